This design comes from an exercise in tuning for a short achievable clock period and few clock cycles on the open sky130 flow, not from production work. At most, simulation tests tie the RTL to the original design; equivalence was not proved. Runs are listed by start time; runs that overlapped did not see each other's results, and the first one shown may already differ from the original design. Some runs may be left out. An edit can pass the tests and still lose a function that they never use. Only the layout flow was run in runs 2 and 6; the RTL was not checked for function there. No activity file was given, so power comes from the tool's default toggle rates.

<file path="flow/config.mk">
export PLATFORM = sky130hd
export DESIGN_NAME = pipeline_cpu
export DESIGN_NICKNAME = pipeline_cpu
export VERILOG_FILES = /design/flow/design.v
export SDC_FILE = /design/flow/constraint.sdc
export NUM_CORES = 4
export LEC_CHECK = 0
export CAP_MARGIN = 20
export CORE_MARGIN = 2
export CORE_UTILIZATION = 40
export SLEW_MARGIN = 20
</file>
<file path="flow/constraint.sdc">
create_clock -name core_clock -period 7.5 [get_ports {clk}]
set_input_delay 1.5000 -clock core_clock [delete_from_list [all_inputs] [get_ports {clk}]]
set_output_delay 1.5000 -clock core_clock [all_outputs]
set_load 0.01 [all_outputs]
</file>
<file path="flow/design.v">
`default_nettype none
package cpu_pkg;
  localparam int xlen       = 32;    
  localparam int reg_addr_w = 5;
  localparam int pc_step    = 4;     
  typedef logic [xlen-1:0]       word_t;
  typedef logic [reg_addr_w-1:0] reg_addr_t;
  typedef enum logic [5:0] {
    op_rtype = 6'h00,                
    op_beq   = 6'h04,
    op_bne   = 6'h05,
    op_addi  = 6'h08,
    op_slti  = 6'h0A,
    op_lw    = 6'h23,
    op_sw    = 6'h2B                 
  } opcode_e;
  typedef enum logic [6:0] {
    fn_add = 7'h20,
    fn_sub = 7'h22,
    fn_slt = 7'h2A                   
  } funct_e;
  typedef enum logic [1:0] {
    fwd_none,                        
    fwd_mem,
    fwd_wb,
    fwd_retire
  } fwd_sel_e;
endpackage
`default_nettype wire
`default_nettype none
module reg_file (
  input  logic               clk,
  input  logic               nrst,
  input  cpu_pkg::reg_addr_t rd_addr_a,
  input  cpu_pkg::reg_addr_t rd_addr_b,
  input  logic               wr_en,
  input  cpu_pkg::reg_addr_t wr_addr,
  input  cpu_pkg::word_t     wr_data,
  output cpu_pkg::word_t     rd_data_a,
  output cpu_pkg::word_t     rd_data_b
);
  cpu_pkg::word_t regs [2**cpu_pkg::reg_addr_w];
  assign rd_data_a = regs[rd_addr_a];
  assign rd_data_b = regs[rd_addr_b];
  always_ff @(posedge clk) begin
    if (!nrst) begin
      for (int i = 0; i < 2**cpu_pkg::reg_addr_w; i++) begin
        regs[i] <= '0;
      end
    end else if (wr_en && wr_addr != '0) begin    
      regs[wr_addr] <= wr_data;
    end
  end
endmodule
`default_nettype wire
`default_nettype none
module hazard_unit (
  input  cpu_pkg::reg_addr_t src_a,
  input  cpu_pkg::reg_addr_t src_b,
  input  logic               use_a,
  input  logic               use_b,
  input  logic               ex_reg_write,
  input  logic               ex_load,
  input  cpu_pkg::reg_addr_t ex_dest,
  input  logic               mem_reg_write,
  input  cpu_pkg::reg_addr_t mem_dest,
  input  logic               wb_reg_write,
  input  cpu_pkg::reg_addr_t wb_dest,
  output logic               stall,
  output cpu_pkg::fwd_sel_e  fwd_a,
  output cpu_pkg::fwd_sel_e  fwd_b
);
  logic live_a;
  logic live_b;
  assign live_a = use_a && (src_a != '0);
  assign live_b = use_b && (src_b != '0);
  assign stall = 1'b0;
  function automatic cpu_pkg::fwd_sel_e pick(input logic live, input cpu_pkg::reg_addr_t src);
    pick = cpu_pkg::fwd_none;
    if (live) begin
      if (ex_reg_write && src == ex_dest) begin
        pick = cpu_pkg::fwd_mem;         
      end else if (mem_reg_write && src == mem_dest) begin
        pick = cpu_pkg::fwd_wb;
      end else if (wb_reg_write && src == wb_dest) begin
        pick = cpu_pkg::fwd_retire;      
      end
    end
  endfunction
  always_comb begin
    fwd_a = pick(live_a, src_a);
    fwd_b = pick(live_b, src_b);
  end
endmodule
`default_nettype wire
`default_nettype none
module fetch_stage (
  input  logic           clk,
  input  logic           nrst,
  input  cpu_pkg::word_t inst,
  input  logic           stall,
  input  logic           branch_taken,
  input  cpu_pkg::word_t branch_target,
  output cpu_pkg::word_t inst_addr,
  output cpu_pkg::word_t if_inst,
  output cpu_pkg::word_t if_pc_next
);
  cpu_pkg::word_t pc;
  cpu_pkg::word_t pc_plus;
  assign pc_plus   = pc + cpu_pkg::word_t'(cpu_pkg::pc_step);
  assign inst_addr = pc;
  always_ff @(posedge clk) begin
    if (!nrst) begin
      pc      <= '0;
      if_inst <= '0;                     
    end else if (branch_taken) begin
      pc      <= branch_target;
      if_inst <= '0;                     
    end else if (!stall) begin
      pc      <= pc_plus;
      if_inst <= inst;
    end
  end
  always_ff @(posedge clk) begin
    if (!stall) begin
      if_pc_next <= pc_plus;
    end
  end
endmodule
`default_nettype wire
`default_nettype none
module decode_stage (
  input  logic               clk,
  input  logic               nrst,
  input  cpu_pkg::word_t     if_inst,
  input  cpu_pkg::word_t     if_pc_next,
  input  logic               branch_taken,
  input  logic               ex_reg_write,
  input  logic               ex_load,
  input  cpu_pkg::reg_addr_t ex_dest,
  input  cpu_pkg::reg_addr_t mem_dest,
  input  logic               mem_reg_write,
  input  logic               wb_reg_write,
  input  cpu_pkg::reg_addr_t wb_dest,
  input  cpu_pkg::word_t     wb_result,
  output logic               stall,
  output cpu_pkg::opcode_e   id_op,
  output cpu_pkg::funct_e    id_funct,
  output cpu_pkg::word_t     id_a,
  output cpu_pkg::word_t     id_b,
  output cpu_pkg::word_t     id_imm,
  output cpu_pkg::word_t     id_pc_next,
  output cpu_pkg::reg_addr_t id_dest,
  output cpu_pkg::fwd_sel_e  id_fwd_a,
  output cpu_pkg::fwd_sel_e  id_fwd_b
);
  cpu_pkg::opcode_e   op;
  cpu_pkg::reg_addr_t rd;
  cpu_pkg::reg_addr_t rs1;
  cpu_pkg::reg_addr_t src_b;
  cpu_pkg::word_t     imm_alu;
  cpu_pkg::word_t     imm_bra;
  cpu_pkg::word_t     rf_a;
  cpu_pkg::word_t     rf_b;
  cpu_pkg::fwd_sel_e  fwd_a;
  cpu_pkg::fwd_sel_e  fwd_b;
  logic               is_branch;
  logic               use_a;
  logic               use_b;
  assign op      = cpu_pkg::opcode_e'(if_inst[5:0]);
  assign rd      = if_inst[10:6];
  assign rs1     = if_inst[19:15];
  assign src_b   = (op == cpu_pkg::op_sw) ? rd : if_inst[24:20];    
  assign imm_alu = {{16{if_inst[31]}}, if_inst[31:20], if_inst[14:11]};
  assign imm_bra = {{16{if_inst[31]}}, if_inst[31:25], if_inst[14:6]};
  assign is_branch = (op == cpu_pkg::op_beq) || (op == cpu_pkg::op_bne);
  always_comb begin
    case (op)
      cpu_pkg::op_rtype, cpu_pkg::op_beq, cpu_pkg::op_bne, cpu_pkg::op_sw: begin
        use_a = 1'b1;
        use_b = 1'b1;
      end
      cpu_pkg::op_addi, cpu_pkg::op_slti, cpu_pkg::op_lw: begin
        use_a = 1'b1;
        use_b = 1'b0;
      end
      default: begin                     
        use_a = 1'b0;
        use_b = 1'b0;
      end
    endcase
  end
  reg_file u_rf (
    .clk       (clk),
    .nrst      (nrst),
    .rd_addr_a (rs1),
    .rd_addr_b (src_b),
    .wr_en     (wb_reg_write),
    .wr_addr   (wb_dest),
    .wr_data   (wb_result),
    .rd_data_a (rf_a),
    .rd_data_b (rf_b)
  );
  hazard_unit u_hazard (
    .src_a         (rs1),
    .src_b         (src_b),
    .use_a         (use_a),
    .use_b         (use_b),
    .ex_reg_write  (ex_reg_write),
    .ex_load       (ex_load),
    .ex_dest       (ex_dest),
    .mem_reg_write (mem_reg_write),
    .mem_dest      (mem_dest),
    .wb_reg_write  (wb_reg_write),
    .wb_dest       (wb_dest),
    .stall         (stall),
    .fwd_a         (fwd_a),
    .fwd_b         (fwd_b)
  );
  always_ff @(posedge clk) begin
    if (!nrst || stall || branch_taken) begin
      id_op    <= cpu_pkg::op_rtype;
      id_dest  <= '0;
      id_fwd_a <= cpu_pkg::fwd_none;
      id_fwd_b <= cpu_pkg::fwd_none;
    end else begin
      id_op    <= op;
      id_dest  <= rd;
      id_fwd_a <= fwd_a;
      id_fwd_b <= fwd_b;
    end
  end
  always_ff @(posedge clk) begin
    id_funct   <= cpu_pkg::funct_e'(if_inst[31:25]);
    id_a       <= rf_a;
    id_b       <= rf_b;
    id_imm     <= is_branch ? imm_bra : imm_alu;
    id_pc_next <= if_pc_next;
  end
endmodule
`default_nettype wire
`default_nettype none
module execute_stage (
  input  logic               clk,
  input  logic               nrst,
  input  cpu_pkg::opcode_e   id_op,
  input  cpu_pkg::funct_e    id_funct,
  input  cpu_pkg::word_t     id_a,
  input  cpu_pkg::word_t     id_b,
  input  cpu_pkg::word_t     id_imm,
  input  cpu_pkg::word_t     id_pc_next,
  input  cpu_pkg::reg_addr_t id_dest,
  input  cpu_pkg::fwd_sel_e  id_fwd_a,
  input  cpu_pkg::fwd_sel_e  id_fwd_b,
  input  cpu_pkg::word_t     mem_result,
  input  cpu_pkg::word_t     wb_result,
  input  cpu_pkg::word_t     retire_result,
  output logic               branch_taken,
  output cpu_pkg::word_t     branch_target,
  output logic               ex_reg_write,     
  output logic               ex_load,
  output cpu_pkg::reg_addr_t ex_dest,
  output cpu_pkg::word_t     ex_alu,
  output cpu_pkg::word_t     ex_store_data,
  output logic               ex_store          
);
  cpu_pkg::word_t opnd_a;
  cpu_pkg::word_t opnd_b;
  cpu_pkg::word_t alu_b;
  cpu_pkg::word_t diff;
  cpu_pkg::word_t alu_y;
  logic           use_imm;
  logic           less;
  function automatic cpu_pkg::word_t resolve(input cpu_pkg::fwd_sel_e sel,
                                             input cpu_pkg::word_t rf_val);
    case (sel)
      cpu_pkg::fwd_mem:    resolve = mem_result;
      cpu_pkg::fwd_wb:     resolve = wb_result;
      cpu_pkg::fwd_retire: resolve = retire_result;
      default:             resolve = rf_val;
    endcase
  endfunction
  always_comb begin
    opnd_a = resolve(id_fwd_a, id_a);
    opnd_b = resolve(id_fwd_b, id_b);
  end
  assign use_imm = (id_op == cpu_pkg::op_addi) || (id_op == cpu_pkg::op_slti) ||
                   (id_op == cpu_pkg::op_lw)   || (id_op == cpu_pkg::op_sw);
  assign alu_b   = use_imm ? id_imm : opnd_b;
  assign diff    = opnd_a - alu_b;
  assign less    = $signed(opnd_a) < $signed(alu_b);
  always_comb begin
    case (id_op)
      cpu_pkg::op_rtype: begin
        case (id_funct)
          cpu_pkg::fn_add: alu_y = opnd_a + alu_b;
          cpu_pkg::fn_sub: alu_y = diff;
          cpu_pkg::fn_slt: alu_y = cpu_pkg::word_t'(less);
          default:         alu_y = '0;       
        endcase
      end
      cpu_pkg::op_addi, cpu_pkg::op_lw, cpu_pkg::op_sw: alu_y = opnd_a + alu_b;
      cpu_pkg::op_slti:                                 alu_y = cpu_pkg::word_t'(less);
      cpu_pkg::op_beq, cpu_pkg::op_bne:                 alu_y = diff;
      default:                                          alu_y = '0;
    endcase
  end
  assign branch_taken  = ((id_op == cpu_pkg::op_beq) && (diff == '0)) ||
                         ((id_op == cpu_pkg::op_bne) && (diff != '0));
  assign branch_target = id_pc_next + id_imm;    
  assign ex_reg_write = ((id_op == cpu_pkg::op_rtype) || (id_op == cpu_pkg::op_addi) ||
                         (id_op == cpu_pkg::op_slti)  || (id_op == cpu_pkg::op_lw)) &&
                        (id_dest != '0);
  assign ex_load      = (id_op == cpu_pkg::op_lw);
  assign ex_dest      = id_dest;
  always_ff @(posedge clk) begin
    if (!nrst) begin
      ex_store <= 1'b0;
    end else begin
      ex_store <= (id_op == cpu_pkg::op_sw);
    end
  end
  always_ff @(posedge clk) begin
    ex_alu        <= alu_y;
    ex_store_data <= opnd_b;                     
  end
endmodule
`default_nettype wire
`default_nettype none
module result_stage (
  input  logic               clk,
  input  logic               nrst,
  input  cpu_pkg::word_t     ex_alu,
  input  cpu_pkg::word_t     ex_store_data,
  input  logic               ex_store,
  input  logic               ex_load,
  input  logic               ex_reg_write,
  input  cpu_pkg::reg_addr_t ex_dest,
  input  cpu_pkg::word_t     data_in,
  output cpu_pkg::word_t     data_addr,
  output cpu_pkg::word_t     data_out,
  output logic               data_wr,
  output logic               mem_reg_write,
  output cpu_pkg::reg_addr_t mem_dest,
  output cpu_pkg::word_t     mem_result,
  output logic               wb_reg_write,
  output cpu_pkg::reg_addr_t wb_dest,
  output cpu_pkg::word_t     wb_result,
  output cpu_pkg::word_t     retire_result
);
  logic mem_load;
  always_ff @(posedge clk) begin
    if (!nrst) begin
      mem_load      <= 1'b0;
      mem_reg_write <= 1'b0;
      mem_dest      <= '0;
    end else begin
      mem_load      <= ex_load;
      mem_reg_write <= ex_reg_write;
      mem_dest      <= ex_dest;
    end
  end
  assign data_addr  = ex_alu;
  assign data_out   = ex_store_data;
  assign data_wr    = ex_store;
  assign mem_result = mem_load ? data_in : ex_alu;    
  always_ff @(posedge clk) begin
    if (!nrst) begin
      wb_reg_write <= 1'b0;
      wb_dest      <= '0;
    end else begin
      wb_reg_write <= mem_reg_write;
      wb_dest      <= mem_dest;
    end
  end
  always_ff @(posedge clk) begin
    wb_result     <= mem_result;
    retire_result <= wb_result;            
  end
endmodule
`default_nettype wire
`default_nettype none
module pipeline_cpu (
  input  logic           clk,
  input  logic           nrst,
  input  cpu_pkg::word_t inst,
  input  cpu_pkg::word_t data_in,
  output cpu_pkg::word_t inst_addr,
  output cpu_pkg::word_t data_addr,
  output cpu_pkg::word_t data_out,
  output logic           data_wr
);
  cpu_pkg::word_t     if_inst;
  cpu_pkg::word_t     if_pc_next;
  logic               stall;
  logic               branch_taken;
  cpu_pkg::word_t     branch_target;
  cpu_pkg::opcode_e   id_op;
  cpu_pkg::funct_e    id_funct;
  cpu_pkg::word_t     id_a;
  cpu_pkg::word_t     id_b;
  cpu_pkg::word_t     id_imm;
  cpu_pkg::word_t     id_pc_next;
  cpu_pkg::reg_addr_t id_dest;
  cpu_pkg::fwd_sel_e  id_fwd_a;
  cpu_pkg::fwd_sel_e  id_fwd_b;
  logic               ex_reg_write;      
  logic               ex_load;
  cpu_pkg::reg_addr_t ex_dest;
  cpu_pkg::word_t     ex_alu;
  cpu_pkg::word_t     ex_store_data;
  logic               ex_store;
  logic               mem_reg_write;
  cpu_pkg::reg_addr_t mem_dest;
  cpu_pkg::word_t     mem_result;
  logic               wb_reg_write;
  cpu_pkg::reg_addr_t wb_dest;
  cpu_pkg::word_t     wb_result;
  cpu_pkg::word_t     retire_result;
  fetch_stage u_fetch (
    .clk           (clk),
    .nrst          (nrst),
    .inst          (inst),
    .stall         (stall),
    .branch_taken  (branch_taken),
    .branch_target (branch_target),
    .inst_addr     (inst_addr),
    .if_inst       (if_inst),
    .if_pc_next    (if_pc_next)
  );
  decode_stage u_decode (
    .clk           (clk),
    .nrst          (nrst),
    .if_inst       (if_inst),
    .if_pc_next    (if_pc_next),
    .branch_taken  (branch_taken),
    .ex_reg_write  (ex_reg_write),
    .ex_load       (ex_load),
    .ex_dest       (ex_dest),
    .mem_dest      (mem_dest),
    .mem_reg_write (mem_reg_write),
    .wb_reg_write  (wb_reg_write),
    .wb_dest       (wb_dest),
    .wb_result     (wb_result),
    .stall         (stall),
    .id_op         (id_op),
    .id_funct      (id_funct),
    .id_a          (id_a),
    .id_b          (id_b),
    .id_imm        (id_imm),
    .id_pc_next    (id_pc_next),
    .id_dest       (id_dest),
    .id_fwd_a      (id_fwd_a),
    .id_fwd_b      (id_fwd_b)
  );
  execute_stage u_execute (
    .clk           (clk),
    .nrst          (nrst),
    .id_op         (id_op),
    .id_funct      (id_funct),
    .id_a          (id_a),
    .id_b          (id_b),
    .id_imm        (id_imm),
    .id_pc_next    (id_pc_next),
    .id_dest       (id_dest),
    .id_fwd_a      (id_fwd_a),
    .id_fwd_b      (id_fwd_b),
    .mem_result    (mem_result),
    .wb_result     (wb_result),
    .retire_result (retire_result),
    .branch_taken  (branch_taken),
    .branch_target (branch_target),
    .ex_reg_write  (ex_reg_write),
    .ex_load       (ex_load),
    .ex_dest       (ex_dest),
    .ex_alu        (ex_alu),
    .ex_store_data (ex_store_data),
    .ex_store      (ex_store)
  );
  result_stage u_result (
    .clk           (clk),
    .nrst          (nrst),
    .ex_alu        (ex_alu),
    .ex_store_data (ex_store_data),
    .ex_store      (ex_store),
    .ex_load       (ex_load),
    .ex_reg_write  (ex_reg_write),
    .ex_dest       (ex_dest),
    .data_in       (data_in),
    .data_addr     (data_addr),
    .data_out      (data_out),
    .data_wr       (data_wr),
    .mem_reg_write (mem_reg_write),
    .mem_dest      (mem_dest),
    .mem_result    (mem_result),
    .wb_reg_write  (wb_reg_write),
    .wb_dest       (wb_dest),
    .wb_result     (wb_result),
    .retire_result (retire_result)
  );
endmodule
`default_nettype wire
</file>
<file path="flow/run.sh">
#!/bin/bash
# synth_recipe.tcl (not shown) runs the flow's synth.tcl, then flattens the netlist and writes it again
# the make line also repeats each setting of config.mk as NAME=value (left out here)
make -C /OpenROAD-flow-scripts/flow DESIGN_CONFIG=/design/flow/config.mk WORK_HOME=/design/flow/orfs CLKGATE_MAP_FILE= SYNTH_SCRIPT=/design/flow/synth_recipe.tcl finish
</file>
==> results of run 1 <==
placed cells by master (no fill, tap or decap), types with 138 or more instances in the layout:
| master | count |
|---|---|
| a211oi_1 | 368 |
| and2_1 | 1269 |
| dfxtp_1 | 347 |
| edfxtp_1 | 1024 |
| clkdlybuf4s50_1 | 161 |
| buf_4 | 160 |
| mux4_2 | 384 |
| clkbuf_16 | 161 |
| nand2_1 | 632 |
| a31oi_1 | 138 |
| a21oi_1 | 209 |
sequential cells by signal, indices dropped and copies added, names as in the netlist:
name / count
u_decode.id_a: 32
u_decode.id_b: 32
u_decode.id_dest: 5
u_decode.id_funct: 7
u_decode.id_fwd_a: 2
u_decode.id_fwd_b: 2
u_decode.id_imm: 9
u_decode.id_op: 6
u_decode.id_pc_next: 32
u_decode.u_rf.regs: 1024
u_execute.ex_alu: 32
u_execute.ex_store: 1
u_execute.ex_store_data: 32
u_fetch.if_inst: 32
u_fetch.if_pc_next: 32
u_fetch.pc: 32
u_result.mem_dest: 5
u_result.mem_load: 1
u_result.mem_reg_write: 1
u_result.retire_result: 32
u_result.wb_dest: 5
u_result.wb_reg_write: 1
u_result.wb_result: 32
per-layer routing:
layer	GRT usage	vias to the layer above	part of all wire
li1	-	23000	-
met2	0.433	2670	0.47
met5	0.00755	-	0
met4	0.122	0	0.047
met1	0.347	26700	0.39
met3	0.0430	637	0.085
logic make-up (layout without fill, tap and decap cells):
logic type	after synthesis	in the layout	synth area share
simple gates	2313	2313	0.171
flops	1389	1389	0.517
compound gates	1186	1186	0.113
buf+inv	665	701	0.0353
mux	509	509	0.136
fa+ha+maj	99	99	0.0171
xor+xnor	92	92	0.0109
other cells	1	37	0.0000509
cell type report:
cell class	instances	area, um^2
diodes	5	12.5
clock buffers	220	4390
clock inverters	63	473
fillers	16600	99800
inverters	74	278
multi-input cells	4231	33700
flip-flops and latches	1389	38100
well taps	2464	3080
repair buffers	344	3240
worst paths after layout:
path                          startpoint                       to  slack, ns  cells after the start
setup / recovery              data_in[9]     u_decode.id_fwd_b[1]       1.12                     17
hold / removal    u_fetch.if_pc_next[19]  u_decode.id_pc_next[19]       0.32                      0
setup reg to reg       u_decode.id_op[2]     u_decode.id_fwd_b[1]       1.14                     19
hold reg to reg   u_fetch.if_pc_next[19]  u_decode.id_pc_next[19]       0.32                      0
power by group:
group | internal, mW | leakage, nW | switching, mW | total, mW
clock network | 4.24 | 2.37 | 3.16 | 7.40
registers | 8.73 | 13.6 | 0.516 | 9.24
logic | 1.49 | 14.3 | 2.64 | 4.14
per-stage QoR:
stage | area [um^2] | hold WS [ns] | setup WS (ns) | std cells
finish | 83200 | 0.323 | 1.12 | 8790
global route | 83200 | 0.332 | 0.866 | 8788
CTS | 83200 | 0.327 | 1.13 | 8784
detailed placement | 78400 | 0.313 | 0.318 | 8501
global placement | 78300 | 0.310 | 0.363 | 8499
floorplan | 73800 | 0.310 | 1.67 | 6285
==> impl_results.md, run 1 <==
* Clock slew at reported path FFs at 0.06 ns
* Initial core utilization at 0.402
* Detail Placement HPWL at 156000 um
* Skew-Pair Late Insertion Delay at 0.82 ns
* DR vias at 53000
* Post-synth cell types at 93
* Sequential fraction of the synthesis area at 0.517
* Ys async rst share at 0
* Largest net degree at the start of global routing at 159
* CTS Hold Bufs at 0
* Crit Path Category: input pin to flip-flop
* Synth top area cells: edfxtp_1, mux4_2, and2_1
* Tmin final at 6.38 ns
* Clock sink count at 1389
* Worst-path fanout max at 8
* Vias per cell at 6.03
* Post-CTS Setup Inserts at 0
* Fraction of layout cells with a size suffix above 1 at 0.157
* Area growth, synth to finish at 13.0%
* Crit path cell chain: clkdlybuf4s50_1, mux2_2, mux4_2, mux2_2, ha_1, nor2b_1, o21ai_0, a211oi_1, a211o_1, a311oi_2, o211ai_1, o21ai_0, nor4b_2, buf_4, a31o_2, nand3_1, nor4b_1
* Worst Skew at 0.0410 ns
* Post-synth EDFFs at 1024
* Fin util at 0.455
* H-tree levels at 4
* Share of Yosys cell area claimed by the top area cell type at 0.418
* Mapped Cells at 6254
* FP Rows at 157
* Full die area at 188000 um^2
* Startpoint types: input pin
* Mapped Area at 73600 um^2
* DRT iter0 DRCs at 6002
* Final Routed Wirelength at 253000 um
* Biggest area consumer among synthesized cells: edfxtp_1
* # resized after CTS at 0
* Period utilization at 0.850
* Setup tns final at 0 ns
* Required @ worst endpoint at 8.17 ns
* Initial antenna violation count at 23
* Max Fclk at 157 MHz
* Syn Area/Cell at 11.8 um^2
* Largest stage delay on the critical path at 0.56 ns
* Power per cell area at 250 nW/um^2
* Slew Limit Fails at 0
* Worst hold path class: flip-flop to flip-flop
* Crit. End Element: flip-flop
* Synth Warn # at 6
* Root Buffer: clkbuf_16
* Commonest cells in the netlist: and2_1, edfxtp_1, nand2_1, clkbuf_1, mux4_2
* Synthesized flop and latch total at 1389
* Routability cong. at 0.914
* Final Hold Fails at 0
* Slowest cell on crit path: o21ai_0
* CP top delay family: compound AO/OA/AOI/OAI gates
* Synth Flop Type: edfxtp_1
* Core ar. at 183000 um^2
* Slew margin rel. at 0.182
* CTS Buf Count at 154
* RSZ-0062 raised after global routing: false
* Worst slew pin tran at 1.22 ns
* Global-route usage over all layers at 0.266
* Maximum vdd drop at 0.000188 V
* Grt total ovfl at 0
* Worst Path Buf+Inv at 2
* DR DRC count at 0
* Setup Viol. Count Final at 0
* WP data arrival at 7.05 ns
* Die X at 433 um
* Lkg Pwr at 30.3 nW
* # port buffers at 162
* CTS tree: built
* Status: finished clean
* Tot Pwr at 20.8 mW
* I/O pins at 163
* Number of global-route vias before repair at 51900
* Most common cell in the netlist: and2_1
* Clk buf depth at 3
* Final net count at 6359
* Global-route wire length before repair at 362000 um
* Die Ht at 433 um
* Max-Cap Viols at 0
* Drt pass-1 iters at 6
* WL/cell at 28.7 um
* Antenna Nets Post-Route at 0
Testbench counts, summed over its fixed seeds: cycles 23,804.
==> inputs of run 2 (changes only) <==
==> flow/design.v (replaced) <==
`default_nettype none
package cpu_pkg;
  localparam int xlen       = 32;    
  localparam int reg_addr_w = 5;
  localparam int pc_step    = 4;     
  typedef logic [xlen-1:0]       word_t;
  typedef logic [reg_addr_w-1:0] reg_addr_t;
  localparam logic [5:0] op_rtype = 6'h00;     
  localparam logic [5:0] op_beq   = 6'h04;
  localparam logic [5:0] op_bne   = 6'h05;
  localparam logic [5:0] op_addi  = 6'h08;
  localparam logic [5:0] op_slti  = 6'h0A;
  localparam logic [5:0] op_lw    = 6'h23;
  localparam logic [5:0] op_sw    = 6'h2B;     
  localparam logic [6:0] fn_add = 7'h20;
  localparam logic [6:0] fn_sub = 7'h22;
  localparam logic [6:0] fn_slt = 7'h2A;       
endpackage
`default_nettype wire
`default_nettype none
module reg_file (
  input  logic               clk,
  input  logic               nrst,
  input  cpu_pkg::reg_addr_t rd_addr_a,
  input  cpu_pkg::reg_addr_t rd_addr_b,
  input  cpu_pkg::reg_addr_t rd_addr_c,
  input  logic               wr_en,
  input  cpu_pkg::reg_addr_t wr_addr,
  input  cpu_pkg::word_t     wr_data,
  output cpu_pkg::word_t     rd_data_a,
  output cpu_pkg::word_t     rd_data_b,
  output cpu_pkg::word_t     rd_data_c
);
  cpu_pkg::word_t regs [2**cpu_pkg::reg_addr_w];
  assign rd_data_a = regs[rd_addr_a];
  assign rd_data_b = regs[rd_addr_b];
  assign rd_data_c = regs[rd_addr_c];
  always_ff @(posedge clk) begin
    if (!nrst) begin
      for (int i = 0; i < 2**cpu_pkg::reg_addr_w; i++) begin
        regs[i] <= '0;
      end
    end else if (wr_en && wr_addr != '0) begin    
      regs[wr_addr] <= wr_data;
    end
  end
endmodule
`default_nettype wire
`default_nettype none
module pipeline_cpu (
  input  logic           clk,
  input  logic           nrst,
  input  cpu_pkg::word_t inst,
  input  cpu_pkg::word_t data_in,
  output cpu_pkg::word_t inst_addr,
  output cpu_pkg::word_t data_addr,
  output cpu_pkg::word_t data_out,
  output logic           data_wr
);
  cpu_pkg::word_t     pc;                
  cpu_pkg::word_t     pc4;               
  cpu_pkg::word_t     pc8;
  logic [5:0]         op;
  cpu_pkg::reg_addr_t rd;
  cpu_pkg::reg_addr_t rs1;
  cpu_pkg::reg_addr_t rs2;
  logic [6:0]         funct;
  cpu_pkg::word_t     imm_alu;
  cpu_pkg::word_t     off;
  cpu_pkg::word_t     target;            
  cpu_pkg::word_t     target4;
  cpu_pkg::word_t     rf_a;
  cpu_pkg::word_t     rf_b;
  cpu_pkg::word_t     rf_c;
  logic               d_rtype;
  logic               d_wr;
  logic               d_load;
  logic               d_beq;
  logic               d_bne;
  logic               d_pred;
  logic               e_wr;              
  cpu_pkg::reg_addr_t e_dest;
  logic               e_load;
  logic               e_store;
  logic               e_beq;
  logic               e_bne;
  logic               e_pred;            
  logic               e_use_imm;
  logic               e_sub;             
  logic               e_slt;             
  logic               e_zero;            
  logic               e_fa_alu;          
  logic               e_fb_alu;
  logic               e_fc_alu;
  logic               e_fa_ld;           
  logic               e_fb_ld;
  logic               e_fc_ld;
  cpu_pkg::word_t     e_a;
  cpu_pkg::word_t     e_b;
  cpu_pkg::word_t     e_c;               
  cpu_pkg::word_t     e_imm;
  cpu_pkg::word_t     e_pc4;             
  cpu_pkg::word_t     e_pc8;
  cpu_pkg::word_t     e_tgt;             
  cpu_pkg::word_t     e_tgt4;
  cpu_pkg::word_t     opa;
  cpu_pkg::word_t     opb;
  cpu_pkg::word_t     opc;
  cpu_pkg::word_t     alu_b;
  cpu_pkg::word_t     sum;
  cpu_pkg::word_t     alu_y;
  logic               less;
  logic               eq;
  logic               taken;
  logic               mispredict;
  logic               m_wr;
  cpu_pkg::reg_addr_t m_dest;
  logic               m_load;
  cpu_pkg::word_t     m_alu;
  cpu_pkg::word_t     m_sdata;
  logic               m_store;
  cpu_pkg::word_t     m_result;
  assign op      = inst[5:0];
  assign rd      = inst[10:6];
  assign rs1     = inst[19:15];
  assign rs2     = inst[24:20];
  assign funct   = inst[31:25];
  assign imm_alu = {{16{inst[31]}}, inst[31:20], inst[14:11]};
  assign off     = {{16{inst[31]}}, inst[31:25], inst[14:6]};
  assign d_rtype = (op == cpu_pkg::op_rtype);
  assign d_load  = (op == cpu_pkg::op_lw);
  assign d_wr    = (d_rtype || op == cpu_pkg::op_addi || op == cpu_pkg::op_slti || d_load) &&
                   (rd != '0);
  assign d_beq   = (op == cpu_pkg::op_beq) && (off != '0);
  assign d_bne   = (op == cpu_pkg::op_bne) && (off != '0) && (rs1 != rs2);
  assign d_pred  = d_bne || (d_beq && (off[31] || rs1 == rs2));
  assign pc8     = pc4 + 32'd4;
  assign target  = pc4 + off;
  assign target4 = pc8 + off;
  reg_file u_rf (
    .clk       (clk),
    .nrst      (nrst),
    .rd_addr_a (rs1),
    .rd_addr_b (rs2),
    .rd_addr_c (rd),
    .wr_en     (m_wr),
    .wr_addr   (m_dest),
    .wr_data   (m_result),
    .rd_data_a (rf_a),
    .rd_data_b (rf_b),
    .rd_data_c (rf_c)
  );
  assign inst_addr = pc;
  always_ff @(posedge clk) begin
    if (!nrst) begin
      pc  <= '0;
      pc4 <= 32'd4;
    end else if (mispredict) begin
      pc  <= e_pred ? e_pc4 : e_tgt;
      pc4 <= e_pred ? e_pc8 : e_tgt4;
    end else if (d_pred) begin
      pc  <= target;
      pc4 <= target4;
    end else begin
      pc  <= pc4;
      pc4 <= pc8;
    end
  end
  always_ff @(posedge clk) begin
    if (!nrst || mispredict) begin
      e_wr    <= 1'b0;
      e_load  <= 1'b0;
      e_store <= 1'b0;
      e_beq   <= 1'b0;
      e_bne   <= 1'b0;
    end else begin
      e_wr    <= d_wr;
      e_load  <= d_load;
      e_store <= (op == cpu_pkg::op_sw);
      e_beq   <= d_beq;
      e_bne   <= d_bne;
    end
  end
  always_ff @(posedge clk) begin
    e_dest    <= rd;
    e_pred    <= d_pred;
    e_fa_alu  <= e_wr && !e_load && (rs1 == e_dest);
    e_fb_alu  <= e_wr && !e_load && (rs2 == e_dest);
    e_fc_alu  <= e_wr && !e_load && (rd  == e_dest);
    e_fa_ld   <= e_wr &&  e_load && (rs1 == e_dest);
    e_fb_ld   <= e_wr &&  e_load && (rs2 == e_dest);
    e_fc_ld   <= e_wr &&  e_load && (rd  == e_dest);
    e_use_imm <= (op == cpu_pkg::op_addi) || (op == cpu_pkg::op_slti) ||
                 (op == cpu_pkg::op_lw)   || (op == cpu_pkg::op_sw);
    e_sub     <= (op == cpu_pkg::op_slti) ||
                 (d_rtype && (funct == cpu_pkg::fn_sub || funct == cpu_pkg::fn_slt));
    e_slt     <= (op == cpu_pkg::op_slti) || (d_rtype && funct == cpu_pkg::fn_slt);
    e_zero    <= d_rtype && (funct != cpu_pkg::fn_add) && (funct != cpu_pkg::fn_sub) &&
                 (funct != cpu_pkg::fn_slt);
    e_a       <= (m_wr && m_dest == rs1) ? m_result : rf_a;
    e_b       <= (m_wr && m_dest == rs2) ? m_result : rf_b;
    e_c       <= (m_wr && m_dest == rd)  ? m_result : rf_c;
    e_imm     <= imm_alu;
    e_pc4     <= pc4;
    e_pc8     <= pc8;
    e_tgt     <= target;
    e_tgt4    <= target4;
  end
  assign opa   = e_fa_ld ? data_in : (e_fa_alu ? m_alu : e_a);
  assign opb   = e_fb_ld ? data_in : (e_fb_alu ? m_alu : e_b);
  assign opc   = e_fc_ld ? data_in : (e_fc_alu ? m_alu : e_c);
  assign alu_b = e_use_imm ? e_imm : opb;
  assign sum   = e_sub ? (opa - alu_b) : (opa + alu_b);
  assign less  = (opa[31] != alu_b[31]) ? opa[31] : sum[31];
  always_comb begin
    if (e_zero) begin
      alu_y = '0;
    end else if (e_slt) begin
      alu_y = {31'b0, less};
    end else begin
      alu_y = sum;
    end
  end
  assign eq         = (opa == opb);
  assign taken      = (e_beq && eq) || (e_bne && !eq);
  assign mispredict = (e_beq || e_bne) && (taken != e_pred);
  always_ff @(posedge clk) begin
    if (!nrst) begin
      m_wr    <= 1'b0;
      m_load  <= 1'b0;
      m_store <= 1'b0;
    end else begin
      m_wr    <= e_wr;
      m_load  <= e_load;
      m_store <= e_store;
    end
  end
  always_ff @(posedge clk) begin
    m_dest  <= e_dest;
    m_alu   <= alu_y;                    
    m_sdata <= opc;
  end
  assign m_result  = m_load ? data_in : m_alu;
  assign data_addr = m_alu;
  assign data_out  = m_sdata;
  assign data_wr   = m_store;
endmodule
`default_nettype wire
--- a/flow/config.mk
+++ b/flow/config.mk
@@ -8,4 +8,5 @@
 export CAP_MARGIN = 20
 export CORE_MARGIN = 2
 export CORE_UTILIZATION = 40
+export SETUP_SLACK_MARGIN = 4.0
 export SLEW_MARGIN = 20
==> run 2 against run 1 <==
  * Register-to-register slack improved by 1.9 ns
  * Wire length rose by 31%
  * Total power rose by 11%
  * Non-clock buffer count rose by 218
  * Still clean
  * Via count rose by 18%
  * Sequential power rose by 1%
  * Combinational power rose by 36%
  * Sequential share of layout area fell by 5.7 points
  * Hold slack improved by 0.070 ns
  * Design area rose by 16%
  * Cell count rose by 7.8%
  * Critical path depth rose by 5
==> impl_results.md, run 2 <==
* Status: finished clean
* Initial core utilization at 0.402 (-0.000541)
* Clk buf depth at 3 (unchanged)
* Commonest cells in the netlist: nor2_1, edfxtp_1, mux4_2, clkbuf_1, dfxtp_1
* Clock slew at reported path FFs at 0.06 ns (about the same)
* Fraction of layout cells with a size suffix above 1 at 0.307 (+0.150)
* Most frequent cells in the layout: nor2_1, edfxtp_1, mux4_2
* Maximum vdd drop at 0.000260 V (+38%)
* Biggest area consumer among synthesized cells: edfxtp_1
* Initial antenna violation count at 19 (-17%)
* Power per cell area at 238 nW/um^2 (-4.6%)
* Most common cell after layout, fill and taps aside: nor2_1
* DR DRC count at 0 (unchanged)
* Skew-Pair Late Insertion Delay at 0.85 ns (+0.03 ns)
* Synth Warn # at 2 (-4)
* Final worst setup slack at 3.01 ns (+1.89 ns)
* Global-route usage over all layers at 0.310 (+0.0443)
* Max Fclk at 223 MHz (+42%)
* Root Buffer: clkbuf_16
* I/O pins at 163 (unchanged)
* Antenna Nets Post-Route at 0 (unchanged)
* Number of global-route vias before repair at 60000 (+16%)
* Full die area at 206000 um^2 (+9.9%)
* Largest net degree at the start of global routing at 71 (-55%)
* Worst slew pin tran at 1.23 ns (+0.00772 ns)
* Final Routed Wirelength at 330000 um (+31%)
* Fin util at 0.479 (+0.0239)
* Largest stage delay on the critical path at 0.40 ns (-0.16 ns)
* CTS tree: built
* Syn Area/Cell at 12.4 um^2 (+5.7%)
* RSZ-0062 raised after global routing: true
* Tmin final at 4.49 ns (-1.89 ns)
* Mapped Cells at 6508 (+4.1%)
* Post-synth EDFFs at 1024 (unchanged)
* Non-Filler Instances at 9474 (+7.8%)
* Slew Limit Fails at 0 (unchanged)
* Placed cell areas at 86600 um^2 (+11%)
* Mapped Area at 81000 um^2 (+10%)
* Die Ht at 454 um (+4.8%)
* Clock sink count at 1417 (+2.0%)
* Post-synth cell types at 85 (-8.6%)
* Core ar. at 202000 um^2 (+10%)
* Global-route wire length before repair at 452000 um (+25%)
* # port buffers at 162 (unchanged)
* DR vias at 62800 (+18%)
* Final net count at 6824 (+7.3%)
* Synth top area cells: edfxtp_1, mux4_2, dfxtp_1
* DRT iter0 DRCs at 9848 (+64%)
* Final Hold Fails at 0 (unchanged)
* Worst hold margin at 0.392 ns (+0.0695 ns)
* Grt total ovfl at 0 (unchanged)
* Crit path cell chain: buf_12, nand2_4, o21ai_2, nor4_2, buf_4, o211ai_1, buf_4, nor3_4, a41oi_2, xor2_1, nor2_1, a21oi_1, ha_2, nand4_1, o211ai_1, o22ai_1, o21ai_1, a21oi_2, o311ai_4, xor2_2, maj3_2, a211oi_2
* CP top delay family: compound AO/OA/AOI/OAI gates
* Lkg Pwr at 34.6 nW (+14%)
* WP data arrival at 5.24 ns (-1.81 ns)
* FP Rows at 165 (+5.1%)
* Setup Viol. Count Final at 0 (unchanged)
* Fin area at 96500 um^2 (+16%)
* Required @ worst endpoint at 8.26 ns (+0.09 ns)
* Period utilization at 0.598 (-0.252)
* WL/cell at 34.9 um (+21%)
* Worst hold path class: flip-flop to flip-flop
* Tot Pwr at 23.0 mW (+11%)
* Worst Skew at 0.0545 ns (+0.0135 ns)
* Worst-path fanout max at 6 (-2)
* Most common cell in the netlist: nor2_1
* Fill count at 17400 (+5.1%)
* Synthesized flop and latch total at 1417 (+2.0%)
* Worst Path Buf+Inv at 3 (+1)
* Drt pass-1 iters at 7 (+1)
* Place WS at 1.14 ns (+0.823 ns)
* Slowest cell on crit path: ha_2
* Slew margin rel. at 0.176 (-0.00654)
* Sequential fraction of the synthesis area at 0.477 (-0.0402)
* Share of Yosys cell area claimed by the top area cell type at 0.380 (-0.0380)
* Area growth, synth to finish at 19.2%
* H-tree levels at 4 (unchanged)
* Setup tns final at 0 ns (unchanged)
* Max FFs per register at 1024 (unchanged)
* Cell Count Post-Placement at 8977 (+5.6%)
* Biggest register: u_rf.regs
* Crit Path Category: input pin to flip-flop
* Synth Flop Type: edfxtp_1
* Crit. End Element: flip-flop
* CTS Buf Count at 157 (+1.9%)
* Die X at 454 um (+4.8%)
* Startpoint types: input pin
* Routability cong. at 0.937 (+2.5%)
* Vias per cell at 6.63 (+9.9%)
* CTS Hold Bufs at 0 (unchanged)
* Ys async rst share at 0 (unchanged)
* Max-Cap Viols at 0 (unchanged)
* Detail Placement HPWL at 194000 um (+24%)
==> run 2: final timing paths <==
| check | start | endpoint | slack (ns) | depth (start not counted) |
|---|---|---|---|---|
| max reg2reg | e_fb_alu | m_alu[0] | 3.05 | 22 |
| min reg2reg | pc4[26] | e_pc4[26] | 0.39 | 0 |
| min | pc4[26] | e_pc4[26] | 0.39 | 0 |
| max | data_in[5] | m_alu[0] | 3.01 | 22 |
==> run 2: logic make-up (layout without fill, tap and decap cells) <==
logic type / count (synthesis) / in the layout / share of synthesized area
xor+xnor: 200 / 200 / 0.0216
buf+inv: 646 / 895 / 0.0314
fa+ha+maj: 96 / 96 / 0.0150
other cells: 1 / 39 / 0.0000463
simple gates: 1857 / 1860 / 0.0982
compound gates: 1066 / 1070 / 0.0839
flops: 1417 / 1417 / 0.477
mux: 1225 / 1225 / 0.273
==> run 2: where the power goes <==
part	total, mW	leakage [nW]	internal [mW]	switching, mW
clock	8.01	2.58	4.56	3.46
sequential	9.35	13.8	8.86	0.496
combinational	5.61	18.2	1.98	3.63
==> run 2: layout make-up <==
| type | instances | area [um^2] | area share |
|---|---|---|---|
| diodes | 7 | 17.5 | 0.000181 |
| clock buffers | 201 | 4270 | 0.0443 |
| multi-input cells | 4483 | 43200 | 0.448 |
| repair buffers | 562 | 5800 | 0.0600 |
| inverters | 42 | 179 | 0.00185 |
| clock inverters | 90 | 1000 | 0.0104 |
| well taps | 2672 | 3340 | 0.0346 |
| flip-flops and latches | 1417 | 38700 | 0.401 |
==> run 2: timing repair <==
action,4_1_cts,5_1_grt
endpoints found under the setup margin,907,556
resized for setup,453,277
cloned,15,10
pin swaps,80,135
setup buffers,121,53
==> run 2: metal layers <==
metal	part of all wire	vias up	wire length (um)	global-route usage
met4	0.070	8	23100	0.183
met3	0.14	1119	45800	0.111
met1	0.35	31500	116000	0.388
li1	-	25300	-	-
met2	0.44	4884	145000	0.462
met5	0.00015	-	51	0
==> inputs of run 3 (changes only) <==
--- a/flow/design.v
+++ b/flow/design.v
@@ -78,6 +78,13 @@
   logic               d_beq;
   logic               d_bne;
   logic               d_pred;
+  logic               d_use_a;           
+  logic               d_use_b;           
+  logic               d_store;           
+  logic               stall;             
+  logic               d_use_imm;
+  logic               d_sub;
+  cpu_pkg::word_t     b_fwd;
   logic               e_wr;              
   cpu_pkg::reg_addr_t e_dest;
   logic               e_load;
@@ -85,29 +92,29 @@
   logic               e_beq;
   logic               e_bne;
   logic               e_pred;            
-  logic               e_use_imm;
   logic               e_sub;             
   logic               e_slt;             
   logic               e_zero;            
+  logic               e_fx_alu;          
+  cpu_pkg::word_t     e_bx;              
   logic               e_fa_alu;          
   logic               e_fb_alu;
   logic               e_fc_alu;
-  logic               e_fa_ld;           
-  logic               e_fb_ld;
-  logic               e_fc_ld;
   cpu_pkg::word_t     e_a;
   cpu_pkg::word_t     e_b;
   cpu_pkg::word_t     e_c;               
-  cpu_pkg::word_t     e_imm;
   cpu_pkg::word_t     e_pc4;             
   cpu_pkg::word_t     e_pc8;
   cpu_pkg::word_t     e_tgt;             
   cpu_pkg::word_t     e_tgt4;
-  cpu_pkg::word_t     opa;
-  cpu_pkg::word_t     opb;
   cpu_pkg::word_t     opc;
-  cpu_pkg::word_t     alu_b;
   cpu_pkg::word_t     sum;
+  cpu_pkg::word_t     m_alu_x;
+  logic [32:0]        r_nn;              
+  logic [32:0]        r_fn;
+  logic [32:0]        r_nf;
+  logic [32:0]        r_ff;
+  logic [32:0]        sum_l;
   cpu_pkg::word_t     alu_y;
   logic               less;
   logic               eq;
@@ -120,6 +127,37 @@
   cpu_pkg::word_t     m_sdata;
   logic               m_store;
   cpu_pkg::word_t     m_result;
+  function automatic logic [32:0] ks_add(input cpu_pkg::word_t a, input cpu_pkg::word_t b,
+                                         input logic cin);
+    cpu_pkg::word_t g;
+    cpu_pkg::word_t p;
+    cpu_pkg::word_t x;
+    cpu_pkg::word_t gn;
+    cpu_pkg::word_t pn;
+    x = a ^ b;
+    g = a & b;
+    p = x;
+    g[0] = g[0] | (p[0] & cin);
+    for (int d = 1; d < 32; d = d * 2) begin
+      gn = g;
+      pn = p;
+      for (int i = d; i < 32; i++) begin
+        gn[i] = g[i] | (p[i] & g[i-d]);
+        pn[i] = p[i] & p[i-d];
+      end
+      g = gn;
+      p = pn;
+    end
+    ks_add = {g[30], x ^ {g[30:0], cin}};
+  endfunction
+  function automatic logic [32:0] add_less(input cpu_pkg::word_t a, input cpu_pkg::word_t bx,
+                                           input logic sub);
+    logic [32:0]    s;
+    cpu_pkg::word_t b;
+    s = ks_add(a, bx, sub);
+    b = bx ^ {32{sub}};
+    add_less = {(a[31] != b[31]) ? a[31] : (a[31] ^ bx[31] ^ s[32]), s[31:0]};
+  endfunction
   assign op      = inst[5:0];
   assign rd      = inst[10:6];
   assign rs1     = inst[19:15];
@@ -134,9 +172,20 @@
   assign d_beq   = (op == cpu_pkg::op_beq) && (off != '0);
   assign d_bne   = (op == cpu_pkg::op_bne) && (off != '0) && (rs1 != rs2);
   assign d_pred  = d_bne || (d_beq && (off[31] || rs1 == rs2));
+  assign d_use_imm = (op == cpu_pkg::op_addi) || (op == cpu_pkg::op_slti) ||
+                     (op == cpu_pkg::op_lw)   || (op == cpu_pkg::op_sw);
+  assign d_sub     = (op == cpu_pkg::op_slti) ||
+                     (d_rtype && (funct == cpu_pkg::fn_sub || funct == cpu_pkg::fn_slt));
+  assign b_fwd     = (m_wr && m_dest == rs2) ? m_result : rf_b;
+  assign d_store = (op == cpu_pkg::op_sw);
+  assign d_use_b = d_rtype || (op == cpu_pkg::op_beq) || (op == cpu_pkg::op_bne);
+  assign d_use_a = d_use_b || d_use_imm;
+  assign stall   = e_load && e_wr && ((d_use_a && rs1 == e_dest) ||
+                                      (d_use_b && rs2 == e_dest) ||
+                                      (d_store && rd  == e_dest));
   assign pc8     = pc4 + 32'd4;
-  assign target  = pc4 + off;
-  assign target4 = pc8 + off;
+  assign target  = 32'(ks_add(pc4, off, 1'b0));
+  assign target4 = 32'(ks_add(pc8, off, 1'b0));
   reg_file u_rf (
     .clk       (clk),
     .nrst      (nrst),
@@ -158,6 +207,9 @@
     end else if (mispredict) begin
       pc  <= e_pred ? e_pc4 : e_tgt;
       pc4 <= e_pred ? e_pc8 : e_tgt4;
+    end else if (stall) begin
+      pc  <= pc;
+      pc4 <= pc4;
     end else if (d_pred) begin
       pc  <= target;
       pc4 <= target4;
@@ -167,7 +219,7 @@
     end
   end
   always_ff @(posedge clk) begin
-    if (!nrst || mispredict) begin
+    if (!nrst || mispredict || stall) begin
       e_wr    <= 1'b0;
       e_load  <= 1'b0;
       e_store <= 1'b0;
@@ -176,7 +228,7 @@
     end else begin
       e_wr    <= d_wr;
       e_load  <= d_load;
-      e_store <= (op == cpu_pkg::op_sw);
+      e_store <= d_store;
       e_beq   <= d_beq;
       e_bne   <= d_bne;
     end
@@ -187,31 +239,36 @@
     e_fa_alu  <= e_wr && !e_load && (rs1 == e_dest);
     e_fb_alu  <= e_wr && !e_load && (rs2 == e_dest);
     e_fc_alu  <= e_wr && !e_load && (rd  == e_dest);
-    e_fa_ld   <= e_wr &&  e_load && (rs1 == e_dest);
-    e_fb_ld   <= e_wr &&  e_load && (rs2 == e_dest);
-    e_fc_ld   <= e_wr &&  e_load && (rd  == e_dest);
-    e_use_imm <= (op == cpu_pkg::op_addi) || (op == cpu_pkg::op_slti) ||
-                 (op == cpu_pkg::op_lw)   || (op == cpu_pkg::op_sw);
-    e_sub     <= (op == cpu_pkg::op_slti) ||
-                 (d_rtype && (funct == cpu_pkg::fn_sub || funct == cpu_pkg::fn_slt));
+    e_sub     <= d_sub;
+    e_fx_alu  <= !d_use_imm && e_wr && !e_load && (rs2 == e_dest);
+    e_bx      <= (d_use_imm ? imm_alu : b_fwd) ^ {32{d_sub}};
     e_slt     <= (op == cpu_pkg::op_slti) || (d_rtype && funct == cpu_pkg::fn_slt);
     e_zero    <= d_rtype && (funct != cpu_pkg::fn_add) && (funct != cpu_pkg::fn_sub) &&
                  (funct != cpu_pkg::fn_slt);
     e_a       <= (m_wr && m_dest == rs1) ? m_result : rf_a;
-    e_b       <= (m_wr && m_dest == rs2) ? m_result : rf_b;
+    e_b       <= b_fwd;
     e_c       <= (m_wr && m_dest == rd)  ? m_result : rf_c;
-    e_imm     <= imm_alu;
     e_pc4     <= pc4;
     e_pc8     <= pc8;
     e_tgt     <= target;
     e_tgt4    <= target4;
   end
-  assign opa   = e_fa_ld ? data_in : (e_fa_alu ? m_alu : e_a);
-  assign opb   = e_fb_ld ? data_in : (e_fb_alu ? m_alu : e_b);
-  assign opc   = e_fc_ld ? data_in : (e_fc_alu ? m_alu : e_c);
-  assign alu_b = e_use_imm ? e_imm : opb;
-  assign sum   = e_sub ? (opa - alu_b) : (opa + alu_b);
-  assign less  = (opa[31] != alu_b[31]) ? opa[31] : sum[31];
+  assign opc   = e_fc_alu ? m_alu : e_c;
+  assign m_alu_x = m_alu ^ {32{e_sub}};
+  assign r_nn    = add_less(e_a,   e_bx,    e_sub);
+  assign r_fn    = add_less(m_alu, e_bx,    e_sub);
+  assign r_nf    = add_less(e_a,   m_alu_x, e_sub);
+  assign r_ff    = add_less(m_alu, m_alu_x, e_sub);
+  always_comb begin
+    case ({e_fa_alu, e_fx_alu})
+      2'b00:   sum_l = r_nn;
+      2'b10:   sum_l = r_fn;
+      2'b01:   sum_l = r_nf;
+      default: sum_l = r_ff;
+    endcase
+  end
+  assign sum  = sum_l[31:0];
+  assign less = sum_l[32];
   always_comb begin
     if (e_zero) begin
       alu_y = '0;
@@ -221,7 +278,14 @@
       alu_y = sum;
     end
   end
-  assign eq         = (opa == opb);
+  always_comb begin
+    case ({e_fa_alu, e_fb_alu})
+      2'b00:   eq = (e_a == e_b);
+      2'b10:   eq = (m_alu == e_b);
+      2'b01:   eq = (e_a == m_alu);
+      default: eq = 1'b1;
+    endcase
+  end
   assign taken      = (e_beq && eq) || (e_bne && !eq);
   assign mispredict = (e_beq || e_bne) && (taken != e_pred);
   always_ff @(posedge clk) begin
==> flow/flow/run.sh (new file) <==
#!/bin/bash
# The standard layout (standard.sh: ORFS from synthesis to finish),
# with one change to synthesis: no full/half-adder cell extraction before ABC
# (ADDER_MAP_FILE empty), so ABC maps the adders as plain logic for speed.
# Registers, their names and cell types are those of the standard synthesis.
set -euo pipefail
bash standard.sh ADDER_MAP_FILE= finish > orfs_make.log 2>&1
==> flow/standard.sh (new file) <==
#!/bin/bash
# synth_recipe.tcl (not shown) runs the flow's synth.tcl, then flattens the netlist and writes it again
# the make line also repeats each setting of config.mk as NAME=value (left out here)
make -C /OpenROAD-flow-scripts/flow DESIGN_CONFIG=/design/flow/config.mk WORK_HOME=/design/flow/orfs CLKGATE_MAP_FILE= SYNTH_SCRIPT=/design/flow/synth_recipe.tcl "${@:-finish}"
--- a/flow/config.mk
+++ b/flow/config.mk
@@ -8,5 +8,5 @@
 export CAP_MARGIN = 20
 export CORE_MARGIN = 2
 export CORE_UTILIZATION = 40
-export SETUP_SLACK_MARGIN = 4.0
+export SETUP_SLACK_MARGIN = 4.6
 export SLEW_MARGIN = 20
removed: flow/run.sh
==> run 3 against run 2 <==
  * Still clean on timing, DRC and antenna
  * Synthesized cell count grew 11%
  * Sequential share of layout area is 5.9 points lower
  * Design area up 19%
  * Highest routed layer unchanged
==> impl_results.md, run 3 <==
* Power per cell area at 246 nW/um^2 (+3.2%)
* Critical Path Source: inst[10]
* Syn Area/Cell at 12.1 um^2 (-3.0%)
* Routability cong. at 0.923 (-1.5%)
* Cell Count Post-Placement at 9687 (+7.9%)
* Clock slew at reported path FFs at 0.06 ns (about the same)
* Grt total ovfl at 0 (unchanged)
* CTS Buf Count at 165 (+5.1%)
* Worst r2r src: pc4[2]
* Worst hold margin at 0.426 ns (+0.0340 ns)
* Clk buf depth at 3 (unchanged)
* Synth Flop Type: edfxtp_1
* Share of Yosys cell area claimed by the top area cell type at 0.351 (-0.0283)
* Synth Warn # at 2 (unchanged)
* Max-Cap Viols at 0 (unchanged)
* Number of global-route vias before repair at 70400 (+17%)
* Largest net degree at the start of global routing at 71 (unchanged)
* Full die area at 223000 um^2 (+8.0%)
* Commonest cells in the netlist: nor2_1, edfxtp_1, mux4_2, clkbuf_1, dfxtp_1
* Post-synth cell types at 112 (+32%)
* Root Buffer: clkbuf_16
* H-tree levels at 4 (unchanged)
* Biggest area consumer among synthesized cells: edfxtp_1
* Biggest register: u_rf.regs
* Maximum vdd drop at 0.000237 V (-8.8%)
* RSZ-0062 raised after global routing: true
* DRT iter0 DRCs at 12800 (+30%)
* Worst slew pin tran at 1.02 ns (-0.211 ns)
* Max FFs per register at 1024 (unchanged)
* Drt pass-1 iters at 9 (+2)
* CP endpoint: pc4[17]
* CTS Hold Bufs at 0 (unchanged)
* R2R depth at 17 (-23%)
* Initial core utilization at 0.403 (+0.00108)
* Mapped Area at 87500 um^2 (+8.1%)
* Lkg Pwr at 41.6 nW (+20%)
* Die X at 472 um (+3.9%)
* Slew Limit Fails at 0 (unchanged)
* Status: finished clean
* Detail Placement HPWL at 200000 um (+3.1%)
* Worst r2r dst: pc4[17]
* Slew margin rel. at 0.323 (+0.147)
* Skew-Pair Late Insertion Delay at 0.90 ns (+0.05 ns)
* Final Hold Fails at 0 (unchanged)
* Startpoint types: input pin
* Worst hold path class: flip-flop to flip-flop
* Ys async rst share at 0 (unchanged)
* FP Rows at 171 (+3.6%)
* Final Routed Wirelength at 397000 um (+20%)
* Most common cell in the netlist: nor2_1
* Sequential fraction of the synthesis area at 0.444 (-0.0326)
* Vias per cell at 6.93 (+4.5%)
* Area growth, synth to finish at 30.8%
* R2r setup slk at 3.74 ns (+0.69 ns)
* Required @ worst endpoint at 8.24 ns (-0.02 ns)
* Core ar. at 217000 um^2 (+7.8%)
* Worst Skew at 0.0936 ns (+0.0391 ns)
* Non-Filler Instances at 10700 (+13%)
* Synthesized flop and latch total at 1430 (+0.92%)
* Die Ht at 472 um (+3.9%)
* Most frequent cells in the layout: nor2_1, edfxtp_1, mux4_2
* Period utilization at 0.514 (-0.0846)
* Crit. End Element: flip-flop
* Initial antenna violation count at 20 (+1)
* I/O pins at 163 (unchanged)
* CTS tree: built
* Clock sink count at 1430 (+0.92%)
* Antenna Nets Post-Route at 0 (unchanged)
* Global-route usage over all layers at 0.342 (+0.0316)
* DR vias at 74400 (+18%)
* DR DRC count at 0 (unchanged)
* Tmin final at 3.85 ns (-0.635 ns)
* Max Fclk at 260 MHz (+16%)
* Worst-path fanout max at 15 (+9)
* Setup tns final at 0 ns (unchanged)
* Most common cell after layout, fill and taps aside: nor2_1
* WP data arrival at 4.59 ns (-0.65 ns)
* Global-route wire length before repair at 539000 um (+19%)
* Fraction of layout cells with a size suffix above 1 at 0.414 (+0.108)
* Setup Viol. Count Final at 0 (unchanged)
* Crit Path Category: input pin to flip-flop
* Synth top area cells: edfxtp_1, mux4_2, dfxtp_1
* Post-synth EDFFs at 1024 (unchanged)
* Mapped Cells at 7253 (+11%)
* # port buffers at 162 (unchanged)
* WL/cell at 37.0 um (+6.0%)
* Final net count at 7797 (+14%)
## run 3: cell count changes after synthesis, moves of 50 or more
cell / delta
buf_2: +62
ha_1: -93
o221ai_1: -51
maj3_1: +50
clkbuf_1: +87
xor2_1: +67
mux2i_1: -212
nor2_1: +103
mux4_2: +193
xnor2_1: +251
## run 3: how the worst min path moves through the flow
stage	startpoint	endpoint	slack, ns	cells past startpoint
after detailed placement	e_dest[1]	m_dest[1]	0.42	0
final	e_store	m_store	0.43	1
after global placement	e_dest[3]	m_dest[3]	0.42	0
after CTS	e_store	m_store	0.43	1
after global routing	e_dest[0]	m_dest[0]	0.44	0
after floorplan	pc4[12]	e_pc4[12]	0.33	0
## run 3: critical path: stages
cell and delay [ns]:
buf_16 0.12, inv_8 0.17, buf_16 0.21, mux2i_1 0.11, a221oi_2 0.32, a22oi_2 0.14, o211ai_4 0.31, a21oi_4 0.15
a31oi_4 0.26, a211oi_4 0.06, buf_4 0.16, buf_12 0.14, buf_12 0.13, buf_4 0.13, o211a_1 0.14, o32ai_2 0.24
xor2_1 0.18, a21oi_1 0.09
## run 3: timing repair
action                                  4_1_cts  5_1_grt
setup buffers                               393      170
gates resized for setup                    1654      455
endpoints found under the setup margin     1507      688
gates cloned                                142       26
pin swaps                                   240      243
## run 3: routing by layer
metal	wire, um	vias to the layer above	track usage
li1	-	28600	-
met1	129000	37100	0.413
met2	168000	6869	0.497
met3	64400	1785	0.136
met4	34800	30	0.241
met5	588	-	0.00649
## run 3: cell type report
class / instances / area, um^2
inverter: 93 / 402
clock buffer: 212 / 4510
antenna: 13 / 32.5
timing repair inverter: 1 / 8.76
sequential: 1430 / 39200
multi-input combinational: 5012 / 51700
tap: 2854 / 3570
timing repair buffer: 1028 / 13700
clock inverter: 94 / 1300
fill: 17600 / 103000
## run 3: cells by family after synthesis
kind of cell             after synthesis  synth area share
AO/OA/AOI/OAI                       1070            0.0807
XOR/XNOR                             522            0.0526
adder cells (fa/ha/maj)               61           0.00712
buffers and inverters                881            0.0401
flip-flops                          1430             0.444
multiplexers                        1137             0.268
other                                  1         0.0000428
AND/OR/NAND/NOR                     2151             0.107
## run 3: metrics by stage
stage / utilization / setup WS, ns / total power, mW / instance area (um^2)
after floorplan: - / 3.36 / 14.2 / 90200
after global placement: 0.427 / 1.24 / 16.6 / 92800
after detailed placement: 0.427 / 1.16 / 16.7 / 92800
after CTS: 0.507 / 3.74 / 27.1 / 110000
after global routing: 0.527 / 3.48 / 28.7 / 114000
final: 0.527 / 3.65 / 28.1 / 114000
## run 3: power by group
| group | internal, mW | switching (mW) |
|---|---|---|
| clock network | 5.12 | 3.69 |
| logic | 4.12 | 5.62 |
| registers | 8.98 | 0.596 |
| total | 18.2 | 9.91 |
Testbench counts for the RTL of run 3, summed over its fixed seeds: cycles 18,898.
==> inputs of run 4 (changes only) <==
--- a/flow/config.mk
+++ b/flow/config.mk
@@ -8,5 +8,5 @@
 export CAP_MARGIN = 20
 export CORE_MARGIN = 2
 export CORE_UTILIZATION = 40
-export SETUP_SLACK_MARGIN = 4.6
+export SETUP_SLACK_MARGIN = 4.0
 export SLEW_MARGIN = 20
==> run 4 against run 3 <==
  * Area after synthesis stayed put
  * Critical path type unchanged
  * Utilization is 4.5 points lower
  * Sequential power is 0.4% higher
  * Global-route usage is 4.0 points lower
  * Wire length is 12% lower
  * Clock power is 8.7% lower
  * Register-to-register slack better by 0.02 ns
  * Largest power group is now sequential cells
  * Flip-flop and latch count stayed put
  * Cell count is 3.7% lower
  * Hold slack worse by 0.0027 ns
==> impl_results.md, run 4 <==
* Status: finished clean
* Synth Warn # at 2 (unchanged)
* Setup tns final at 0 ns (unchanged)
* Syn Area/Cell at 12.1 um^2 (unchanged)
* Fill count at 18800 (+6.9%)
* Initial antenna violation count at 25 (+25%)
* Final net count at 7411 (-5.0%)
* Worst hold margin at 0.424 ns (-0.00269 ns)
* Biggest area consumer among synthesized cells: edfxtp_1
* Crit Path Category: input pin to flip-flop
* I/O pins at 163 (unchanged)
* CTS Buf Count at 165 (unchanged)
* Net Sw Frac at 0.351 (-0.00161)
* Commonest cells in the netlist: nor2_1, edfxtp_1, mux4_2, clkbuf_1, dfxtp_1
* Sequential power share at 0.375 (+0.035)
* Setup Viol. Count Final at 0 (unchanged)
* Synth top area cells: edfxtp_1, mux4_2, dfxtp_1
* Skew-Pair Late Insertion Delay at 0.86 ns (-0.04 ns)
* Worst hold path class: flip-flop to flip-flop
* Max Fclk at 265 MHz (+2.2%)
* Largest net degree at the start of global routing at 100 (+41%)
* Worst-path fanout max at 13 (-2)
* Number of global-route vias before repair at 66000 (-6.2%)
* Startpoint types: input pin
* Sequential fraction of the synthesis area at 0.444 (unchanged)
* Mapped Area at 87500 um^2 (unchanged)
* Synthesized flop and latch total at 1430 (unchanged)
* Period utilization at 0.503 (-0.0108)
* Biggest register: u_rf.regs
* Drt pass-1 iters at 9 (unchanged)
* Global-route wire length before repair at 483000 um (-10%)
* WL/cell at 33.8 um (-8.6%)
* Share of Yosys cell area claimed by the top area cell type at 0.351 (unchanged)
* Final Hold Fails at 0 (unchanged)
* Core ar. at 217000 um^2 (unchanged)
* Slew Limit Fails at 0 (unchanged)
* Max FFs per register at 1024 (unchanged)
* FF/Latch Area at 39100 um^2 (-0.18%)
* Max-Cap Viols at 0 (unchanged)
* Most common cell after layout, fill and taps aside: nor2_1
* Worst slew pin tran at 1.08 ns (+0.0601 ns)
* Detail Placement HPWL at 198000 um (-1.0%)
* FP Rows at 171 (unchanged)
* Synth Flop Type: edfxtp_1
* Full die area at 223000 um^2 (unchanged)
* Root Buffer: clkbuf_16
* Routability cong. at 0.924 (+0.16%)
* Tmin final at 3.77 ns (-0.0813 ns)
* WP data arrival at 4.48 ns (-0.11 ns)
* RSZ-0062 raised after global routing: true
* Part of the power in the clock network at 0.313 (about the same)
* H-tree levels at 4 (unchanged)
* Worst Skew at 0.0523 ns (-0.0414 ns)
* Grt total ovfl at 0 (unchanged)
* Ys async rst share at 0 (unchanged)
* Global-route usage over all layers at 0.301 (-0.0403)
* Most frequent cells in the layout: nor2_1, edfxtp_1, mux4_2
* CTS tree: built
* Crit. End Element: flip-flop
* Most common cell in the netlist: nor2_1
* Multi-input gate area at 48600 um^2 (-6.1%)
* # port buffers at 162 (unchanged)
* Mapped Cells at 7253 (unchanged)
* Area growth, synth to finish at 19.7%
* Vias per cell at 6.65 (-4.0%)
* Maximum vdd drop at 0.000227 V (-4.2%)
* Antenna Nets Post-Route at 0 (unchanged)
* Required @ worst endpoint at 8.21 ns (-0.03 ns)
* DR vias at 68800 (-7.5%)
* DRT iter0 DRCs at 10600 (-17%)
* Clock slew at reported path FFs at 0.06 ns (about the same)
* P_sw at 9.00 mW (-9.2%)
* Initial core utilization at 0.403 (unchanged)
* Power per cell area at 245 nW/um^2 (-0.35%)
* Die Ht at 472 um (unchanged)
* Die X at 472 um (unchanged)
* Clock sink count at 1430 (unchanged)
* Comb pwr share at 0.312 (-0.034)
* Post-synth cell types at 112 (unchanged)
* Int Power at 16.7 mW (-8.6%)
* Final Routed Wirelength at 349000 um (-12%)
* Lkg Pwr at 37.0 nW (-11%)
* Fraction of layout cells with a size suffix above 1 at 0.322 (-0.0923)
* DR DRC count at 0 (unchanged)
* Clk buf depth at 3 (unchanged)
* Slew margin rel. at 0.283 (-0.0400)
* Post-synth EDFFs at 1024 (unchanged)
## run 4: cell counts after synthesis
Identical to the previous run, type by type.
## run 4: layout make-up
type	count	area share
diodes	5	0.000119
clock buffers	226	0.0436
clock inverters	81	0.00689
inverters	93	0.00364
multi-input cells	4980	0.464
flip-flops and latches	1430	0.373
well taps	2854	0.0341
repair buffers	673	0.0741
repair inverters	2	0.000167
## run 4: power groups by stage
stage | Sequential (mW) | Combinational [mW] | Clock (mW)
after floorplan | 9.34 | 4.71 | 0
after global placement | 9.78 | 6.66 | 0
after detailed placement | 9.81 | 6.74 | 0
after CTS | 9.58 | 7.45 | 8.06
after global routing | 9.67 | 8.33 | 8.35
final | 9.62 | 7.99 | 8.04
## run 4: logic make-up after synthesis
| logic type | after synthesis | share of synthesized area |
|---|---|---|
| fa+ha+maj | 61 | 0.00712 |
| buf+inv | 881 | 0.0401 |
| flops | 1430 | 0.444 |
| compound gates | 1070 | 0.0807 |
| xor+xnor | 522 | 0.0526 |
| simple gates | 2151 | 0.107 |
| mux | 1137 | 0.268 |
| other cells | 1 | 0.0000428 |
## run 4: worst max-delay path: stages
cell and delay [ns]:
buf_2 0.32, xor2_4 0.26, o221ai_1 0.16, o311a_1 0.17
nor2_2 0.17, o211ai_4 0.14, a211oi_2 0.28, o221ai_4 0.17
a211oi_4 0.29, buf_12 0.19, mux2i_4 0.28, o21ai_1 0.09
nor3b_2 0.18, o31a_1 0.23
## run 4: routing by layer
metal / up-vias / share of wire / routed length (um) / global-route usage
met1: 34800 / 0.35 / 123000 / 0.381
li1: 27800 / - / - / -
met3: 1042 / 0.14 / 48100 / 0.100
met5: - / 0.00045 / 157 / 0
met2: 5190 / 0.44 / 155000 / 0.453
met4: 22 / 0.067 / 23400 / 0.171
## run 4: what timing repair did
action	in CTS	in global routing
gates cloned	35	22
hold buffers	0	0
resized for setup	515	369
endpoints found under the setup margin	939	474
pin swaps	99	151
setup buffers	156	116
## run 4: worst paths after layout
path,cells after the start,slack (ns),start,endpoint
setup / recovery,14,3.73,inst[14],pc4[19]
hold / removal,0,0.42,e_dest[3],m_dest[3]
setup reg to reg,16,3.76,m_alu[18],pc4[31]
hold reg to reg,0,0.42,e_dest[3],m_dest[3]
## run 4: metrics by stage
stage,instance area (um^2),util,power (mW),worst slack [ns],instances
2_1_floorplan,89100,-,14.1,3.36,7284
3_3_place_gp,92300,0.425,16.4,1.62,9702
3_5_place_dp,92300,0.425,16.5,1.61,9703
4_1_cts,102000,0.468,25.1,3.76,10200
5_1_grt,105000,0.482,26.4,3.67,10300
6_report,105000,0.482,25.7,3.73,10300
==> inputs of run 5 (changes only) <==
--- a/flow/config.mk
+++ b/flow/config.mk
@@ -8,5 +8,6 @@
 export CAP_MARGIN = 20
 export CORE_MARGIN = 2
 export CORE_UTILIZATION = 40
-export SETUP_SLACK_MARGIN = 4.0
+export SETUP_SLACK_MARGIN = 4.2
 export SLEW_MARGIN = 20
+export TNS_END_PERCENT = 100
==> run 5 against run 4 <==
  * Still clean
  * Hold slack is essentially flat
  * Global-route usage grew 1.1 points
  * Flip-flop and latch count unchanged
  * Via count grew 2.6%
  * First-iteration DRC count is 6.4% higher
  * Register-to-register slack improved by 0.08 ns
  * Largest power group unchanged
  * Highest routed layer unchanged
==> impl_results.md, run 5 <==
* CTS Buf Count at 167 (+1.2%)
* DR vias at 70500 (+2.6%)
* I/O pins at 163 (unchanged)
* Worst hold path class: flip-flop to flip-flop
* Setup Viol. Count Final at 0 (unchanged)
* CTS Hold Bufs at 0 (unchanged)
* Post-synth EDFFs at 1024 (unchanged)
* Worst slew pin tran at 1.13 ns (+0.0542 ns)
* Sequential fraction of the synthesis area at 0.444 (unchanged)
* Crit Path Category: input pin to flip-flop
* Synthesized flop and latch total at 1430 (unchanged)
* Global-route wire length before repair at 497000 um (+2.9%)
* Sequential power share at 0.361 (-0.014)
* Largest net degree at the start of global routing at 76 (-24%)
* Net Sw Frac at 0.353 (+0.00199)
* Global-route usage over all layers at 0.312 (+0.0108)
* Mapped Cells at 7253 (unchanged)
* DR DRC count at 0 (unchanged)
* Period utilization at 0.507 (+0.00410)
* Grt total ovfl at 0 (unchanged)
* Comb pwr share at 0.323 (+0.011)
* Synth Warn # at 2 (unchanged)
* Max-Cap Viols at 0 (unchanged)
* Most common cell in the netlist: nor2_1
* Area growth, synth to finish at 23.6%
* Slew Limit Fails at 0 (unchanged)
* Clock slew at reported path FFs at 0.06 ns (about the same)
* Synth Flop Type: edfxtp_1
* H-tree levels at 4 (unchanged)
* Commonest cells in the netlist: nor2_1, edfxtp_1, mux4_2, clkbuf_1, dfxtp_1
* CTS tree: built
* Setup tns final at 0 ns (unchanged)
* Number of global-route vias before repair at 67100 (+1.7%)
* Hold Path Stages at 0 (unchanged)
* Max FFs per register at 1024 (unchanged)
* Detail Placement HPWL at 201000 um (+1.6%)
* Mapped Area at 87500 um^2 (unchanged)
* Biggest register: u_rf.regs
* Int Power at 17.2 mW (+3.3%)
* Most frequent cells in the layout: nor2_1, edfxtp_1, mux4_2
* Die X at 472 um (unchanged)
* Max Fclk at 263 MHz (-0.81%)
* Tmin final at 3.80 ns (+0.0308 ns)
* Maximum vdd drop at 0.000238 V (+4.5%)
* Antenna Nets Post-Route at 0 (unchanged)
* FP Rows at 171 (unchanged)
* Post-synth cell types at 112 (unchanged)
* P_sw at 9.38 mW (+4.2%)
* Initial antenna violation count at 24 (-4.0%)
* Startpoint types: input pin
* Vias per cell at 6.72 (+1.0%)
* R2R depth at 15 (-1)
* Skew-Pair Late Insertion Delay at 0.85 ns (about the same)
* WL/cell at 34.7 um (+2.7%)
* Tot Pwr at 26.6 mW (+3.6%)
* Core ar. at 217000 um^2 (unchanged)
* Final net count at 7537 (+1.7%)
* Initial core utilization at 0.403 (unchanged)
* Worst Skew at 0.0495 ns (-0.00272 ns)
* Worst-path fanout max at 4 (-9)
* Power per cell area at 246 nW/um^2 (+0.36%)
* Most common cell after layout, fill and taps aside: nor2_1
* Crit. End Element: flip-flop
* Full die area at 223000 um^2 (unchanged)
* Die Ht at 472 um (unchanged)
* DRT iter0 DRCs at 11300 (+6.4%)
* Final Hold Fails at 0 (unchanged)
* Synth top area cells: edfxtp_1, mux4_2, dfxtp_1
* Share of Yosys cell area claimed by the top area cell type at 0.351 (unchanged)
* Status: finished clean
* Final Routed Wirelength at 364000 um (+4.3%)
* Fraction of layout cells with a size suffix above 1 at 0.356 (+0.0346)
* Slew margin rel. at 0.247 (-0.0361)
* Drt pass-1 iters at 8 (-1)
* Ys async rst share at 0 (unchanged)
* Root Buffer: clkbuf_16
* Lkg Pwr at 38.6 nW (+4.2%)
* Clock sink count at 1430 (unchanged)
* Clk buf depth at 3 (unchanged)
* RSZ-0062 raised after global routing: true
* Biggest area consumer among synthesized cells: edfxtp_1
* # port buffers at 162 (unchanged)
* Required @ worst endpoint at 8.26 ns (+0.05 ns)
* Syn Area/Cell at 12.1 um^2 (unchanged)
* Routability cong. at 0.940 (+1.8%)
* Part of the power in the clock network at 0.316 (+0.003)
* WP data arrival at 4.56 ns (+0.08 ns)
## run 5: changes by cell type in the layout (fill, tap and decap cells not counted), moves of 15 or more
| cell | before | now |
|---|---|---|
| buf_6 | 76 | 98 |
| buf_12 | 49 | 81 |
| clkdlybuf4s50_1 | 127 | 88 |
| buf_4 | 319 | 363 |
| a21oi_1 | 289 | 251 |
| a211oi_1 | 128 | 75 |
| buf_16 | 34 | 49 |
| a211oi_2 | 49 | 86 |
| a21oi_2 | 47 | 64 |
| a21oi_4 | 7 | 28 |
| diode_2 | 5 | 33 |
| a211oi_4 | 7 | 23 |
| dlygate4sd2_1 | 7 | 42 |
## run 5: what timing repair did
action                     4_1_cts  5_1_grt
pin swaps                      147      227
hold endpoints to repair         0        0
resized for setup              736      484
setup endpoints to repair     1361      615
setup buffers                  197      174
cloned                          49       27
## run 5: layout make-up
class | instances | area, um^2
clock inverters | 84 | 838
fillers | 18400 | 109000
multi-input cells | 4983 | 49800
inverters | 93 | 382
repair inverters | 1 | 8.76
clock buffers | 229 | 4740
diodes | 33 | 82.6
repair buffers | 795 | 9670
flip-flops and latches | 1430 | 39100
well taps | 2854 | 3570
## run 5: power by group through the flow
| stage | sequential (mW) | clock [mW] | combinational, mW |
|---|---|---|---|
| floorplan | 9.34 | 0 | 4.74 |
| global placement | 9.74 | 0 | 6.82 |
| detailed placement | 9.78 | 0 | 6.89 |
| CTS | 9.57 | 8.43 | 7.76 |
| global route | 9.64 | 8.75 | 8.89 |
| finish | 9.59 | 8.41 | 8.58 |
## run 5: path summary, 6_finish.rpt
| kind | start | to | slack (ns) |
|---|---|---|---|
| setup / recovery | inst[6] | pc4[30] | 3.70 |
| hold / removal | e_dest[3] | m_dest[3] | 0.42 |
| setup reg to reg | pc4[2] | pc4[21] | 3.84 |
| hold reg to reg | e_dest[3] | m_dest[3] | 0.42 |
## run 5: cell families after synthesis
family | synth area share
buffers and inverters | 0.0401
XOR/XNOR | 0.0526
flip-flops | 0.444
AND/OR/NAND/NOR | 0.107
AO/OA/AOI/OAI | 0.0807
other | 0.0000428
multiplexers | 0.268
adder cells (fa/ha/maj) | 0.00712
## run 5: critical path, stage by stage
cell      delay (ns)
buf_16          0.12
buf_8           0.11
o211ai_4        0.10
buf_4           0.19
buf_4           0.13
a22oi_1         0.23
o21ai_2         0.10
a211oi_2        0.19
buf_4           0.17
nor3_4          0.06
o32ai_4         0.31
buf_6           0.17
a21oi_2         0.09
o32ai_4         0.33
mux2i_2         0.33
and3_1          0.20
o21ai_1         0.07
a21oi_1         0.14
## run 5: metrics by stage
stage	hold WS (ns)	instance area, um^2	setup slack (ns)	cells	utilization
after floorplan	0.326	89700	3.36	7284	-
after global placement	0.414	92600	1.21	9709	0.426
after detailed placement	0.418	92600	1.10	9709	0.426
after CTS	0.427	104000	3.75	10300	0.478
after global routing	0.430	108000	3.59	10500	0.498
final	0.424	108000	3.70	10500	0.498
## run 5: routing by layer
| metal | GRT usage | up-vias | share of wire |
|---|---|---|---|
| met3 | 0.113 | 1300 | 0.14 |
| met1 | 0.376 | 35600 | 0.34 |
| met5 | 0.0229 | - | 0.0019 |
| met4 | 0.203 | 28 | 0.075 |
| met2 | 0.470 | 5545 | 0.44 |
| li1 | - | 28000 | - |
==> inputs of run 6 (changes only) <==
--- a/flow/design.v
+++ b/flow/design.v
@@ -184,8 +184,10 @@
                                       (d_use_b && rs2 == e_dest) ||
                                       (d_store && rd  == e_dest));
   assign pc8     = pc4 + 32'd4;
-  assign target  = 32'(ks_add(pc4, off, 1'b0));
-  assign target4 = 32'(ks_add(pc8, off, 1'b0));
+  assign target  = {30'(ks_add({2'b0, pc4[31:2]}, {2'b0, off[31:2]}, 1'b0)),
+                    pc4[1:0] + off[1:0]};
+  assign target4 = {30'(ks_add({2'b0, pc4[31:2]}, {2'b0, off[31:2]}, 1'b1)),
+                    pc4[1:0] + off[1:0]};
   reg_file u_rf (
     .clk       (clk),
     .nrst      (nrst),
==> run 6 against run 5 <==
  * Area after synthesis decreased by 2.7%
  * Fmax decreased by 1.4%
  * Cell count decreased by 5.2%
  * Sequential share of layout area increased by 1.5 points
  * Total power increased by 0.92%
  * Utilization decreased by 0.88 points
  * Via count decreased by 4.0%
  * Largest cell class unchanged
==> impl_results.md, run 6 <==
* Status: finished clean
* Lkg Pwr at 36.1 nW (-6.5%)
* Final Routed Wirelength at 362000 um (-0.62%)
* CTS tree: built
* DR vias at 67700 (-4.0%)
* Placed cell areas at 90600 um^2 (-2.2%)
* Fraction of layout cells with a size suffix above 1 at 0.339 (-0.0171)
* Skew-Pair Late Insertion Delay at 0.86 ns (about the same)
* Initial antenna violation count at 23 (-4.2%)
* Area growth, synth to finish at 21.6%
* Worst Skew at 0.0563 ns (+0.00680 ns)
* Most frequent cells in the layout: nor2_1, edfxtp_1, mux4_2
* Max Fclk at 259 MHz (-1.4%)
* Synth top area cells: edfxtp_1, mux4_2, dfxtp_1
* Core ar. at 212000 um^2 (-2.5%)
* Mapped Area at 85200 um^2 (-2.7%)
* Post-synth cell types at 82 (-27%)
* Vias per cell at 6.80 (+1.3%)
* Fin area at 104000 um^2 (-4.3%)
* Crit. End Element: flip-flop
* H-tree levels at 4 (unchanged)
* Max-Cap Viols at 0 (unchanged)
* Part of the power in the clock network at 0.307 (-0.009)
* # port buffers at 162 (unchanged)
* Grt total ovfl at 0 (unchanged)
* P_sw at 9.58 mW (+2.2%)
* Routability cong. at 0.931 (-0.98%)
* Fin util at 0.489 (-0.00879)
* Antenna Nets Post-Route at 0 (unchanged)
* Most common cell in the netlist: nor2_1
* WL/cell at 36.3 um (+4.8%)
* Global-route usage over all layers at 0.316 (+0.00380)
* Worst hold path class: flip-flop to flip-flop
* Drt pass-1 iters at 9 (+1)
* Crit Path Category: flip-flop to flip-flop
* Worst slew pin tran at 1.28 ns (+0.151 ns)
* Required @ worst endpoint at 8.24 ns (-0.02 ns)
* Synthesized flop and latch total at 1430 (unchanged)
* FF/Latch Area at 39000 um^2 (-0.17%)
* Max FFs per register at 1024 (unchanged)
* Final Hold Fails at 0 (unchanged)
* DR DRC count at 0 (unchanged)
* Number of global-route vias before repair at 64300 (-4.2%)
* Biggest register: u_rf.regs
* Clock slew at reported path FFs at 0.06 ns (about the same)
* Startpoint types: flip-flop
* Slew margin rel. at 0.143 (-0.104)
* Share of Yosys cell area claimed by the top area cell type at 0.361 (+0.00980)
* Commonest cells in the netlist: nor2_1, edfxtp_1, mux4_2, clkbuf_1, dfxtp_1
* Sequential fraction of the synthesis area at 0.456 (+0.0124)
* Worst-path fanout max at 2 (-2)
* Ys async rst share at 0 (unchanged)
* Period utilization at 0.514 (+0.00721)
* Sequential power share at 0.358 (-0.003)
* Final net count at 7061 (-6.3%)
* FP Rows at 169 (-1.2%)
* Tmin final at 3.86 ns (+0.0541 ns)
* Setup Viol. Count Final at 0 (unchanged)
* Maximum vdd drop at 0.000252 V (+6.1%)
* Die Ht at 465 um (-1.4%)
* WP data arrival at 4.59 ns (+0.03 ns)
* Die X at 465 um (-1.4%)
* Clk buf depth at 3 (unchanged)
* Syn Area/Cell at 12.4 um^2 (+2.4%)
* CTS Buf Count at 163 (-2.4%)
* Clock sink count at 1430 (unchanged)
* Detail Placement HPWL at 198000 um (-1.5%)
* DRT iter0 DRCs at 11700 (+4.1%)
* Fill count at 18300 (-0.54%)
* Comb pwr share at 0.335 (+0.012)
* Setup tns final at 0 ns (unchanged)
* Post-synth EDFFs at 1024 (unchanged)
* I/O pins at 163 (unchanged)
* Power per cell area at 259 nW/um^2 (+5.4%)
* Synth Flop Type: edfxtp_1
* Multi-input gate area at 47800 um^2 (-4.1%)
* Mapped Cells at 6890 (-5.0%)
* Full die area at 217000 um^2 (-2.7%)
* Tot Pwr at 26.8 mW (+0.92%)
* Most common cell after layout, fill and taps aside: nor2_1
* Int Power at 17.3 mW (+0.23%)
* Global-route wire length before repair at 487000 um (-2.0%)
* Biggest area consumer among synthesized cells: edfxtp_1
* Slew Limit Fails at 0 (unchanged)
* Net Sw Frac at 0.357 (+0.00441)
* Initial core utilization at 0.402 (-0.000754)
* Root Buffer: clkbuf_16
* Largest net degree at the start of global routing at 93 (+22%)
* Synth Warn # at 2 (unchanged)
* RSZ-0062 raised after global routing: true
==> run 6: cell count changes after synthesis, moves of 36 or more <==
cell / before / now
buf_2: 81 / 19
a21oi_1: 341 / 280
inv_1: 90 / 48
xnor2_1: 364 / 323
clkbuf_1: 564 / 600
==> run 6: critical path, cell delays in order (launching register included) <==
cell and delay (ns):
dfxtp_4 0.37, maj3_2 0.33, maj3_2 0.31, maj3_2 0.35, o21a_4 0.23, or3_1 0.30, a21o_1 0.22, maj3_2 0.35
a31oi_4 0.22, o2111ai_4 0.15, xnor2_2 0.25, mux2_4 0.32, o41a_1 0.37
==> run 6: area by class of cell <==
class | instances | area share
clock buffer | 224 | 0.0445
tap | 2821 | 0.0341
timing repair inverter | 1 | 0.0000725
inverter | 51 | 0.00214
sequential | 1430 | 0.377
timing repair buffer | 628 | 0.0733
clock inverter | 70 | 0.00756
antenna | 13 | 0.000314
multi-input combinational | 4720 | 0.461
==> run 6: metal layers <==
metal	up-vias	track usage	share of wire
met5	-	0	0.0014
met3	1440	0.112	0.15
met4	28	0.190	0.075
met2	5782	0.474	0.44
li1	26500	-	-
met1	34000	0.392	0.34
==> run 6: worst paths after layout <==
kind         slack [ns]   endpoint  cells past startpoint       from
max reg2reg        3.64   m_alu[0]                     12     e_a[0]
min                0.42  m_dest[0]                      0  e_dest[0]
min reg2reg        0.42  m_dest[0]                      0  e_dest[0]
max                3.64   m_alu[0]                     12     e_a[0]
==> run 6: timing repair <==
item | 4_1_cts | 5_1_grt
hold buffers | 0 | 0
cloned | 34 | 29
setup endpoints to repair | 1264 | 477
pin swaps | 84 | 210
setup buffers | 154 | 108
gates resized for setup | 605 | 370
==> run 6: kinds of logic (layout without fill, tap and decap cells) <==
kind of cell,Yosys count,in the layout,share of synthesized area
simple gates,2009,2030,0.101
flops,1430,1430,0.456
mux,1150,1152,0.277
compound gates,947,947,0.0716
buf+inv,794,974,0.0353
xor+xnor,484,484,0.0499
fa+ha+maj,75,75,0.00887
other cells,1,45,0.0000440
==> run 6: power by group through the flow <==
stage	registers [mW]	clock network, mW	logic [mW]
floorplan	9.35	0	4.80
global placement	9.66	0	7.17
detailed placement	9.68	0	7.23
CTS	9.55	8.25	8.17
global route	9.63	8.55	9.29
finish	9.60	8.25	8.99
==> run 6: through the flow <==
stage	setup slack, ns	std cells	hold WS, ns
global route	3.60	9949	0.434
floorplan	3.67	6921	0.326
finish	3.64	9958	0.421
global placement	2.43	9323	0.409
CTS	3.66	9806	0.421
detailed placement	2.41	9324	0.413
==> inputs of run 7 (changes only) <==
--- a/flow/design.v
+++ b/flow/design.v
@@ -184,10 +184,8 @@
                                       (d_use_b && rs2 == e_dest) ||
                                       (d_store && rd  == e_dest));
   assign pc8     = pc4 + 32'd4;
-  assign target  = {30'(ks_add({2'b0, pc4[31:2]}, {2'b0, off[31:2]}, 1'b0)),
-                    pc4[1:0] + off[1:0]};
-  assign target4 = {30'(ks_add({2'b0, pc4[31:2]}, {2'b0, off[31:2]}, 1'b1)),
-                    pc4[1:0] + off[1:0]};
+  assign target  = 32'(ks_add(pc4, off, 1'b0));
+  assign target4 = 32'(ks_add(pc8, off, 1'b0));
   reg_file u_rf (
     .clk       (clk),
     .nrst      (nrst),
--- a/flow/config.mk
+++ b/flow/config.mk
@@ -8,6 +8,5 @@
 export CAP_MARGIN = 20
 export CORE_MARGIN = 2
 export CORE_UTILIZATION = 40
-export SETUP_SLACK_MARGIN = 4.2
+export SETUP_SLACK_MARGIN = 3.8
 export SLEW_MARGIN = 20
-export TNS_END_PERCENT = 100
==> run 7 against run 6 <==
  * Still clean on timing, DRC and antenna
  * Via count down 1.2%
  * Sequential power up 0.4%
  * Cell count up 1.8%
  * Fmax up 2.0%
  * Largest cell class unchanged
==> impl_results.md, run 7 <==
* Status: finished clean
* Period utilization at 0.504 (-0.0102)
* Grt total ovfl at 0 (unchanged)
* DR vias at 66900 (-1.2%)
* Worst r2r src: pc4[1]
* DR DRC count at 0 (unchanged)
* Worst-path fanout max at 5 (+3)
* CTS tree: built
* Worst hold margin at 0.426 ns (+0.00469 ns)
* R2R depth at 14 (+2)
* FP Rows at 171 (+1.2%)
* Critical Path Source: inst[6]
* Most common cell in the netlist: nor2_1
* Tot Pwr at 25.2 mW (-6.1%)
* Synth Warn # at 2 (unchanged)
* RSZ-0062 raised after global routing: true
* Ys async rst share at 0 (unchanged)
* Synth top area cells: edfxtp_1, mux4_2, dfxtp_1
* Syn Area/Cell at 12.1 um^2 (-2.4%)
* Maximum vdd drop at 0.000198 V (-22%)
* # port buffers at 162 (unchanged)
* Most frequent cells in the layout: nor2_1, edfxtp_1, mux4_2
* Hold Path Origin: e_dest[3]
* Global-route usage over all layers at 0.293 (-0.0229)
* Fill count at 19300 (+5.7%)
* CTS Buf Count at 166 (+1.8%)
* Most common cell after layout, fill and taps aside: nor2_1
* CP endpoint: pc4[21]
* Slowest cell on crit path: a2111oi_4
* Initial antenna violation count at 21 (-8.7%)
* Max FFs per register at 1024 (unchanged)
* Routability cong. at 0.933 (+0.19%)
* CTS Hold Bufs at 0 (unchanged)
* Fraction of layout cells with a size suffix above 1 at 0.277 (-0.0622)
* Slew Limit Fails at 0 (unchanged)
* Synth Flop Type: edfxtp_1
* Slew margin rel. at 0.166 (+0.0236)
* Clk buf depth at 3 (unchanged)
* Die Ht at 472 um (+1.4%)
* Skew-Pair Late Insertion Delay at 0.86 ns (about the same)
* Power per cell area at 250 nW/um^2 (-3.6%)
* Crit Path Category: input pin to flip-flop
* H-tree levels at 4 (unchanged)
* Post-synth EDFFs at 1024 (unchanged)
* Final Hold Fails at 0 (unchanged)
* Max Fclk at 265 MHz (+2.0%)
* Worst slew pin tran at 1.25 ns (-0.0307 ns)
* Biggest register: u_rf.regs
* P_sw at 8.67 mW (-9.5%)
* Part of the power in the clock network at 0.329 (+0.022)
* Top cell by count, worst path: buf_12
* Setup tns final at 0 ns (unchanged)
* Max-Cap Viols at 0 (unchanged)
* Sequential power share at 0.383 (+0.025)
* WP data arrival at 4.54 ns (-0.05 ns)
* FF/Latch Area at 39000 um^2 (about the same)
* Global-route wire length before repair at 471000 um (-3.3%)
* Multi-input gate area at 47200 um^2 (-1.2%)
* Antenna Nets Post-Route at 0 (unchanged)
* Net Sw Frac at 0.344 (-0.0128)
* Full die area at 223000 um^2 (+2.8%)
* Core ar. at 217000 um^2 (+2.6%)
* Vias per cell at 6.60 (-3.0%)
* Drt pass-1 iters at 7 (-2)
* Met1 Resource Use GR at 0.377 (-0.0147)
* Int Power at 16.5 mW (-4.3%)
* Comb pwr share at 0.289 (-0.046)
* Final worst setup slack at 3.72 ns (+0.0765 ns)
* Fin util at 0.464 (-0.0250)
* Grt peak-use layer: met2
* Area growth, synth to finish at 15.2%
* Worst Skew at 0.0509 ns (-0.00544 ns)
* I/O pins at 163 (unchanged)
* Lkg Pwr at 35.4 nW (-2.0%)
* Sequential fraction of the synthesis area at 0.444 (-0.0124)
* Clock sink count at 1430 (unchanged)
* Startpoint types: input pin
* Worst hold path class: flip-flop to flip-flop
* R2r setup slk at 3.80 ns (+0.16 ns)
* Clock slew at reported path FFs at 0.06 ns (about the same)
* Biggest area consumer among synthesized cells: edfxtp_1
* Final Routed Wirelength at 335000 um (-7.4%)
* Post-synth cell types at 112 (+37%)
* Synthesized flop and latch total at 1430 (unchanged)
* Number of global-route vias before repair at 64200 (-0.20%)
* Mapped Area at 87500 um^2 (+2.8%)
* Initial core utilization at 0.403 (+0.000754)
* Final net count at 7211 (+2.1%)
* Global-route met2 utilization at 0.439 (-0.0344)
* Tmin final at 3.78 ns (-0.0765 ns)
* Crit. End Element: flip-flop
* Largest net degree at the start of global routing at 131 (+41%)
* Place WS at 1.79 ns (-0.618 ns)
* Share of Yosys cell area claimed by the top area cell type at 0.351 (-0.00980)
* Met3 Usage GRT at 0.0874 (-0.0251)
* Die X at 472 um (+1.4%)
* WL/cell at 33.0 um (-9.1%)
* Worst r2r dst: pc4[21]
* Setup Viol. Count Final at 0 (unchanged)
* Mapped Cells at 7253 (+5.3%)
* Detail Placement HPWL at 198000 um (+0.36%)
* DRT iter0 DRCs at 10300 (-12%)
* Largest stage delay on the critical path at 0.43 ns (+0.06 ns)
* Root Buffer: clkbuf_16
* Commonest cells in the netlist: nor2_1, edfxtp_1, mux4_2, clkbuf_1, dfxtp_1
* Required @ worst endpoint at 8.27 ns (+0.03 ns)
* Crit path cell chain: buf_16, o211ai_4, a2111oi_4, o221ai_2, a22oi_2, o211ai_2, a211oi_2, o221ai_4, a211oi_4, buf_12, buf_12, mux2i_2, xnor2_1, or3_1, a31oi_1
-- run 7: cell types whose count changed after synthesis, moves of 21 or more --
cell      change
a21oi_1      +61
a31oi_1      +23
and2_1       +29
and3_1       +21
buf_2        +62
clkbuf_1     -36
inv_1        +42
mux2i_1      -22
nand2_1      +27
nand3_1      +29
nor2_1       +25
nor2b_1      -27
xnor2_1      +41
-- run 7: final cells by class --
cell class | count | share of cell area
tap | 2854 | 0.0354
clock inverter | 80 | 0.00800
timing repair buffer | 477 | 0.0514
inverter | 93 | 0.00372
multi-input combinational | 4976 | 0.468
sequential | 1430 | 0.387
timing repair inverter | 1 | 0.0000868
antenna | 5 | 0.000124
clock buffer | 225 | 0.0464
-- run 7: worst max-delay path, delay by kind of cell --
kind	cells	cell delay (ns)
AO/OA/AOI/OAI	9	2.00
buffers and inverters	3	0.40
AND/OR/NAND/NOR	1	0.30
multiplexers	1	0.22
XOR/XNOR	1	0.10
-- run 7: worst min-delay path by stage --
stage	end	cells after the start
after floorplan	e_pc4[12]	0
after global placement	m_store	1
after detailed placement	m_dest[3]	0
after CTS	m_dest[3]	0
after global routing	m_dest[3]	0
final	m_dest[3]	0
-- run 7: kinds of logic after synthesis --
kind of cell,count (synthesis),synth area share
adders and majority gates,61,0.00712
other,1,0.0000428
xor gates and xnor gates,522,0.0526
DFF,1430,0.444
AOI/OAI and AO/OA,1070,0.0807
muxes,1137,0.268
and+or+nand+nor,2151,0.107
buffers and inverters,881,0.0401
-- run 7: what timing repair did --
item | in CTS | in global routing
pin swaps | 39 | 56
resized for setup | 284 | 150
setup buffers | 79 | 22
cloned | 19 | 4
endpoints found under the setup margin | 747 | 339
endpoints found under the hold margin | 0 | 0
-- run 7: power by group through the flow --
stage	clock network [mW]	logic, mW	registers (mW)
3_5_place_dp	0	6.78	9.76
4_1_cts	8.31	6.99	9.62
5_1_grt	8.61	7.63	9.70
2_1_floorplan	0	4.67	9.35
3_3_place_gp	0	6.68	9.73
6_report	8.28	7.27	9.64
-- run 7: routing by layer --
metal | wire, um | share of wire | vias to the layer above
li1 | - | - | 27300
met1 | 119000 | 0.36 | 33700
met2 | 148000 | 0.44 | 4919
met3 | 44700 | 0.13 | 974
met4 | 22900 | 0.068 | 14
met5 | 89 | 0.00027 | -
-- run 7: through the flow --
step	area, um^2	std cells
floorplan	88500	7284
global placement	92200	9703
detailed placement	92300	9706
CTS	100000	10100
global route	101000	10100
finish	101000	10100
Testbench counts for the RTL of run 7, summed over its fixed seeds: cycles 18,898.
==> inputs of run 8 (changes only) <==
--- a/flow/config.mk
+++ b/flow/config.mk
@@ -7,6 +7,6 @@
 export LEC_CHECK = 0
 export CAP_MARGIN = 20
 export CORE_MARGIN = 2
-export CORE_UTILIZATION = 40
-export SETUP_SLACK_MARGIN = 3.8
+export CORE_UTILIZATION = 30
+export SETUP_SLACK_MARGIN = 4.0
 export SLEW_MARGIN = 20
==> run 8 against run 7 <==
  * Die area rose by 33%
  * Critical path type unchanged
  * Synthesized cell count did not move
  * Wire length is 7.4% higher
  * Still clean
  * Largest power group unchanged
  * Design area increased by 4.4%
  * Combinational power up about 10%
  * Critical endpoint is now pc4[23]
  * Utilization is 10 points lower
  * Sequential power shrank 0.8%
==> impl_results.md, run 8 <==
* WP data arrival at 4.49 ns (-0.05 ns)
* Slew Limit Fails at 0 (unchanged)
* Place WS at 1.73 ns (-0.0639 ns)
* # port buffers at 162 (unchanged)
* Crit Path Category: input pin to flip-flop
* Routability cong. at 0.929 (-0.39%)
* R2R depth at 12 (-2)
* Post-synthesis xor/xnor area fraction at 0.0526 (unchanged)
* Synth top area cells: edfxtp_1, mux4_2, dfxtp_1
* Worst Skew at 0.0965 ns (+0.0456 ns)
* Worst hold path class: flip-flop to flip-flop
* Area growth, synth to finish at 20.3%
* Biggest area consumer among synthesized cells: edfxtp_1
* Final Hold Fails at 0 (unchanged)
* Max-Cap Viols at 0 (unchanged)
* Synthesized-area fraction occupied by adder cells at 0.00712 (unchanged)
* Worst hold margin at 0.431 ns (+0.00477 ns)
* WL/cell at 31.8 um (-3.9%)
* Clock sink count at 1430 (unchanged)
* Initial core utilization at 0.301 (-0.101)
* Placed cell areas at 93600 um^2 (+1.4%)
* Setup tns final at 0 ns (unchanged)
* Post-synth cell types at 112 (unchanged)
* Required @ worst endpoint at 8.22 ns (-0.05 ns)
* Global-route wire length before repair at 492000 um (+4.4%)
* RSZ-0062 raised after global routing: true
* Most common cell in the netlist: nor2_1
* Worst slew pin tran at 1.03 ns (-0.218 ns)
* Largest family of logic cells by synthesized area: multiplexers
* Vias per cell at 6.14 (-7.0%)
* Post-synthesis mux area share at 0.268 (unchanged)
* Root Buffer: clkbuf_16
* Synthesized flop and latch total at 1430 (unchanged)
* Fraction of layout cells with a size suffix above 1 at 0.311 (+0.0335)
* Fill count at 27600 (+43%)
* FP Rows at 198 (+16%)
* Slew margin rel. at 0.312 (+0.145)
* Clock slew at reported path FFs at 0.06 ns (about the same)
* Fin util at 0.362 (-0.102)
* Simple logic cell fraction of the synthesized area at 0.107 (unchanged)
* Most frequent cells in the layout: nor2_1, edfxtp_1, mux4_2
* CP endpoint: pc4[23]
* Grt total ovfl at 0 (unchanged)
* Fin area at 105000 um^2 (+4.4%)
* Lkg Pwr at 36.7 nW (+3.6%)
* Die Ht at 544 um (+15%)
* Power per cell area at 245 nW/um^2 (-2.0%)
* Final net count at 7354 (+2.0%)
* Worst r2r src: pc4[20]
* DR DRC count at 0 (unchanged)
* Worst r2r dst: pc4[31]
* Full die area at 296000 um^2 (+33%)
* Crit. End Element: flip-flop
* Syn Area/Cell at 12.1 um^2 (unchanged)
* Cell Count Post-Placement at 10800 (+11%)
* Setup Viol. Count Final at 0 (unchanged)
* Clk buf depth at 3 (unchanged)
* Share of Yosys cell area claimed by the top area cell type at 0.351 (unchanged)
* CP top delay family: compound AO/OA/AOI/OAI gates
* I/O pins at 163 (unchanged)
* H-tree levels at 4 (unchanged)
* Drt pass-1 iters at 8 (+1)
* Tot Pwr at 25.8 mW (+2.3%)
* Mapped Area at 87500 um^2 (unchanged)
* Final Routed Wirelength at 360000 um (+7.4%)
* Initial antenna violation count at 26 (+24%)
* Global-route usage over all layers at 0.232 (-0.0617)
* Synth Warn # at 2 (unchanged)
* Most common cell after layout, fill and taps aside: nor2_1
* Hold Path Origin: e_dest[3]
* Non-Filler Instances at 11300 (+12%)
* Die X at 544 um (+15%)
* Mapped Cells at 7253 (unchanged)
* Worst-path fanout max at 8 (+3)
* R2r setup slk at 3.78 ns (-0.02 ns)
* Startpoint types: input pin
* Largest net degree at the start of global routing at 104 (-21%)
* Biggest register: u_rf.regs
* Synth Flop Type: edfxtp_1
* Ys async rst share at 0 (unchanged)
* CTS tree: built
* Tmin final at 3.77 ns (-0.0105 ns)
* Critical Path Source: inst[7]
* Compound-cell area share of the yosys netlist at 0.0807 (unchanged)
* Core ar. at 291000 um^2 (+34%)
* Final worst setup slack at 3.73 ns (+0.0105 ns)
* Max Fclk at 265 MHz (+0.28%)
* Antenna Nets Post-Route at 0 (unchanged)
* Crit path cell chain: buf_16, buf_6, nand2_4, a2111oi_4, o221ai_2, a22oi_2, buf_6, o211ai_4, a211oi_2, o221ai_4, a211oi_4, buf_12, buf_4, a32oi_4, and3b_1, a211oi_2, o31a_1
* Max FFs per register at 1024 (unchanged)
* WP depth at 17 (+2)
* Detail Placement HPWL at 207000 um (+4.3%)
* CTS Buf Count at 158 (-4.8%)
* Status: finished clean
* Commonest cells in the netlist: nor2_1, edfxtp_1, mux4_2, clkbuf_1, dfxtp_1
* Slowest cell on crit path: a2111oi_4
* Period utilization at 0.503 (-0.00141)
* Largest stage delay on the critical path at 0.38 ns (-0.05 ns)
* Worst Path Buf+Inv at 5 (+2)
* DR vias at 69500 (+3.9%)
* Skew-Pair Late Insertion Delay at 0.88 ns (+0.02 ns)
* DRT iter0 DRCs at 11000 (+6.4%)
* Number of global-route vias before repair at 66500 (+3.7%)
* Post-synth EDFFs at 1024 (unchanged)
* Maximum vdd drop at 0.000276 V (+40%)
* Sequential fraction of the synthesis area at 0.444 (unchanged)
==> run 8: cell count changes in the layout (fill, tap and decap cells not counted), moves of 14 or more <==
cell             previous run  this run
buf_4                     223       287
a21oi_1                   309       279
buf_6                      43        72
buf_12                     16        41
a21oi_2                    31        52
dfxtp_1                   343       323
dfxtp_4                    18        37
clkdlybuf4s50_1           135       121
==> run 8: area by class of cell <==
class                   instances  area [um^2]  share of cell area
multi-input cells            4980        48300               0.459
repair inverters                1         8.76           0.0000832
repair buffers                624         7250              0.0688
diodes                         14         35.0            0.000333
inverters                      93          384             0.00365
clock inverters                68          918             0.00872
clock buffers                 217         4440              0.0422
well taps                    3900         4880              0.0463
flip-flops and latches       1430        39100               0.371
==> run 8: kinds of logic after synthesis <==
| family | after synthesis |
|---|---|
| simple gates | 2151 |
| flops | 1430 |
| mux | 1137 |
| compound gates | 1070 |
| buf+inv | 881 |
| xor+xnor | 522 |
| fa+ha+maj | 61 |
| other cells | 1 |
==> run 8: how the worst min path moves through the flow <==
stage | end | slack [ns] | depth (start not counted)
6_report | m_dest[3] | 0.43 | 0
5_1_grt | m_dest[3] | 0.44 | 0
4_1_cts | m_dest[1] | 0.43 | 0
3_5_place_dp | m_dest[4] | 0.42 | 0
3_3_place_gp | m_dest[3] | 0.41 | 0
2_1_floorplan | e_pc4[12] | 0.33 | 0
==> run 8: layer usage <==
metal	track usage	wire, um
met1	0.278	120000
met2	0.358	162000
met3	0.0663	48200
met4	0.160	29100
met5	0	92
==> run 8: report_power, final <==
group | total [mW] | switching (mW) | internal (mW)
combinational | 8.02 | 4.86 | 3.16
sequential | 9.56 | 0.606 | 8.96
clock | 8.19 | 3.56 | 4.64
total | 25.8 | 9.02 | 16.8
==> run 8: repair_timing <==
| action | in CTS | in global routing |
|---|---|---|
| setup endpoints to repair | 997 | 756 |
| hold buffers | 0 | 0 |
| resized for setup | 514 | 298 |
| setup buffers | 137 | 91 |
| pin swaps | 97 | 114 |
| cloned | 28 | 22 |
==> inputs of run 9 (changes only) <==
--- a/flow/config.mk
+++ b/flow/config.mk
@@ -10,3 +10,4 @@
 export CORE_UTILIZATION = 30
 export SETUP_SLACK_MARGIN = 4.0
 export SLEW_MARGIN = 20
+export TNS_END_PERCENT = 100
==> run 9 against run 8 <==
  * Still clean on timing, DRC and antenna
  * Total power stayed put
  * Utilization unchanged
  * Register-to-register slack hardly changed
  * Design area unchanged
  * Clock skew stayed put
  * First-iteration DRC count stayed put
  * Area after synthesis unchanged
  * Non-clock buffer count unchanged
  * Critical endpoint unchanged
  * Largest power group unchanged
==> impl_results.md, run 9 <==
* WP data arrival at 4.49 ns (about the same)
* Fin util at 0.362 (unchanged)
* Biggest area consumer among synthesized cells: edfxtp_1
* Startpoint types: input pin
* Synthesized flop and latch total at 1430 (unchanged)
* Root Buffer: clkbuf_16
* Commonest cells in the netlist: nor2_1, edfxtp_1, mux4_2, clkbuf_1, dfxtp_1
* Mapped Area at 87500 um^2 (unchanged)
* Final worst setup slack at 3.73 ns (unchanged)
* Tot Pwr at 25.8 mW (unchanged)
* Synthesized-area fraction occupied by adder cells at 0.00712 (unchanged)
* Slew Limit Fails at 0 (unchanged)
* Synth top area cells: edfxtp_1, mux4_2, dfxtp_1
* Die Ht at 544 um (unchanged)
* Most common cell in the netlist: nor2_1
* Die X at 544 um (unchanged)
* Area growth, synth to finish at 20.3% (unchanged)
* DR DRC count at 0 (unchanged)
* Core ar. at 291000 um^2 (unchanged)
* Crit Path Category: input pin to flip-flop
* Detail Placement HPWL at 207000 um (unchanged)
* Max-Cap Viols at 0 (unchanged)
* Lkg Pwr at 36.7 nW (unchanged)
* Clock slew at reported path FFs at 0.06 ns (about the same)
* Crit. End Element: flip-flop
* Grt total ovfl at 0 (unchanged)
* Antenna Nets Post-Route at 0 (unchanged)
* Place WS at 1.73 ns (unchanged)
* H-tree levels at 4 (unchanged)
* Full die area at 296000 um^2 (unchanged)
* Largest net degree at the start of global routing at 104 (unchanged)
* Largest family of logic cells by synthesized area: multiplexers
* Final Routed Wirelength at 360000 um (unchanged)
* Clk buf depth at 3 (unchanged)
* Required @ worst endpoint at 8.22 ns (about the same)
* Max FFs per register at 1024 (unchanged)
* Worst hold path class: flip-flop to flip-flop
* Routability cong. at 0.929 (unchanged)
* Max Fclk at 265 MHz (unchanged)
* Share of Yosys cell area claimed by the top area cell type at 0.351 (unchanged)
* Simple logic cell fraction of the synthesized area at 0.107 (unchanged)
* WL/cell at 31.8 um (unchanged)
* Most frequent cells in the layout: nor2_1, edfxtp_1, mux4_2
* CTS Hold Bufs at 0 (unchanged)
* Sequential fraction of the synthesis area at 0.444 (unchanged)
* Post-synthesis xor/xnor area fraction at 0.0526 (unchanged)
* Status: finished clean
* Post-synthesis mux area share at 0.268 (unchanged)
* CTS tree: built
* Worst Skew at 0.0965 ns (unchanged)
* Ys async rst share at 0 (unchanged)
* Skew-Pair Late Insertion Delay at 0.88 ns (about the same)
* Setup Viol. Count Final at 0 (unchanged)
* Most common cell after layout, fill and taps aside: nor2_1
* Setup tns final at 0 ns (unchanged)
* Global-route usage over all layers at 0.232 (unchanged)
* Initial antenna violation count at 26 (unchanged)
* CTS Buf Count at 158 (unchanged)
* Synth Flop Type: edfxtp_1
* DRT iter0 DRCs at 11000 (unchanged)
* Mapped Cells at 7253 (unchanged)
* Global-route wire length before repair at 492000 um (unchanged)
* Synth Warn # at 2 (unchanged)
* Number of global-route vias before repair at 66500 (unchanged)
* Biggest register: u_rf.regs
* Tmin final at 3.77 ns (unchanged)
* # port buffers at 162 (unchanged)
* Clock sink count at 1430 (unchanged)
* Initial core utilization at 0.301 (unchanged)
* Slew margin rel. at 0.312 (unchanged)
* Final net count at 7354 (unchanged)
* Compound-cell area share of the yosys netlist at 0.0807 (unchanged)
* Placed cell areas at 93600 um^2 (unchanged)
* Fraction of layout cells with a size suffix above 1 at 0.311 (unchanged)
* Post-synth EDFFs at 1024 (unchanged)
* Maximum vdd drop at 0.000276 V (unchanged)
* Syn Area/Cell at 12.1 um^2 (unchanged)
* Worst-path fanout max at 8 (unchanged)
* Drt pass-1 iters at 8 (unchanged)
* Post-synth cell types at 112 (unchanged)
* FP Rows at 198 (unchanged)
* Worst slew pin tran at 1.03 ns (unchanged)
* I/O pins at 163 (unchanged)
* DR vias at 69500 (unchanged)
* Vias per cell at 6.14 (unchanged)
* Period utilization at 0.503 (unchanged)
* Power per cell area at 245 nW/um^2 (unchanged)
* RSZ-0062 raised after global routing: true
* Fin area at 105000 um^2 (unchanged)
* Final Hold Fails at 0 (unchanged)
-- run 9: cell counts after synthesis --
No cell type changed its count.
-- run 9: worst paths after layout --
kind              from   endpoint  slack (ns)  cells after the start
min          e_dest[3]  m_dest[3]        0.43                      0
max            inst[7]    pc4[23]        3.73                     17
min reg2reg  e_dest[3]  m_dest[3]        0.43                      0
max reg2reg    pc4[20]    pc4[31]        3.78                     12
-- run 9: timing repair --
action,CTS,global route
pin swaps,97,114
gates cloned,28,22
resized for setup,514,298
setup buffers,137,91
setup endpoints to repair,997,756
-- run 9: through the flow --
stage	std cells	hold slack, ns
floorplan	7284	0.326
global placement	10800	0.414
detailed placement	10800	0.418
CTS	11200	0.430
global route	11300	0.441
finish	11300	0.431
-- run 9: where the power goes --
| group | switching, mW | internal (mW) |
|---|---|---|
| Sequential | 0.606 | 8.96 |
| Clock | 3.56 | 4.64 |
| Combinational | 4.86 | 3.16 |
-- run 9: kinds of logic (layout without fill, tap and decap cells) --
| logic type | Yosys count | count (layout) |
|---|---|---|
| xor+xnor | 522 | 522 |
| other cells | 1 | 46 |
| mux | 1137 | 1137 |
| flops | 1430 | 1430 |
| fa+ha+maj | 61 | 61 |
| compound gates | 1070 | 1071 |
| simple gates | 2151 | 2157 |
| buf+inv | 881 | 1003 |
-- run 9: area by class of cell --
class | count | area (um^2)
antenna | 14 | 35.0
clock buffer | 217 | 4440
clock inverter | 68 | 918
fill | 27600 | 185000
inverter | 93 | 384
multi-input combinational | 4980 | 48300
sequential | 1430 | 39100
tap | 3900 | 4880
timing repair buffer | 624 | 7250
timing repair inverter | 1 | 8.76
-- run 9: per-layer routing --
metal / up-vias / track usage / wire (um) / share of wire
met2: 5670 / 0.358 / 162000 / 0.45
li1: 27600 / - / - / -
met3: 1292 / 0.0663 / 48200 / 0.13
met5: - / 0 / 92 / 0.00026
met1: 35000 / 0.278 / 120000 / 0.33
met4: 16 / 0.160 / 29100 / 0.081
-- run 9: worst max-delay path: stages --
cell and delay [ns]:
buf_16 0.11, buf_6 0.11, nand2_4 0.06, a2111oi_4 0.38, o221ai_2 0.14, a22oi_2 0.15
buf_6 0.15, o211ai_4 0.12, a211oi_2 0.28, o221ai_4 0.15, a211oi_4 0.35, buf_12 0.18
buf_4 0.12, a32oi_4 0.05, and3b_1 0.27, a211oi_2 0.05, o31a_1 0.29
==> inputs of run 10 (changes only) <==
--- a/flow/config.mk
+++ b/flow/config.mk
@@ -7,7 +7,6 @@
 export LEC_CHECK = 0
 export CAP_MARGIN = 20
 export CORE_MARGIN = 2
-export CORE_UTILIZATION = 30
+export CORE_UTILIZATION = 25
 export SETUP_SLACK_MARGIN = 4.0
 export SLEW_MARGIN = 20
-export TNS_END_PERCENT = 100
==> run 10 against run 9 <==
  * Global-route usage decreased by 3.8 points
  * Clock skew decreased by 0.016 ns
  * Sequential power about the same
  * Die area increased by 20%
  * Utilization decreased by 5.5 points
  * Design area increased by 2.0%
  * Wire length increased by 1.7%
  * Count of clock-buffer cells in the layout decreased by 1
  * Hold slack got worse by 0.0027 ns
  * Clock power decreased by 0.9%
  * Fmax decreased by 0.92%
  * First-iteration DRC count increased by 1.9%
  * Largest cell class unchanged
==> impl_results.md, run 10 <==
* Fraction of layout cells with a size suffix above 1 at 0.321 (+0.0101)
* Initial core utilization at 0.251 (-0.0503)
* CTS Buf Count at 163 (+3.2%)
* Maximum vdd drop at 0.000207 V (-25%)
* Worst slew pin tran at 1.10 ns (+0.0661 ns)
* Period utilization at 0.507 (+0.00467)
* Int Power at 16.8 mW (about the same)
* Sequential power share at 0.371 (about the same)
* Critical Path Source: inst[6]
* DR vias at 69700 (+0.28%)
* Biggest area consumer among synthesized cells: edfxtp_1
* Worst r2r src: e_fa_alu
* Syn Area/Cell at 12.1 um^2 (unchanged)
* DRT iter0 DRCs at 11200 (+1.9%)
* Crit Path Category: input pin to flip-flop
* Vias per cell at 5.78 (-5.9%)
* Slew margin rel. at 0.265 (-0.0466)
* Final net count at 7406 (+0.71%)
* Worst hold path class: flip-flop to flip-flop
* Die X at 596 um (+9.5%)
* Final Routed Wirelength at 366000 um (+1.7%)
* Hold Path Origin: pc4[3]
* Fill count at 34400 (+24%)
* P_sw at 8.93 mW (-0.96%)
* Clock slew at reported path FFs at 0.07 ns (about the same)
* Global-route met2 utilization at 0.300 (-0.0587)
* Area growth, synth to finish at 22.6%
* Routability cong. at 0.897 (-3.4%)
* Die Ht at 596 um (+9.5%)
* WP data arrival at 4.60 ns (+0.11 ns)
* Multi-input gate area at 48700 um^2 (+0.80%)
* Detail Placement HPWL at 210000 um (+1.4%)
* Initial antenna violation count at 26 (unchanged)
* Setup tns final at 0 ns (unchanged)
* Sequential fraction of the synthesis area at 0.444 (unchanged)
* Met1 Resource Use GR at 0.233 (-0.0452)
* Comb pwr share at 0.313 (+0.002)
* Antenna Nets Post-Route at 0 (unchanged)
* Biggest register: u_rf.regs
* Synth Warn # at 2 (unchanged)
* FF/Latch Area at 39100 um^2 (unchanged)
* Post-synth cell types at 112 (unchanged)
* Clk buf depth at 4 (+1)
* Max FFs per register at 1024 (unchanged)
* Worst-path fanout max at 5 (-3)
* Full die area at 355000 um^2 (+20%)
* Global-route wire length before repair at 497000 um (+1.0%)
* Largest net degree at the start of global routing at 75 (-28%)
* Global-route usage over all layers at 0.193 (-0.0383)
* WL/cell at 30.3 um (-4.5%)
* Drt pass-1 iters at 6 (-2)
* Required @ worst endpoint at 8.30 ns (+0.08 ns)
* Commonest cells in the netlist: nor2_1, edfxtp_1, mux4_2, clkbuf_1, dfxtp_1
* Part of the power in the clock network at 0.316 (-0.002)
* CTS Hold Bufs at 0 (unchanged)
* Crit. End Element: flip-flop
* H-tree levels at 4 (unchanged)
* Mapped Area at 87500 um^2 (unchanged)
* Clock sink count at 1430 (unchanged)
* Max Fclk at 263 MHz (-0.92%)
* Net Sw Frac at 0.348 (-0.00235)
* Max-Cap Viols at 0 (unchanged)
* Post-synth EDFFs at 1024 (unchanged)
* Synth Flop Type: edfxtp_1
* Core ar. at 349000 um^2 (+20%)
* Slew Limit Fails at 0 (unchanged)
* CTS tree: built
* Grt total ovfl at 0 (unchanged)
* DR DRC count at 0 (unchanged)
* Most common cell in the netlist: nor2_1
* Setup Viol. Count Final at 0 (unchanged)
* Synth top area cells: edfxtp_1, mux4_2, dfxtp_1
* Share of Yosys cell area claimed by the top area cell type at 0.351 (unchanged)
* Mapped Cells at 7253 (unchanged)
* Most frequent cells in the layout: nor2_1, edfxtp_1, mux4_2
* Number of global-route vias before repair at 66600 (+0.14%)
* # port buffers at 162 (unchanged)
* Synthesized flop and latch total at 1430 (unchanged)
* RSZ-0062 raised after global routing: true
* Fin area at 107000 um^2 (+2.0%)
* Worst Skew at 0.0809 ns (-0.0156 ns)
* I/O pins at 163 (unchanged)
* Fin util at 0.308 (-0.0546)
* Most common cell after layout, fill and taps aside: nor2_1
* Root Buffer: clkbuf_16
* FP Rows at 217 (+9.6%)
* Tmin final at 3.80 ns (+0.0350 ns)
* Skew-Pair Late Insertion Delay at 0.87 ns (about the same)
* Final Hold Fails at 0 (unchanged)
* Startpoint types: input pin
* Status: finished clean
* Met3 Usage GRT at 0.0615 (-0.00478)
* Placed cell areas at 94500 um^2 (+0.92%)
* Grt peak-use layer: met2
* Power per cell area at 239 nW/um^2 (-2.2%)
* Ys async rst share at 0 (unchanged)
* Lkg Pwr at 37.2 nW (+1.5%)
[run 10: cells by family (layout without fill, tap and decap cells)]
kind of cell / Yosys count / after routing / synth area share
AND/OR/NAND/NOR: 2151 / 2158 / 0.107
other: 1 / 40 / 0.0000428
multiplexers: 1137 / 1137 / 0.268
adder cells (fa/ha/maj): 61 / 61 / 0.00712
flip-flops: 1430 / 1430 / 0.444
XOR/XNOR: 522 / 522 / 0.0526
buffers and inverters: 881 / 1053 / 0.0401
AO/OA/AOI/OAI: 1070 / 1071 / 0.0807
[run 10: path summary, 6_finish.rpt]
path	slack [ns]	cells past startpoint	endpoint
max	3.70	16	pc4[21]
min	0.43	0	e_pc4[3]
max reg2reg	3.76	18	pc4[25]
min reg2reg	0.43	0	e_pc4[3]
[run 10: power groups by stage]
| stage | registers (mW) | clock network, mW | logic [mW] |
|---|---|---|---|
| final | 9.54 | 8.12 | 8.04 |
| after global routing | 9.59 | 8.46 | 8.37 |
| after CTS | 9.54 | 8.16 | 7.37 |
| after detailed placement | 9.69 | 0 | 6.87 |
| after global placement | 9.65 | 0 | 6.76 |
| after floorplan | 9.34 | 0 | 4.71 |
[run 10: layout make-up]
cell class / instances / area share
Multi-Input combinational cell: 4981 / 0.453
Sequential cell: 1430 / 0.364
Timing Repair Buffer: 670 / 0.0766
Tap cell: 4599 / 0.0536
Clock buffer: 216 / 0.0417
Clock inverter: 73 / 0.00682
Inverter: 93 / 0.00362
Antenna cell: 8 / 0.000186
Timing Repair inverter: 1 / 0.0000816
[run 10: repair_timing]
item                                    4_1_cts  5_1_grt
endpoints found under the setup margin      924      496
setup buffers                               123      130
gates cloned                                 43       25
gates resized for setup                     574      360
pin swaps                                   103      152
hold endpoints to repair                      0        0
[run 10: per-stage QoR]
stage / hold slack [ns] / cells / total power [mW] / worst slack, ns
after floorplan: 0.326 / 7284 / 14.1 / 3.36
after global placement: 0.414 / 11400 / 16.4 / 1.15
after detailed placement: 0.419 / 11400 / 16.6 / 1.13
after CTS: 0.435 / 11900 / 25.1 / 3.75
after global routing: 0.433 / 12100 / 26.4 / 3.58
final: 0.428 / 12100 / 25.7 / 3.70
[run 10: worst max-delay path, stage by stage]
cell,delay (ns)
buf_16,0.11
buf_6,0.10
o211ai_4,0.10
a2111oi_4,0.38
o221ai_2,0.16
a22oi_2,0.24
o211ai_2,0.17
a211oi_2,0.30
o221ai_4,0.16
a211oi_4,0.30
buf_12,0.16
buf_6,0.09
mux2i_2,0.20
xnor2_1,0.11
or3_1,0.35
a31oi_1,0.16
[run 10: layer usage]
layer / up-vias / routed length [um]
li1: 27700 / -
met1: 35200 / 123000
met4: 26 / 26600
met3: 1219 / 51900
met2: 5529 / 164000
met5: - / 187

-- port drivers added, routing unchanged --
The flow's constraints put no driver on any port. The routed layouts listed below were extracted and timed again, unchanged, in two steps. Step 1 (the two cells are an assumption about what drives the block):
set clk [get_ports {clk}]
set_driving_cell -lib_cell sky130_fd_sc_hd__clkbuf_16 $clk
set_driving_cell -lib_cell sky130_fd_sc_hd__buf_2 [delete_from_list [all_inputs] $clk]
Step 2, shift: input delay + t, output delay - t, t = (earliest + latest rising clock arrival at the registers) / 2. This alone moves slack from input paths to output paths. Three values: no drivers, after step 1, after step 2; two values: the first two.
run | t (ns) | setup WS [ns] | worst setup path after step 2 | slew at the worst register clock pin (ns) | pins driven straight from the clock port
run 1 | 0.881 | 1.125 / 1.138 / 0.309 | input to register | 0.07 / 0.07 | 1
run 2 | 0.912 | 3.013 / 3.043 / 2.131 | input to register | 0.07 / 0.07 | 1
run 3 | 0.949 | 3.648 / 3.497 / 2.548 | input to register | 0.07 / 0.07 | 1
run 4 | 0.915 | 3.729 / 3.427 / 2.511 | input to register | 0.07 / 0.07 | 1
run 5 | 0.932 | 3.698 / 3.540 / 2.608 | input to register | 0.07 / 0.07 | 1
run 6 | 0.919 | 3.644 / 3.644 / 2.964 | input to register | 0.07 / 0.07 | 1
run 7 | 0.915 | 3.721 / 3.511 / 2.596 | input to register | 0.07 / 0.07 | 1
run 8 | 0.930 | 3.731 / 3.484 / 2.553 | input to register | 0.07 / 0.07 | 1
run 9 | 0.930 | 3.731 / 3.484 / 2.553 | input to register | 0.07 / 0.07 | 1
run 10 | 0.914 | 3.696 / 3.472 / 2.558 | input to register | 0.07 / 0.07 | 1
After both steps every run listed still meets setup and hold. The setup slack of run 4, which loses most, moves by -0.302 ns with the drivers and by -1.218 ns with both steps.
